Source: an optimization exercise on an open RTL-to-GDS flow (aim: small area and a short achievable clock period). Production flows keep margins and buffers that such runs may drop.
Function was checked by simulation only, so behaviour that the tests miss may differ from the original.
The runs stand in the order in which they began. Some may have run side by side, so a run need not build on the results above it, and the first need not be the original design.
The series may have gaps, and a smaller design here may also do less where the tests do not look.

File: design/flow/run.sh
#!/bin/bash
# synth_recipe.tcl (not shown) runs the flow's synth.tcl, then flattens the netlist and writes it again
# the make line also repeats each setting of config.mk as NAME=value (left out here)
make -C /OpenROAD-flow-scripts/flow DESIGN_CONFIG=/design/flow/config.mk WORK_HOME=/design/flow/orfs CLKGATE_MAP_FILE= SYNTH_SCRIPT=/design/flow/synth_recipe.tcl finish
File: design/flow/config.mk
export PLATFORM = sky130hd
export DESIGN_NAME = mdu
export DESIGN_NICKNAME = mdu
export VERILOG_FILES = /design/flow/design.v
export SDC_FILE = /design/flow/constraint.sdc
export NUM_CORES = 4
export LEC_CHECK = 0
export CAP_MARGIN = 20
export CORE_MARGIN = 2
export CORE_UTILIZATION = 40
export SLEW_MARGIN = 20
File: design/flow/constraint.sdc
create_clock -name core_clock -period 105.0 [get_ports {clk}]
set_input_delay 21.0000 -clock core_clock [delete_from_list [all_inputs] [get_ports {clk}]]
set_output_delay 21.0000 -clock core_clock [all_outputs]
set_load 0.01 [all_outputs]
File: design/flow/design.v
module mdu (
   input  logic        clk,
   input  logic        rst_n,
   input  logic        start,
   input  logic [3:0]  opMDU,
   input  logic [31:0] SrcA,
   input  logic [31:0] SrcB,
   output logic        busy,
   output logic        stall_req,
   output logic [31:0] HI,
   output logic [31:0] LO
);
   localparam logic [3:0] OP_MULT  = 4'b0001;
   localparam logic [3:0] OP_MULTU = 4'b0010;
   localparam logic [3:0] OP_DIV   = 4'b0011;
   localparam logic [3:0] OP_DIVU  = 4'b0100;
   localparam logic [3:0] OP_MTHI  = 4'b0101;
   localparam logic [3:0] OP_MTLO  = 4'b0110;
   localparam logic [3:0] MULT_CYC = 4'd5;
   localparam logic [3:0] DIV_CYC  = 4'd10;
   typedef enum logic {
      S_IDLE = 1'b0,
      S_BUSY = 1'b1
   } state_t;
   state_t      r_state;
   state_t      w_stateNext;
   logic [3:0]  r_cnt;
   logic [31:0] r_hi;
   logic [31:0] r_lo;
   logic [31:0] r_pendHi;
   logic [31:0] r_pendLo;
   logic        r_pendWr;
   logic        w_isMult;
   logic        w_isMultu;
   logic        w_isDiv;
   logic        w_isDivu;
   logic        w_isMul;
   logic        w_isMulDiv;
   logic        w_accept;
   logic        w_done;
   logic        w_idle;
   logic [63:0] w_opA64;
   logic [63:0] w_opB64;
   logic [63:0] w_prod;
   logic        w_negA;
   logic        w_negB;
   logic [31:0] w_magA;
   logic [31:0] w_magB;
   logic        w_divZero;
   logic [31:0] w_divisor;
   logic [31:0] w_quoMag;
   logic [31:0] w_remMag;
   logic [31:0] w_quo;
   logic [31:0] w_rem;
   logic [31:0] w_resHi;
   logic [31:0] w_resLo;
   logic        w_resWr;
   assign w_isMult   = (opMDU == OP_MULT);
   assign w_isMultu  = (opMDU == OP_MULTU);
   assign w_isDiv    = (opMDU == OP_DIV);
   assign w_isDivu   = (opMDU == OP_DIVU);
   assign w_isMul    = w_isMult | w_isMultu;
   assign w_isMulDiv = w_isMul | w_isDiv | w_isDivu;
   assign w_idle     = (r_state == S_IDLE);
   assign w_opA64 = w_isMult ? {{32{SrcA[31]}}, SrcA} : {32'd0, SrcA};
   assign w_opB64 = w_isMult ? {{32{SrcB[31]}}, SrcB} : {32'd0, SrcB};
   assign w_prod  = w_opA64 * w_opB64;
   assign w_negA    = w_isDiv & SrcA[31];
   assign w_negB    = w_isDiv & SrcB[31];
   assign w_magA    = w_negA ? (~SrcA + 32'd1) : SrcA;
   assign w_magB    = w_negB ? (~SrcB + 32'd1) : SrcB;
   assign w_divZero = (SrcB == 32'd0);
   assign w_divisor = w_divZero ? 32'd1 : w_magB;
   assign w_quoMag  = w_magA / w_divisor;
   assign w_remMag  = w_magA % w_divisor;
   assign w_quo     = (w_negA ^ w_negB) ? (~w_quoMag + 32'd1) : w_quoMag;
   assign w_rem     = w_negA ? (~w_remMag + 32'd1) : w_remMag;
   assign w_resHi = w_isMul ? w_prod[63:32] : w_rem;
   assign w_resLo = w_isMul ? w_prod[31:0]  : w_quo;
   assign w_resWr = w_isMul | ~w_divZero;
   always_comb begin
      w_stateNext = r_state;
      w_accept    = 1'b0;
      w_done      = 1'b0;
      case (r_state)
         S_IDLE: begin
            if (start && w_isMulDiv) begin
               w_accept    = 1'b1;
               w_stateNext = S_BUSY;
            end
         end
         S_BUSY: begin
            if (r_cnt == 4'd1) begin
               w_done      = 1'b1;
               w_stateNext = S_IDLE;
            end
         end
         default: w_stateNext = S_IDLE;
      endcase
   end
   always_ff @(posedge clk or negedge rst_n) begin
      if (!rst_n) begin
         r_state <= S_IDLE;
      end else begin
         r_state <= w_stateNext;
      end
   end
   always_ff @(posedge clk or negedge rst_n) begin
      if (!rst_n) begin
         r_cnt    <= 4'd0;
         r_pendHi <= 32'd0;
         r_pendLo <= 32'd0;
         r_pendWr <= 1'b0;
      end else if (w_accept) begin
         r_cnt    <= w_isMul ? MULT_CYC : DIV_CYC;
         r_pendHi <= w_resHi;
         r_pendLo <= w_resLo;
         r_pendWr <= w_resWr;
      end else if (r_state == S_BUSY) begin
         r_cnt <= r_cnt - 4'd1;
      end
   end
   always_ff @(posedge clk or negedge rst_n) begin
      if (!rst_n) begin
         r_hi <= 32'd0;
         r_lo <= 32'd0;
      end else if (w_done) begin
         if (r_pendWr) begin
            r_hi <= r_pendHi;
            r_lo <= r_pendLo;
         end
      end else if (w_idle && start) begin
         if (opMDU == OP_MTHI) begin
            r_hi <= SrcA;
         end
         if (opMDU == OP_MTLO) begin
            r_lo <= SrcA;
         end
      end
   end
   assign busy      = (r_state == S_BUSY);
   assign stall_req = busy | (start & w_isMulDiv);
   assign HI        = r_hi;
   assign LO        = r_lo;
endmodule
==> notes.md, run 1 <==
- Slowest CP cell: a221oi_1
- Placer Congestion: 1.060
- Final Worst Setup Slack: 3.464 ns
- PortBufs: 136
- Area of the mapped netlist: between 80000 and 90000 µm²
- Most frequent CP cell: buf_4
- RSZ-0062 raised after global routing: no
- Average size of a mapped cell: ~8 µm²
- Post-synthesis sequential area ratio: under 10%
- Placement row count: approximately 170
- Global-route wire length before repair: about 630 mm
- Vias in the first global route: between 90000 and 100k
- Crit path time final: 101.54 ns
- Initial DRT Pass Iterations: 6
- Final setup viols: 0
- Yosys warns: 1
- Critical Path RT: 105.38 ns
- Crit path DAT: 101.92 ns
- Share of cells above drive strength 1: between 10% and 20%
- Sink Count: 134
- Root Buffer: clkbuf_16
- Outcome: complete, no violations
- Final number of hold-violating endpoints: 0
- Clk Latency, worst-skew pair: 0.50 ns
- Critical path class: in -> reg
- Crit-path max FO: 21
- Max-slew violations: 0
- WL final: 432.8 mm
- Die X: 472.0 µm
- Synth area leader: fa_1
- Worst-path clk slew: 0.07 ns
- Synth top area cells: fa_1, ha_1, inv_1, nand2_1, a21oi_1
- MaxCap Viol Count: 0
- Top Ports: 137
- Final core occ: between 40% and 50%
- DRC errors left: 0
- Syn_nets: ~13000
- Multi-input combinational cell area: 77430 µm²
- Synth top area share: between 30 and 40%
- Post-synth EDFFs: 0
- Cell count after synthesis: roughly 11000
- Die area: around 220000 µm²
- Slew @ Worst Pin: about 1.2 ns
- Core area: 217400 µm²
- Post-DRT Antenna Nets: 0
- Commonest cells after routing, fill and taps aside: buf_4, inv_1, fa_1
- Syn-to-layout area delta: 19.84%
- CTS H-tree depth: 4
- Place WS: -3.415 ns
- Largest net degree at the start of global routing: 86
- Antenna violations before repair: 33
- Asr flop ratio synth: 100.0%
- Storage element area: 3353 µm²
- Post-DP HPWL: around 360 mm
- Clk_skew: 0.01628 ns
- Critical path's largest stage delay: between 0.7 and 0.8 ns
- Die Y: between 400 and 500 µm
- Fillers: 21450
- Maximum clock frequency: between 0.009 and 0.01 GHz
- Tcrit/Tclk final: 96.70%
- Most common cell after layout, fill and taps aside: buf_4
- CTS buffer count: 17
- Avg WL per Cell: between 20 and 30 µm
- Overall routing resource usage: 38.50%
- Initial Util: approximately 40%
- Grt ovf: 0
- Via/cell ratio: a little under 6
- Distinct cells, synth: 119
- Via count of the routed design: approximately 90000
- Relative slew slack: approximately a fifth
- Layout Nets: roughly 15000
- CTS tree: done
- Worst Hold Class: reg -> reg
- Synth Flop Type: dfrtp_1
- Flops & latches, synth: 134
- Max clock buf depth: 2
- CP Capture Type: flip-flop
- CP Launch Type: primary input
- DR iter-0 viols: slightly below 9000
==> state kept, by name (all words and copies together), names as in the netlist <==
name	flops
r_state	1
r_pendHi	32
r_lo	32
r_pendWr	1
r_pendLo	32
r_cnt	4
r_hi	32
==> worst paths after layout <==
kind                          from            to  slack, ns  depth (start not counted)
setup / recovery           SrcB[1]  r_pendLo[26]       3.46                        348
hold / removal             r_lo[6]       r_lo[6]       0.48                          2
setup reg to reg           r_state      r_hi[30]     102.03                          8
hold reg to reg            r_lo[6]       r_lo[6]       0.48                          2
max in group asynchronous    rst_n      r_hi[25]      82.97                          2
min in group asynchronous    rst_n       r_lo[6]      20.57                          1
==> per-stage QoR <==
stage               hold WS, ns  TNS [ns]  instance area [µm²]  instances
floorplan                0.4391         0                87600      10930
CTS                      0.4853         0               104300      15170
detailed placement       0.4709   -163.07               103600      15140
finish                   0.4826         0               105000      15200
global route             0.4983         0               105000      15190
global placement         0.4627   -137.67               103600      15140
==> metal layers <==
metal / wire, µm / up-vias / GRT usage [%]
li1: - / 38890 / -
met1: 169300 / 44370 / 47.95
met2: 195600 / 4187 / 61.76
met3: 33380 / 1130 / 6.155
met4: 34510 / 6 / 25.33
met5: 38 / - / 0
==> area by class of cell <==
class | instances | share of cell area, %
Antenna cell | 17 | 0.04052
Clock buffer | 17 | 0.4052
Clock inverter | 15 | 0.2002
Inverter | 1550 | 5.543
Multi-Input combinational cell | 8758 | 73.76
Sequential cell | 134 | 3.194
Tap cell | 2854 | 3.402
Timing Repair Buffer | 1855 | 13.46
==> critical path, delay by kind of cell <==
family | cells | cell delay (ns)
compound gates | 134 | 32.78
simple gates | 126 | 27.41
fa+ha+maj | 33 | 9.68
buf+inv | 49 | 9.55
xor+xnor | 4 | 0.82
mux | 2 | 0.35
==> synthesized netlist by cell type (all sizes together) (50+ instances only) <==
master  instances
clkbuf        339
nand3         179
xnor2         386
nor4           53
nor2b          91
a21oi         714
nand2        1440
or2            50
o21a          134
a211oi         81
buf           146
and2          387
nand4          77
nor3          192
and3           53
xor2          215
a21o          156
fa           1442
o31ai          54
nand2b         64
inv          1546
dfrtp         134
o21bai         58
nor2          785
o21ai         462
or3            66
o211ai         72
ha            829
a31oi         108
==> cells by family after synthesis <==
| kind of cell | synth area share [%] |
|---|---|
| AOI/OAI and AO/OA | 16.67 |
| adders and majority gates | 44.80 |
| muxes | 0.8342 |
| DFF | 3.828 |
| buffers and inverters | 8.833 |
| and+or+nand+nor | 19.01 |
| xor gates and xnor gates | 6.026 |
==> repair_timing <==
item	4_1_cts	5_1_grt
pin swaps	0	12
resized for setup	21	118
setup buffers	0	14
setup endpoints to repair	64	64
hold buffers	0	0
Power of run 1 is left out: the tool's default activity adds up to more than one toggle a clock period on the data nets, which glitch-free logic cannot reach.
==> run 2, diff against run 1 <==
==> design/flow/design.v (replaced) <==
module mdu (
   input  logic        clk,
   input  logic        rst_n,
   input  logic        start,
   input  logic [3:0]  opMDU,
   input  logic [31:0] SrcA,
   input  logic [31:0] SrcB,
   output logic        busy,
   output logic        stall_req,
   output logic [31:0] HI,
   output logic [31:0] LO
);
   localparam logic [3:0] OP_MULT  = 4'b0001;
   localparam logic [3:0] OP_MULTU = 4'b0010;
   localparam logic [3:0] OP_DIV   = 4'b0011;
   localparam logic [3:0] OP_DIVU  = 4'b0100;
   localparam logic [3:0] OP_MTHI  = 4'b0101;
   localparam logic [3:0] OP_MTLO  = 4'b0110;
   logic w_isMult, w_isMultu, w_isDiv, w_isDivu, w_isMul, w_isDv, w_isMulDiv;
   assign w_isMult   = (opMDU == OP_MULT);
   assign w_isMultu  = (opMDU == OP_MULTU);
   assign w_isDiv    = (opMDU == OP_DIV);
   assign w_isDivu   = (opMDU == OP_DIVU);
   assign w_isMul    = w_isMult | w_isMultu;
   assign w_isDv     = w_isDiv | w_isDivu;
   assign w_isMulDiv = w_isMul | w_isDv;
   logic        r_busy;
   logic [3:0]  r_cnt;
   logic        r_div;       
   logic        r_sgn;       
   logic        r_sA;        
   logic [31:0] r_m;         
   logic [33:0] r_acc;       
   logic [32:0] r_q;         
   logic [31:0] r_hi;
   logic [31:0] r_lo;
   logic w_accept, w_done;
   assign w_accept = ~r_busy & start & w_isMulDiv;
   assign w_done   = r_busy & (r_cnt == 4'd0);
   logic        f_div, f_sgn;
   logic [31:0] f_m;
   assign f_div = r_busy & r_div;
   assign f_sgn = r_busy ? r_sgn : (w_isMult | w_isDiv);
   assign f_m   = r_busy ? r_m   : SrcB;
   logic w_sD;                           
   logic w_sDf;                          
   assign w_sD  = r_sgn & r_m[31];
   assign w_sDf = f_sgn & f_m[31];
   logic        w_negAin;
   logic [31:0] w_preA;
   logic [31:0] w_ain;
   assign w_negAin = w_isDiv & SrcA[31];
   always_comb begin
      w_preA[0] = 1'b0;
      for (int i = 1; i < 32; i++) w_preA[i] = w_preA[i-1] | SrcA[i-1];
   end
   assign w_ain = SrcA ^ ({32{w_negAin}} & w_preA);
   logic       w_sDin;
   logic [4:0] w_dl;                      
   logic [5:1] w_small;                   
   logic [4:0] w_nq;
   logic [4:0] w_nr;
   assign w_sDin = w_isDiv & SrcB[31];
   assign w_dl   = w_sDin ? (5'd0 - SrcB[4:0]) : SrcB[4:0];
   always_comb begin
      w_small[1] = w_sDin ? ((&SrcB[31:1]) & (|SrcB[0:0])) : ~(|SrcB[31:1]);
      w_small[2] = w_sDin ? ((&SrcB[31:2]) & (|SrcB[1:0])) : ~(|SrcB[31:2]);
      w_small[3] = w_sDin ? ((&SrcB[31:3]) & (|SrcB[2:0])) : ~(|SrcB[31:3]);
      w_small[4] = w_sDin ? ((&SrcB[31:4]) & (|SrcB[3:0])) : ~(|SrcB[31:4]);
      w_small[5] = w_sDin ? ((&SrcB[31:5]) & (|SrcB[4:0])) : ~(|SrcB[31:5]);
   end
   always_comb begin
      logic [4:0] t;
      logic [4:0] r;
      r = 5'd0;
      for (int i = 1; i <= 5; i++) begin
         t = {r[3:0], w_ain[32-i]};
         if (w_small[i] && (t >= w_dl)) begin
            w_nq[5-i] = 1'b1;
            r = t - w_dl;
         end else begin
            w_nq[5-i] = 1'b0;
            r = t;
         end
      end
      w_nr = r;
   end
   logic [6:0]  w_win;                   
   assign w_win = {(w_done ? (r_sgn & r_q[5]) : r_q[6]), r_q[5:0]};
   logic [34:0] w_mxr;                   
   logic [34:0] w_mxf;                   
   assign w_mxr = {{3{w_sD}}, r_m};
   assign w_mxf = {{3{w_sDf}}, f_m};
   logic [34:0] w_x [0:3];
   logic [34:0] w_y [0:2];
   logic [34:0] w_s [0:2];
   logic [35:0] w_c [0:2];
   logic [2:0]  w_one, w_two, w_neg;
   logic [3:1]  w_abit;
   assign w_abit[1] = r_q[31];
   assign w_abit[2] = r_q[30];
   assign w_abit[3] = r_q[29];
   assign w_x[0] = r_busy ? {r_acc[33], r_acc} : 35'd0;
   genvar r, j;
   generate
      for (r = 0; r < 3; r++) begin : g_row
         logic x2, x1, x0, sR;
         logic [34:0] mx;
         if (r == 2) begin : g_in
            assign x2 = r_busy ? w_win[6] : SrcA[2];
            assign x1 = r_busy ? w_win[5] : SrcA[1];
            assign x0 = r_busy ? w_win[4] : 1'b0;
            assign mx = w_mxf;
         end else begin : g_reg
            assign x2 = w_win[2*r+2];
            assign x1 = w_win[2*r+1];
            assign x0 = w_win[2*r];
            assign mx = w_mxr;
         end
         if (r == 0) begin : g_sr0
            assign sR = r_acc[33];
         end else begin : g_srn
            assign sR = w_s[r-1][32];
         end
         always_comb begin
            if (!f_div) begin
               if (r_busy || (r == 2)) begin
                  w_one[r] = x1 ^ x0;
                  w_two[r] = (x2 & ~x1 & ~x0) | (~x2 & x1 & x0);
                  w_neg[r] = x2;
               end else begin
                  w_one[r] = 1'b0;
                  w_two[r] = 1'b0;
                  w_neg[r] = 1'b0;
               end
            end else if (w_done && (r == 0)) begin
               w_one[r] = 1'b0;
               w_two[r] = r_acc[33];
               w_neg[r] = w_sD;
            end else begin
               w_one[r] = 1'b1;
               w_two[r] = 1'b0;
               w_neg[r] = ~(sR ^ w_sD);
            end
         end
         assign w_y[r][0] = (w_one[r] & mx[0]) ^ w_neg[r];
         for (j = 1; j < 35; j++) begin : g_sel
            assign w_y[r][j] = ((w_one[r] & mx[j]) | (w_two[r] & mx[j-1])) ^ w_neg[r];
         end
         assign w_c[r][0] = w_neg[r];
         for (j = 0; j < 35; j++) begin : g_fa
            assign w_s[r][j]   = w_x[r][j] ^ w_y[r][j] ^ w_c[r][j];
            assign w_c[r][j+1] = (w_x[r][j] & w_y[r][j]) | (w_c[r][j] & (w_x[r][j] ^ w_y[r][j]));
         end
         if (r == 1) begin : g_nx_in
            for (j = 0; j < 35; j++) begin : g_nx
               if (j == 0) begin : g_b
                  assign w_x[2][j] = !r_busy ? (SrcA[0] & w_mxf[1]) :
                                     f_div ? w_abit[2] : w_s[1][2];
               end else begin : g_b
                  assign w_x[2][j] = !r_busy ? (SrcA[0] & w_mxf[(j+1 > 34) ? 34 : j+1]) :
                                     f_div ? w_s[1][j-1] : w_s[1][(j+2 > 34) ? 34 : j+2];
               end
            end
         end else begin : g_nx_reg
            assign w_x[r+1][0] = f_div ? w_abit[r+1] : w_s[r][2];
            for (j = 1; j < 35; j++) begin : g_nx
               assign w_x[r+1][j] = f_div ? w_s[r][j-1] : w_s[r][(j+2 > 34) ? 34 : j+2];
            end
         end
      end
   endgenerate
   logic [31:0] w_ru, w_preR, w_remS;
   logic [31:0] w_preQ, w_quoS;
   logic        w_negR, w_negQ;
   assign w_ru   = w_s[0][32:1];
   assign w_negR = r_sA;
   assign w_negQ = r_sA ^ w_sD;
   always_comb begin
      w_preR[0] = 1'b0;
      w_preQ[0] = 1'b0;
      for (int i = 1; i < 32; i++) begin
         w_preR[i] = w_preR[i-1] | w_ru[i-1];
         w_preQ[i] = w_preQ[i-1] | r_q[i-1];
      end
   end
   assign w_remS = w_ru ^ ({32{w_negR}} & w_preR);
   assign w_quoS = r_q[31:0] ^ ({32{w_negQ}} & w_preQ);
   logic [31:0] w_resHi, w_resLo;
   logic        w_resWr;
   assign w_resHi = r_div ? w_remS : w_s[2][32:1];
   assign w_resLo = r_div ? w_quoS : {w_s[2][0], w_s[1][1:0], w_s[0][1:0], r_q[32:6]};
   assign w_resWr = ~r_div | (|r_m);
   always_ff @(posedge clk or negedge rst_n) begin
      if (!rst_n) begin
         r_busy <= 1'b0;
         r_cnt  <= 4'd0;
      end else begin
         r_busy <= w_accept | (r_busy & ~w_done);
         if (w_accept)
            r_cnt <= w_isMul ? 4'd4 : 4'd9;
         else
            r_cnt <= r_cnt - 4'd1;
      end
   end
   always_ff @(posedge clk) begin
      r_div <= r_busy ? r_div : w_isDv;
      r_sgn <= f_sgn;
      r_sA  <= r_busy ? r_sA : w_negAin;
      r_m   <= f_m;
      if (!r_busy && w_isDv)
         r_acc <= {28'd0, w_nr, w_ain[26]};
      else
         r_acc <= w_x[3][33:0];
      if (r_busy && !r_div)
         r_q <= {w_s[2][1:0], w_s[1][1:0], w_s[0][1:0], r_q[32:6]};
      else if (r_busy)
         r_q <= {1'b0, r_q[28:0], ~w_s[0][32], ~w_s[1][32], ~w_s[2][32]};
      else if (!w_isDv)
         r_q <= {w_s[2][1:0], SrcA[0] & SrcB[0], SrcA[31:2]};
      else
         r_q <= {1'b0, w_ain[25:0], 1'b0, w_nq};
   end
   always_ff @(posedge clk or negedge rst_n) begin
      if (!rst_n) begin
         r_hi <= 32'd0;
         r_lo <= 32'd0;
      end else if (w_done) begin
         if (w_resWr) begin
            r_hi <= w_resHi;
            r_lo <= w_resLo;
         end
      end else if (!r_busy && start) begin
         if (opMDU == OP_MTHI) r_hi <= SrcA;
         if (opMDU == OP_MTLO) r_lo <= SrcA;
      end
   end
   assign busy      = r_busy;
   assign stall_req = r_busy | (start & w_isMulDiv);
   assign HI        = r_hi;
   assign LO        = r_lo;
endmodule
==> run 2 against run 1 <==
Non-clock buffer count shrank 1687; clock skew grew 0.00072 ns; critical path type is now reg -> reg; register-to-register slack lost 45 ns; critical path depth shrank 220; core utilization shrank 2.7 points; cell count shrank 83%; setup slack gained 54 ns; sequential cell count grew 37; still clean on timing, DRC and antenna.
==> notes.md, run 2 <==
- Slew @ Worst Pin: just over 1 ns
- Worst-path clk slew: 0.08 ns
- Slowest CP cell: o22ai_4
- Critical Path RT: 105.34 ns
- Finished Cell Area: around 19000 µm²
- Post-CTS repair timing setup buffer count: 0
- Flops & latches, synth: 171
- Synth top area cells: fa_1, dfxtp_1, dfrtp_1, xor2_1, a21oi_1
- Maximum clock frequency: ~0.021 GHz
- Crit path max-delay family: adder cells
- Synth area leader: fa_1
- Area of the mapped netlist: 16770 µm²
- Critical path's largest stage delay: between 0.7 and 0.8 ns
- Synth top area share: between 10% and 20%
- Grt ovf: 0
- R2R setup slack: roughly 57 ns
- PortBufs: approximately 140
- Max-slew violations: 0
- Sink of the worst hold path: r_q[26]
- Layout Nets: between 2000 and 2500
- Share of cells above drive strength 1: a little under 7%
- Die Y: approximately 210 µm
- Post-DRT Antenna Nets: 0
- Max clock buf depth: 2
- Final setup viols: 0
- DR iter-0 viols: roughly 1800
- Post-CTS Hold Fix Bufs: 0
- Yosys warns: 5
- Setup TNS: 0 ns
- Asr flop ratio synth: 40.35%
- Diodes inserted: 0
- Syn-to-layout area delta: 13.38%
- Crit-path max FO: 35
- Syn_nets: 2300
- CTS buffer count: 17
- Initial Util: between 40% and 50%
- Tcrit/Tclk final: 45.51%
- Via/cell ratio: 6.096
- CP Capture Type: flip-flop
- CTS H-tree depth: 4
- Die X: ~210 µm
- CP Buf/Inv Count: 13
- Biggest register: r_acc
- Crit path time final: between 40 and 50 ns
- Via count of the routed design: between 15000 and 20000
- Most common cell after layout, fill and taps aside: nand2_1
- Distinct cells, synth: a little under 80
- Relative slew slack: 32.12%
- Most frequent CP cell: fa_1
- Die area: roughly 44000 µm²
- Global-route wire length before repair: a little under 100 mm
- Placement row count: 75
- Worst R2R Path Depth: approximately 130
- Average size of a mapped cell: approximately 8 µm²
- Min-delay src: r_q[32]
- Reg2reg start: r_cnt[0]
- Critical path class: reg -> reg
- Sink Count: approximately 170
- DRC errors left: 0
- Post-synth EDFFs: 2
- Post-CTS Resized: 0
- Post-synthesis sequential area ratio: between 20% and 30%
- Top Ports: between 100 and 150
- CP Launch Type: flip-flop
- Synth Flop Type: dfxtp_1
- Post-Layout Cell Count: 2660
- CTS tree: done
- WL final: 64.07 mm
- Placer Congestion: ~0.94
- Critical path depth: approximately 130
- Synth cell count leaders: nand2_1, a21oi_1, nor2_1
- Worst Hold Class: reg -> reg
- Vias in the first global route: between 15000 and 20000
- R2r endpoint: r_acc[33]
- Cell count after synthesis: about 2100
- MaxCap Viol Count: 0
- Biggest regs: r_acc (34), r_q (33)
- Clk Latency, worst-skew pair: 0.48 ns
- Outcome: complete, no violations
- Largest net degree at the start of global routing: 70
- Min-Delay Path Depth: 2
- Cell with the most instances after synthesis: nand2_1
- Overall routing resource usage: between 20 and 30%
- Antenna violations before repair: 0
- DP Cell Count: around 2600
- Initial DRT Pass Iterations: 6
- Core area: between 40000 and 50000 µm²
- Final number of hold-violating endpoints: 0
- Post-DP HPWL: between 40 and 50 mm
- Commonest cells after routing, fill and taps aside: nand2_1, a21oi_1, nor2_1
- Dpl cell area: ~18000 µm²
- Clk_skew: roughly 0.017 ns
- Root Buffer: clkbuf_16
- Max reg flops: 34
- Avg WL per Cell: roughly 24 µm
- Crit path DAT: between 40 and 50 ns
- RSZ-0062 raised after global routing: no
run 2: cell count changes after synthesis, moves of 310 or more:
cell / previous run / this run
nor2_1: 782 / 187
o21ai_0: 445 / 127
a21oi_1: 711 / 190
xnor2_1: 384 / 74
and2_1: 386 / 42
fa_1: 1442 / 103
ha_1: 829 / 28
inv_1: 1545 / 52
nand2_1: 1438 / 246
run 2: kinds of logic after synthesis:
| kind of cell | Yosys count | synth area share, % |
|---|---|---|
| AO/OA/AOI/OAI | 613 | 22.83 |
| XOR/XNOR | 191 | 10.14 |
| adder cells (fa/ha/maj) | 131 | 14.38 |
| buffers and inverters | 230 | 5.312 |
| flip-flops | 171 | 22.59 |
| multiplexers | 105 | 6.617 |
| AND/OR/NAND/NOR | 657 | 18.13 |
run 2: stage by stage:
step,utilization (%),setup WS (ns),hold slack [ns]
2_1_floorplan,-,59.05,0.4648
3_3_place_gp,44.28,57.67,0.4736
3_5_place_dp,44.28,57.30,0.4838
4_1_cts,45.64,57.13,0.4951
5_1_grt,45.64,55.44,0.5214
6_report,45.64,57.21,0.4968
run 2: worst max-delay path by stage:
| stage | from | endpoint | slack [ns] |
|---|---|---|---|
| 2_1_floorplan | r_cnt[0] | r_acc[32] | 59.05 |
| 3_5_place_dp | r_cnt[0] | r_acc[32] | 57.30 |
| 4_1_cts | r_cnt[0] | r_acc[32] | 57.13 |
| 6_report | r_cnt[0] | r_acc[33] | 57.21 |
| 5_1_grt | r_cnt[0] | r_acc[33] | 55.44 |
| 3_3_place_gp | r_cnt[0] | r_acc[33] | 57.67 |
run 2: worst min-delay path: cells and delay by family (launching register included):
kind | cells | cell delay (ns)
AOI/OAI and AO/OA | 1 | 0.08
DFF | 1 | 0.30
and+or+nand+nor | 1 | 0.07
run 2: final cells by class:
| type | instances | area [µm²] |
|---|---|---|
| repair buffers | 168 | 1599 |
| inverters | 53 | 198.9 |
| clock buffers | 18 | 439.2 |
| well taps | 539 | 674.4 |
| fillers | 4267 | 22650 |
| clock inverters | 14 | 126.4 |
| flip-flops and latches | 171 | 3792 |
| multi-input cells | 1697 | 12180 |
run 2: routing by layer:
layer  up-vias  routed length [µm]  GRT usage [%]
met5         -                   0              0
met4         0                1592          9.089
met3        70                5354          4.479
met2       751               28110          44.92
met1      7955               29010          42.68
li1       7440                   -              -
Power of run 2 is left out for the same reason.
==> run 3, diff against run 2 <==
--- a/design/flow/design.v
+++ b/design/flow/design.v
@@ -47,43 +47,64 @@
    assign w_sD  = r_sgn & r_m[31];
    assign w_sDf = f_sgn & f_m[31];
+   logic [31:0] w_hiIn, w_loIn, w_hiOut, w_loOut;
+   logic        w_hiNeg, w_loNeg;
+   logic [31:0] w_hiPre, w_loPre;
    logic        w_negAin;
-   logic [31:0] w_preA;
-   logic [31:0] w_ain;
    assign w_negAin = w_isDiv & SrcA[31];
    always_comb begin
-      w_preA[0] = 1'b0;
-      for (int i = 1; i < 32; i++) w_preA[i] = w_preA[i-1] | SrcA[i-1];
-   end
-   assign w_ain = SrcA ^ ({32{w_negAin}} & w_preA);
+      w_hiPre[0] = 1'b0;
+      w_loPre[0] = 1'b0;
+      for (int i = 1; i < 32; i++) begin
+         w_hiPre[i] = w_hiPre[i-1] | w_hiIn[i-1];
+         w_loPre[i] = w_loPre[i-1] | w_loIn[i-1];
+      end
+   end
+   assign w_hiOut = w_hiIn ^ ({32{w_hiNeg}} & w_hiPre);
+   assign w_loOut = w_loIn ^ ({32{w_loNeg}} & w_loPre);
+   logic [31:0] w_ain;
+   assign w_ain = w_hiOut;
    logic       w_sDin;
    logic [4:0] w_dl;                      
    logic [5:1] w_small;                   
+   logic [5:1] w_ones, w_zeros;           
+   logic [4:0] w_dpre;
    logic [4:0] w_nq;
    logic [4:0] w_nr;
    assign w_sDin = w_isDiv & SrcB[31];
-   assign w_dl   = w_sDin ? (5'd0 - SrcB[4:0]) : SrcB[4:0];
-   always_comb begin
-      w_small[1] = w_sDin ? ((&SrcB[31:1]) & (|SrcB[0:0])) : ~(|SrcB[31:1]);
-      w_small[2] = w_sDin ? ((&SrcB[31:2]) & (|SrcB[1:0])) : ~(|SrcB[31:2]);
-      w_small[3] = w_sDin ? ((&SrcB[31:3]) & (|SrcB[2:0])) : ~(|SrcB[31:3]);
-      w_small[4] = w_sDin ? ((&SrcB[31:4]) & (|SrcB[3:0])) : ~(|SrcB[31:4]);
-      w_small[5] = w_sDin ? ((&SrcB[31:5]) & (|SrcB[4:0])) : ~(|SrcB[31:5]);
-   end
-   always_comb begin
-      logic [4:0] t;
-      logic [4:0] r;
-      r = 5'd0;
-      for (int i = 1; i <= 5; i++) begin
-         t = {r[3:0], w_ain[32-i]};
-         if (w_small[i] && (t >= w_dl)) begin
-            w_nq[5-i] = 1'b1;
-            r = t - w_dl;
-         end else begin
-            w_nq[5-i] = 1'b0;
-            r = t;
-         end
-      end
-      w_nr = r;
-   end
+   assign w_ones[5]  = &SrcB[31:5];
+   assign w_zeros[5] = ~(|SrcB[31:5]);
+   assign w_dpre[0]  = 1'b0;
+   genvar i, k;
+   generate
+      for (i = 4; i >= 1; i--) begin : g_oz
+         assign w_ones[i]  = w_ones[i+1] & SrcB[i];
+         assign w_zeros[i] = w_zeros[i+1] & ~SrcB[i];
+      end
+      for (i = 1; i < 5; i++) begin : g_dp
+         assign w_dpre[i] = w_dpre[i-1] | SrcB[i-1];
+      end
+      for (i = 1; i <= 5; i++) begin : g_sm
+         assign w_small[i] = w_sDin ? (w_ones[i] & (w_dpre[i-1] | SrcB[i-1]))
+                                    : w_zeros[i];
+      end
+   endgenerate
+   assign w_dl = SrcB[4:0] ^ ({5{w_sDin}} & w_dpre);
+   logic [4:0] w_nrr [0:5];              
+   assign w_nrr[0] = 5'd0;
+   generate
+      for (i = 1; i <= 5; i++) begin : g_nrow
+         logic [i-1:0] t, d;
+         logic [i:0]   bw;
+         assign t = (i == 1) ? w_ain[31] : {w_nrr[i-1][(i > 1 ? i-2 : 0):0], w_ain[32-i]};
+         assign bw[0] = 1'b0;
+         for (k = 0; k < i; k++) begin : g_b
+            assign d[k]    = t[k] ^ w_dl[k] ^ bw[k];
+            assign bw[k+1] = (~t[k] & w_dl[k]) | (~(t[k] ^ w_dl[k]) & bw[k]);
+         end
+         assign w_nq[5-i] = w_small[i] & ~bw[i];
+         assign w_nrr[i]  = 5'(w_nq[5-i] ? d : t);
+      end
+   endgenerate
+   assign w_nr = w_nrr[5];
    logic [6:0]  w_win;                   
    assign w_win = {(w_done ? (r_sgn & r_q[5]) : r_q[6]), r_q[5:0]};
@@ -171,24 +192,12 @@
       end
    endgenerate
-   logic [31:0] w_ru, w_preR, w_remS;
-   logic [31:0] w_preQ, w_quoS;
-   logic        w_negR, w_negQ;
-   assign w_ru   = w_s[0][32:1];
-   assign w_negR = r_sA;
+   logic w_negQ;
    assign w_negQ = r_sA ^ w_sD;
-   always_comb begin
-      w_preR[0] = 1'b0;
-      w_preQ[0] = 1'b0;
-      for (int i = 1; i < 32; i++) begin
-         w_preR[i] = w_preR[i-1] | w_ru[i-1];
-         w_preQ[i] = w_preQ[i-1] | r_q[i-1];
-      end
-   end
-   assign w_remS = w_ru ^ ({32{w_negR}} & w_preR);
-   assign w_quoS = r_q[31:0] ^ ({32{w_negQ}} & w_preQ);
-   logic [31:0] w_resHi, w_resLo;
-   logic        w_resWr;
-   assign w_resHi = r_div ? w_remS : w_s[2][32:1];
-   assign w_resLo = r_div ? w_quoS : {w_s[2][0], w_s[1][1:0], w_s[0][1:0], r_q[32:6]};
+   assign w_hiIn  = !r_busy ? SrcA : r_div ? w_s[0][32:1] : w_s[2][32:1];
+   assign w_hiNeg = !r_busy ? w_negAin : (r_div & r_sA);
+   assign w_loIn  = !r_busy ? SrcA : r_div ? r_q[31:0]
+                                   : {w_s[2][0], w_s[1][1:0], w_s[0][1:0], r_q[32:6]};
+   assign w_loNeg = r_busy & r_div & w_negQ;
+   logic w_resWr;
    assign w_resWr = ~r_div | (|r_m);
    always_ff @(posedge clk or negedge rst_n) begin
@@ -218,5 +227,5 @@
          r_q <= {1'b0, r_q[28:0], ~w_s[0][32], ~w_s[1][32], ~w_s[2][32]};
       else if (!w_isDv)
-         r_q <= {w_s[2][1:0], SrcA[0] & SrcB[0], SrcA[31:2]};
+         r_q <= {w_s[2][1:0], SrcA[0] & SrcB[0], w_ain[31:2]};
       else
          r_q <= {1'b0, w_ain[25:0], 1'b0, w_nq};
@@ -226,12 +235,9 @@
          r_hi <= 32'd0;
          r_lo <= 32'd0;
-      end else if (w_done) begin
-         if (w_resWr) begin
-            r_hi <= w_resHi;
-            r_lo <= w_resLo;
-         end
-      end else if (!r_busy && start) begin
-         if (opMDU == OP_MTHI) r_hi <= SrcA;
-         if (opMDU == OP_MTLO) r_lo <= SrcA;
+      end else begin
+         if ((w_done && w_resWr) || (!r_busy && start && opMDU == OP_MTHI))
+            r_hi <= w_hiOut;
+         if ((w_done && w_resWr) || (!r_busy && start && opMDU == OP_MTLO))
+            r_lo <= w_loOut;
       end
    end
--- a/design/flow/config.mk
+++ b/design/flow/config.mk
@@ -8,4 +8,5 @@
 export CAP_MARGIN = 20
 export CORE_MARGIN = 2
-export CORE_UTILIZATION = 40
+export CORE_UTILIZATION = 65
+export PLACE_DENSITY = 0.75
 export SLEW_MARGIN = 20
==> run 3 against run 2 <==
Hold slack better by 0.019 ns; setup slack got worse by 4.1 ns; highest routed layer unchanged; largest cell class unchanged; first-iteration DRC count is 3.4% higher; cell count down 19%; synthesized cell count decreased by 15%; still clean on timing, DRC and antenna; core utilization rose by 29 points; global-route usage up 11 points; wire length shrank 23%; via count fell by 13%; die area is 43% lower.
==> notes.md, run 3 <==
- Max clock buf depth: 2
- Initial DRT Pass Iterations: 8
- Placement row count: between 50 and 60
- Most common cell after layout, fill and taps aside: nand2_1
- Via/cell ratio: between 6 and 7
- Post-DP HPWL: ~37 mm
- Flops & latches, synth: around 170
- Critical path class: reg -> reg
- WL final: a little under 50 mm
- Multi-input combinational cell area: ~11000 µm²
- Yosys warns: 6
- Finished Cell Area: approximately 17000 µm²
- CP Launch Type: flip-flop
- CTS buffer count: 17
- Synth Flop Type: dfxtp_1
- Tcrit/Tclk final: 49.38%
- Synth area leader: fa_1
- Dpl cell area: 16660 µm²
- Grt ovf: 0
- Setup TNS: 0 ns
- Top Ports: about 140
- Layout Nets: approximately 2000
- Worst R2R Path Depth: 167
- Cell count after synthesis: 1774
- Max-slew violations: 0
- PortBufs: approximately 140
- Avg WL per Cell: approximately 23 µm
- Outcome: complete, no violations
- Biggest regs: r_acc (34), r_q (33)
- Die X: between 150 and 200 µm
- Final setup viols: 0
- Slew @ Worst Pin: slightly below 0.9 ns
- Fillers: 1867
- Die Y: approximately 160 µm
- Min-Delay Path Depth: 1
- Crit path time final: about 52 ns
- CP Capture Type: flip-flop
- Via count of the routed design: ~14000
- Biggest register: r_acc
- Largest net degree at the start of global routing: between 100 and 150
- Root Buffer: clkbuf_16
- Core area: around 23000 µm²
- Sink Count: ~170
- Area of the mapped netlist: roughly 15000 µm²
- Vias in the first global route: 13450
- Share of cells above drive strength 1: about 8.6%
- Commonest cells after routing, fill and taps aside: nand2_1, nor2_1, clkdlybuf4s50_1
- Distinct cells, synth: 75
- DP Cell Count: approximately 2100
- Post-synth EDFFs: 2
- Initial Util: around two thirds
- Clk Latency, worst-skew pair: 0.45 ns
- Worst Hold Class: reg -> reg
- Slowest CP cell: buf_4
- CTS H-tree depth: 4
- RSZ-0062 raised after global routing: no
- Maximum clock frequency: ~0.019 GHz
- Overall routing resource usage: roughly two fifths
- Post-CTS Resized: 0
- Average size of a mapped cell: about 8.6 µm²
- Synth top area cells: fa_1, dfxtp_1, dfrtp_1, xor2_1, xnor2_1
- Die area: 24720 µm²
- Worst-path clk slew: approximately 0.080 ns
- Clk_skew: between 0.01 and 0.015 ns
- Storage element area: between 3000 and 4000 µm²
- Final number of hold-violating endpoints: 0
- Antenna violations before repair: 0
- Critical path's largest stage delay: 0.51 ns
- Global-route wire length before repair: 75.86 mm
- MaxCap Viol Count: 0
- Crit path DAT: approximately 52 ns
- Asr flop ratio synth: about two fifths
- Syn_nets: roughly 2000
- Critical Path RT: around 110 ns
- Synth cell count leaders: nand2_1, nor2_1, a21oi_1
- DR iter-0 viols: roughly 1800
- Cell with the most instances after synthesis: nand2_1
- Synth top area share: between 10% and 20%
- Post-synthesis sequential area ratio: roughly 25%
- Max reg flops: 34
- Relative slew slack: 40.03%
- DRC errors left: 0
- Post-CTS Hold Fix Bufs: 0
- Most frequent CP cell: fa_1
- Syn-to-layout area delta: 13.17%
- Worst hold slack: slightly above 0.5 ns
- CTS tree: done
- Post-Layout Cell Count: 2159
- Crit-path max FO: 34
- Post-CTS repair timing setup buffer count: 0
- Diodes inserted: 0
- Post-DRT Antenna Nets: 0
- Placer Congestion: slightly above 1
-- run 3: final cells by class --
| class | count | share of cell area [%] |
|---|---|---|
| Inverter | 51 | 1.109 |
| Clock inverter | 14 | 0.9564 |
| Timing Repair Buffer | 160 | 8.970 |
| Multi-Input combinational cell | 1426 | 62.15 |
| Tap cell | 319 | 2.311 |
| Clock buffer | 18 | 2.543 |
| Sequential cell | 171 | 21.96 |
-- run 3: path summary, 6_finish.rpt --
kind / from / endpoint / slack (ns)
setup / recovery: r_cnt[0] / r_acc[4] / 53.15
hold / removal: r_hi[28] / r_hi[28] / 0.52
setup reg to reg: r_cnt[0] / r_acc[4] / 53.15
hold reg to reg: r_hi[28] / r_hi[28] / 0.52
max in group asynchronous: rst_n / r_busy / 83.63
min in group asynchronous: rst_n / r_cnt[2] / 20.72
-- run 3: routing by layer --
layer | wire [µm] | global-route usage, % | up-vias
met4 | 2458 | 18.74 | 0
met1 | 18810 | 53.24 | 6763
met3 | 5606 | 9.196 | 189
met5 | 0 | 0 | -
met2 | 22500 | 63.82 | 912
li1 | - | - | 6283
-- run 3: kinds of logic after synthesis --
logic type                 after synthesis  share of synthesized area [%]
DFF                                    171                          24.83
buffers and inverters                  177                          5.207
muxes                                  127                          8.806
and+or+nand+nor                        553                          17.28
xor gates and xnor gates               184                          10.56
AOI/OAI and AO/OA                      446                          18.44
adders and majority gates              116                          14.87
-- run 3: per-stage QoR --
step	worst slack [ns]	utilization, %
after CTS	53.36	74.21
after global routing	50.92	74.24
after detailed placement	53.47	71.62
after global placement	54.36	71.62
final	53.15	74.24
after floorplan	55.58	-
-- run 3: worst max-delay path: cells and delay by family (launching register included) --
| family | cells | cell delay (ns) |
|---|---|---|
| compound gates | 14 | 3.49 |
| xor+xnor | 4 | 0.70 |
| fa+ha+maj | 107 | 40.75 |
| buf+inv | 25 | 3.24 |
| flops | 1 | 0.40 |
| mux | 6 | 1.68 |
| simple gates | 11 | 1.51 |
Power of run 3 is left out for the same reason.
==> run 4, diff against run 3 <==
==> design/flow/flow/run.sh (new file) <==
#!/bin/bash
# Layout flow: the standard ORFS flow, with
#  - synthesis: the standard script, ABC mapping for area (abc_area.script);
#  - full adders reconnected so carry chains run through CIN (fa_swap.py);
#  - port buffers of the smallest buffer cell;
#  - clock tree synthesis without dummy loads.
# Each tool's output goes to a log file of its own in this folder.
set -euo pipefail
W=$(pwd)
export FLOW_DIR=$W/flow
export FLOW_WORK=$W
ORFS=$W/orfs
R=$ORFS/results/$FLOW_PLATFORM/mdu/base
MK=(make -C "$FLOW_HOME" "DESIGN_CONFIG=$FLOW_CONFIG" "WORK_HOME=$ORFS" "CLKGATE_MAP_FILE="
    "SYNTH_SCRIPT=$W/flow/synth_area.tcl"
    "BUFFER_PORTS_ARGS=-buffer_cell sky130_fd_sc_hd__buf_1"
    "CTS_ARGS=-sink_clustering_enable -repair_clock_nets -dont_use_dummy_load")
"${MK[@]}" "$R/1_2_yosys.v" > "$W/synth.log" 2>&1
python3 "$W/flow/fa_swap.py" "$R/1_2_yosys.v" > "$W/fa_swap.log" 2>&1
"${MK[@]}" finish > "$W/layout.log" 2>&1
: # left out here: write the final layout as DEF
==> design/flow/flow/abc_area.script (new file) <==
strash
dch -f
amap
==> design/flow/flow/fa_swap.py (new file) <==
#!/usr/bin/env python3
"""Reconnect each full adder so that a carry coming from another full adder
(directly or through one inverter) enters its CIN pin, the fastest input to
COUT. A, B and CIN are interchangeable in a full adder, so the logic does not
change; only which pin each net reaches."""
import re
import sys

path = sys.argv[1]
text = open(path).read()
cell_re = re.compile(r'(sky130_fd_sc_hd__fa_\d+\s+\S+\s*\()(.*?)(\);)', re.S)
pin_re = re.compile(r'\.(\w+)\(([^()]*)\)')

couts = set()
for m in cell_re.finditer(text):
    pins = dict(pin_re.findall(m.group(2)))
    couts.add(pins['COUT'].strip())
inv_re = re.compile(r'sky130_fd_sc_hd__(?:inv|clkinv)_\d+\s+\S+\s*\((.*?)\);', re.S)
carry = set(couts)
for m in inv_re.finditer(text):
    pins = dict(pin_re.findall(m.group(1)))
    if pins.get('A', '').strip() in couts:
        carry.add(pins['Y'].strip())

swapped = 0


def fix(m):
    global swapped
    body = m.group(2)
    pins = dict((k, v.strip()) for k, v in pin_re.findall(body))
    if pins['CIN'] in carry:
        return m.group(0)
    for p in ('A', 'B'):
        if pins[p] in carry:
            pins[p], pins['CIN'] = pins['CIN'], pins[p]
            swapped += 1
            new = body
            new = re.sub(r'\.%s\([^()]*\)' % p, '.%s(@@%s@@)' % (p, p), new)
            new = re.sub(r'\.CIN\([^()]*\)', '.CIN(@@CIN@@)', new)
            new = new.replace('@@%s@@' % p, pins[p]).replace('@@CIN@@', pins['CIN'])
            return m.group(1) + new + m.group(3)
    return m.group(0)


out = cell_re.sub(fix, text)
open(path, 'w').write(out)
print('full adders: %d carries: %d swapped: %d' % (len(couts), len(carry), swapped))
==> design/flow/flow/synth_area.tcl (new file) <==
# The standard synthesis script (synth_recipe.tcl), with ABC mapping the
# logic for area instead of delay: the clock period leaves most paths with
# plenty of slack, and placement repairs the few that need it.
proc abc {args} {
  set i [lsearch $args -script]
  set args [lreplace $args $i [expr {$i + 1}] -script $::env(FLOW_DIR)/abc_area.script]
  puts "abc (area script): $args"
  yosys abc {*}$args
}
source $::env(FLOW_WORK)/synth_recipe.tcl
==> design/flow/standard.sh (new file) <==
#!/bin/bash
# synth_recipe.tcl (not shown) runs the flow's synth.tcl, then flattens the netlist and writes it again
# the make line also repeats each setting of config.mk as NAME=value (left out here)
make -C /OpenROAD-flow-scripts/flow DESIGN_CONFIG=/design/flow/config.mk WORK_HOME=/design/flow/orfs CLKGATE_MAP_FILE= SYNTH_SCRIPT=/design/flow/synth_recipe.tcl "${@:-finish}"
removed: design/flow/run.sh
==> run 4 against run 3 <==
Sequential cell count stayed put; clock skew is 0.016 ns higher; critical endpoint is now r_acc[1]; hold slack worse by 0.036 ns; critical path depth stayed put; fmax is 3.7% higher; still clean; register-to-register slack better by 1.8 ns; sequential share of layout area is 2.8 points higher; global-route usage is 5.0 points higher; via count is 9.0% higher.
==> notes.md, run 4 <==
- Outcome: complete, no violations
- Synth cell count leaders: nor2_1, o22ai_1, clkinv_1
- Yosys warns: 6
- CTS buffer count: 17
- Post-CTS Resized: 0
- Global-route wire length before repair: 78.27 mm
- Most common cell after layout, fill and taps aside: nor2_1
- Post-DRT Antenna Nets: 0
- Clk_skew: around 0.030 ns
- Max-slew violations: 0
- DR iter-0 viols: 2195
- Crit path max-delay family: adder cells
- Commonest cells after routing, fill and taps aside: nor2_1, o22ai_1, clkinv_1
- Biggest regs: r_acc (34), r_q (33)
- Post-synthesis sequential area ratio: 27.73%
- Critical Path RT: about 110 ns
- Via count of the routed design: 15420
- Placer Congestion: between 1 and 1.5
- Top Ports: 137
- GR Util met3: 10.28%
- Largest net degree at the start of global routing: 70
- DRC errors left: 0
- Distinct cells, synth: 44
- Initial Util: approximately 66%
- Diodes inserted: 0
- CTS tree: done
- Cell with the most instances after synthesis: nor2_1
- Synth top area share: 15.97%
- Sink of the worst hold path: r_lo[17]
- PortBufs: between 100 and 150
- RSZ-0062 raised after global routing: no
- Slew @ Worst Pin: ~1.3 ns
- Asr flop ratio synth: 40.35%
- CTS H-tree depth: 4
- WL final: ~51 mm
- Relative slew slack: a little over an eighth
- Fillers: approximately 1700
- Initial DRT Pass Iterations: 8
- R2r endpoint: r_acc[1]
- Synth area leader: fa_1
- Biggest register: r_acc
- Synth top area cells: fa_1, dfxtp_1, dfrtp_1, o22ai_1, nor2_1
- Max clock buf depth: 2
- Critical path's largest stage delay: around 0.93 ns
- Antenna violations before repair: 0
- CP Capture Type: flip-flop
- Dpl cell area: approximately 15000 µm²
- Area of the mapped netlist: 13660 µm²
- Crit path time final: 50.00 ns
- Vias in the first global route: about 14000
- Average size of a mapped cell: 7.808 µm²
- Cell count after synthesis: roughly 1800
- Setup TNS: 0 ns
- Syn_nets: a little under 2000
- Final Worst Setup Slack: roughly 55 ns
- Syn-to-layout area delta: 11.90%
- Finished Cell Area: 15290 µm²
- Min-Delay Path Depth: 2
- Placement row count: between 50 and 60
- Core area: 20820 µm²
- Grt met2 use: roughly 70%
- Crit path DAT: a little over 50 ns
- Grt ovf: 0
- Most frequent CP cell: fa_1
- Maximum clock frequency: roughly 0.020 GHz
- Flops & latches, synth: roughly 170
- Worst hold slack: between 0.4 and 0.5 ns
- CP Buf/Inv Count: 33
- Post-synth EDFFs: 2
- Die area: roughly 22000 µm²
- Max reg flops: 34
- Root Buffer: clkbuf_16
- Synth Flop Type: dfxtp_1
- Post-CTS Hold Fix Bufs: 0
- Avg WL per Cell: approximately 23 µm
- Crit-path max FO: 67
- Slowest CP cell: edfxtp_1
- Met1 GRT Util: about three fifths
- Reg2reg start: r_div
- Via/cell ratio: 6.990
- Post-CTS repair timing setup buffer count: 0
- Critical path class: reg -> reg
- Die Y: 149.0 µm
- Overall routing resource usage: 45.48%
- Die X: about 150 µm
- Place WS: 55.62 ns
- Sink Count: 171
- CP Launch Type: flip-flop
- Layout Nets: 2120
- Worst-path clk slew: roughly 0.08 ns
- Min-delay src: r_lo[17]
- R2R setup slack: between 50 and 60 ns
- Clk Latency, worst-skew pair: 0.44 ns
- Share of cells above drive strength 1: under 10%
- Tcrit/Tclk final: between 40% and 50%
- Final setup viols: 0
- Worst Hold Class: reg -> reg
- Worst R2R Path Depth: roughly 170
- Most used routing layer in global routing: met2
- Final number of hold-violating endpoints: 0
- MaxCap Viol Count: 0
- Post-DP HPWL: 36.84 mm
-- run 4: worst reg2reg max path, delay by kind of cell, from the launching register on --
kind	cells	cell delay (ns)
adder cells (fa/ha/maj)	105	38.35
flip-flops	1	0.93
buffers and inverters	33	4.73
AND/OR/NAND/NOR	8	1.49
AO/OA/AOI/OAI	21	4.47
-- run 4: cell type report --
type	instances	area (µm²)	share of cell area, %
Multi-Input combinational cell	1399	9310	60.89
Timing Repair Buffer	164	742.0	4.852
Inverter	180	676.9	4.427
Sequential cell	171	3792	24.80
Tap cell	275	344.1	2.250
Clock buffer	17	425.4	2.782
-- run 4: per-stage QoR --
stage | util (%) | cells
after floorplan | - | 1750
after global placement | 71.26 | 2188
final | 73.43 | 2206
after CTS | 73.30 | 2205
after detailed placement | 71.26 | 2188
after global routing | 73.43 | 2206
-- run 4: layer usage --
metal	share of wire (%)	up-vias	wire, µm
met4	5.0	0	2547
met2	45	1313	22550
li1	-	6821	-
met3	14	243	6878
met1	37	7043	18640
met5	0	-	0
-- run 4: kinds of logic (layout without fill, tap and decap cells) --
logic type	after synthesis	in the layout	share of synthesized area [%]
simple gates	526	526	16.24
xor+xnor	1	1	0.06411
fa+ha+maj	116	116	16.61
flops	171	171	27.73
buf+inv	180	361	4.945
compound gates	756	756	34.41
-- run 4: worst max path at each step --
| stage | startpoint | to | slack, ns | cells past startpoint |
|---|---|---|---|---|
| 6_report | r_div | r_acc[1] | 55.00 | 167 |
| 5_1_grt | r_div | r_acc[2] | 52.83 | 167 |
| 4_1_cts | r_div | r_acc[2] | 55.58 | 166 |
| 3_5_place_dp | r_div | r_acc[1] | 55.62 | 166 |
| 3_3_place_gp | r_div | r_acc[2] | 56.47 | 166 |
| 2_1_floorplan | r_busy | r_acc[1] | 38.97 | 161 |
Power of run 4 is left out for the same reason.
==> run 5, diff against run 4 <==
==> design/flow/design.v (replaced) <==
module mdu (
   input  logic        clk,
   input  logic        rst_n,
   input  logic        start,
   input  logic [3:0]  opMDU,
   input  logic [31:0] SrcA,
   input  logic [31:0] SrcB,
   output logic        busy,
   output logic        stall_req,
   output logic [31:0] HI,
   output logic [31:0] LO
);
   localparam logic [3:0] OP_MULT  = 4'b0001;
   localparam logic [3:0] OP_MULTU = 4'b0010;
   localparam logic [3:0] OP_DIV   = 4'b0011;
   localparam logic [3:0] OP_DIVU  = 4'b0100;
   localparam logic [3:0] OP_MTHI  = 4'b0101;
   localparam logic [3:0] OP_MTLO  = 4'b0110;
   localparam int NN = 5;                
   logic w_isMult, w_isMultu, w_isDiv, w_isDivu, w_isMul, w_isDv, w_isMulDiv;
   assign w_isMult   = (opMDU == OP_MULT);
   assign w_isMultu  = (opMDU == OP_MULTU);
   assign w_isDiv    = (opMDU == OP_DIV);
   assign w_isDivu   = (opMDU == OP_DIVU);
   assign w_isMul    = w_isMult | w_isMultu;
   assign w_isDv     = w_isDiv | w_isDivu;
   assign w_isMulDiv = w_isMul | w_isDv;
   logic        r_busy;
   logic [3:0]  r_cnt;
   logic        r_div;       
   logic        r_done;      
   logic        r_neg0;      
   logic        r_sgn;       
   logic        r_sA;        
   logic        r_negQ;      
   logic [31:0] r_m;         
   logic [33:0] r_acc;       
   logic [32:0] r_q;         
   logic [31:0] r_hi;
   logic [31:0] r_lo;
   logic w_accept, w_done;
   assign w_accept = ~r_busy & start & w_isMulDiv;
   assign w_done   = r_done;
   logic        f_sgn;
   logic [31:0] f_m;
   assign f_sgn = r_busy ? r_sgn : (w_isMult | w_isDiv);
   assign f_m   = r_busy ? r_m   : SrcB;
   logic w_sD;                           
   logic w_sDf;                          
   assign w_sD  = r_sgn & r_m[31];
   assign w_sDf = f_sgn & f_m[31];
   logic [31:0] w_hiIn, w_hiOut, w_hiPre;
   logic        w_hiNeg;
   logic        w_negAin;
   assign w_negAin = w_isDiv & SrcA[31];
   always_comb begin
      w_hiPre[0] = 1'b0;
      for (int i = 1; i < 32; i++) w_hiPre[i] = w_hiPre[i-1] | w_hiIn[i-1];
   end
   assign w_hiOut = w_hiIn ^ ({32{w_hiNeg}} & w_hiPre);
   logic [31:0] w_ain;
   assign w_ain = w_hiOut;
   logic          w_sDin;
   logic          w_negQin;
   logic [NN-1:0] w_dl;                   
   logic [NN:1]   w_small;                
   logic [NN:1]   w_ones, w_zeros;        
   logic [NN-1:0] w_dpre;
   logic [NN-1:0] w_nq;                   
   logic [NN-1:0] w_nr;
   assign w_sDin   = w_isDiv & SrcB[31];
   assign w_negQin = w_isDiv & (SrcA[31] ^ SrcB[31]);
   assign w_ones[NN]  = &SrcB[31:NN];
   assign w_zeros[NN] = ~(|SrcB[31:NN]);
   assign w_dpre[0]   = 1'b0;
   genvar i, k;
   generate
      for (i = NN - 1; i >= 1; i--) begin : g_oz
         assign w_ones[i]  = w_ones[i+1] & SrcB[i];
         assign w_zeros[i] = w_zeros[i+1] & ~SrcB[i];
      end
      for (i = 1; i < NN; i++) begin : g_dp
         assign w_dpre[i] = w_dpre[i-1] | SrcB[i-1];
      end
      for (i = 1; i <= NN; i++) begin : g_sm
         assign w_small[i] = w_sDin ? (w_ones[i] & (w_dpre[i-1] | SrcB[i-1]))
                                    : w_zeros[i];
      end
   endgenerate
   assign w_dl = SrcB[NN-1:0] ^ ({NN{w_sDin}} & w_dpre);
   logic [NN-1:0] w_nrr [0:NN];          
   assign w_nrr[0] = '0;
   generate
      for (i = 1; i <= NN; i++) begin : g_nrow
         logic [i-1:0] t, d;
         logic [i:0]   bw;
         if (i == 1) begin : g_t1
            assign t = w_ain[31];
         end else begin : g_tn
            assign t = {w_nrr[i-1][i-2:0], w_ain[32-i]};
         end
         assign bw[0] = 1'b0;
         for (k = 0; k < i; k++) begin : g_b
            assign d[k]    = t[k] ^ w_dl[k] ^ bw[k];
            assign bw[k+1] = (~t[k] & w_dl[k]) | (~(t[k] ^ w_dl[k]) & bw[k]);
         end
         assign w_nq[NN-i] = w_small[i] & ~bw[i];
         assign w_nrr[i]   = NN'(w_nq[NN-i] ? d : t);
      end
   endgenerate
   assign w_nr = w_nrr[NN];
   logic [6:0]  w_win;                   
   assign w_win = {(w_done ? (r_sgn & r_q[5]) : r_q[6]), r_q[5:0]};
   logic [34:0] w_mxr;                   
   logic [34:0] w_mxf;                   
   assign w_mxr = {{3{w_sD}}, r_m};
   assign w_mxf = {{3{w_sDf}}, f_m};
   logic [34:0] w_x [0:3];
   logic [34:0] w_y [0:2];
   logic [34:0] w_s [0:2];
   logic [35:0] w_c [0:2];
   logic [2:0]  w_one, w_two, w_neg, w_cin;
   logic [2:0]  w_sub;                   
   logic [3:1]  w_abit;
   assign w_abit[1] = r_q[31];
   assign w_abit[2] = r_q[30];
   assign w_abit[3] = r_q[29];
   assign w_x[0] = r_busy ? {r_acc[33], r_acc} : 35'd0;
   logic [31:0] w_qfin;
   assign w_qfin = r_q[31:0];
   genvar r, j;
   generate
      for (r = 0; r < 3; r++) begin : g_row
         logic x2, x1, x0;
         logic [34:0] mx;
         if (r == 2) begin : g_in
            assign x2 = r_busy ? w_win[6] : SrcA[2];
            assign x1 = r_busy ? w_win[5] : SrcA[1];
            assign x0 = r_busy ? w_win[4] : 1'b0;
            assign mx = w_mxf;
         end else begin : g_reg
            assign x2 = w_win[2*r+2];
            assign x1 = w_win[2*r+1];
            assign x0 = w_win[2*r];
            assign mx = w_mxr;
         end
         if (r == 0) begin : g_sub0
            assign w_sub[r] = r_neg0;
         end else begin : g_subn
            assign w_sub[r] = w_c[r-1][32] ^ ~(w_x[r-1][32] ^ w_y[r-1][32] ^ w_sD);
         end
         always_comb begin
            if (!r_div) begin
               if (r_busy || (r == 2)) begin
                  w_one[r] = x1 ^ x0;
                  w_two[r] = (x2 & ~x1 & ~x0) | (~x2 & x1 & x0);
                  w_neg[r] = x2;
               end else begin
                  w_one[r] = 1'b0;
                  w_two[r] = 1'b0;
                  w_neg[r] = 1'b0;
               end
            end else if (r == 2 || !w_done) begin
               w_one[r] = 1'b1;
               w_two[r] = 1'b0;
               w_neg[r] = w_sub[r];
            end else if (r == 0) begin
               w_one[r] = 1'b0;
               w_two[r] = r_acc[33];
               w_neg[r] = w_sub[r];
            end else begin
               w_one[r] = 1'b0;
               w_two[r] = 1'b0;
               w_neg[r] = 1'b0;
            end
         end
         if (r == 1) begin : g_cin1
            assign w_cin[r] = (r_div & w_done) ? r_negQ : w_neg[r];
         end else begin : g_cinn
            assign w_cin[r] = w_neg[r];
         end
         assign w_y[r][0] = (w_one[r] & mx[0]) ^ w_neg[r];
         for (j = 1; j < 35; j++) begin : g_sel
            assign w_y[r][j] = ((w_one[r] & mx[j]) | (w_two[r] & mx[j-1])) ^ w_neg[r];
         end
         assign w_c[r][0] = w_cin[r];
         for (j = 0; j < 35; j++) begin : g_fa
            assign w_s[r][j]   = w_x[r][j] ^ w_y[r][j] ^ w_c[r][j];
            assign w_c[r][j+1] = (w_x[r][j] & w_y[r][j]) | (w_c[r][j] & (w_x[r][j] ^ w_y[r][j]));
         end
         if (r == 1) begin : g_nx_in
            for (j = 0; j < 35; j++) begin : g_nx
               if (j == 0) begin : g_b
                  assign w_x[2][j] = !r_busy ? (SrcA[0] & w_mxf[1]) :
                                     r_div ? w_abit[2] : w_s[1][2];
               end else begin : g_b
                  assign w_x[2][j] = !r_busy ? (SrcA[0] & w_mxf[(j+1 > 34) ? 34 : j+1]) :
                                     r_div ? w_s[1][j-1] : w_s[1][(j+2 > 34) ? 34 : j+2];
               end
            end
         end else if (r == 0) begin : g_nx_q
            for (j = 0; j < 35; j++) begin : g_nx
               logic qf;
               if (j < 32) begin : g_q
                  assign qf = w_qfin[j];
               end else begin : g_q0
                  assign qf = 1'b0;
               end
               if (j == 0) begin : g_b
                  assign w_x[1][j] = !r_div ? w_s[0][2] : w_done ? qf : w_abit[1];
               end else begin : g_b
                  assign w_x[1][j] = !r_div ? w_s[0][(j+2 > 34) ? 34 : j+2] :
                                     w_done ? qf : w_s[0][j-1];
               end
            end
         end else begin : g_nx_reg
            assign w_x[r+1][0] = r_div ? w_abit[r+1] : w_s[r][2];
            for (j = 1; j < 35; j++) begin : g_nx
               assign w_x[r+1][j] = r_div ? w_s[r][j-1] : w_s[r][(j+2 > 34) ? 34 : j+2];
            end
         end
      end
   endgenerate
   assign w_hiIn  = !r_busy ? SrcA : w_s[0][32:1];
   assign w_hiNeg = !r_busy ? w_negAin : (r_div & r_sA);
   logic [31:0] w_hiNext;
   assign w_hiNext = (r_busy && !r_div) ? w_s[2][32:1] : w_hiOut;
   logic [31:0] w_loIn;
   assign w_loIn = !r_busy ? SrcA : r_div ? w_s[1][31:0]
                                  : {w_s[2][0], w_s[1][1:0], w_s[0][1:0], r_q[32:6]};
   logic w_resWr;
   assign w_resWr = ~r_div | (|r_m);
   always_ff @(posedge clk or negedge rst_n) begin
      if (!rst_n) begin
         r_busy <= 1'b0;
         r_cnt  <= 4'd0;
         r_done <= 1'b0;
         r_div  <= 1'b0;
      end else begin
         r_busy <= w_accept | (r_busy & ~w_done);
         r_done <= r_busy & ~w_done & (r_cnt == 4'd1);
         r_div  <= w_accept ? w_isDv : (r_div & ~w_done);
         if (w_accept)
            r_cnt <= w_isMul ? 4'd4 : 4'd9;
         else
            r_cnt <= r_cnt - 4'd1;
      end
   end
   always_ff @(posedge clk) begin
      r_sgn  <= f_sgn;
      r_sA   <= r_busy ? r_sA : w_negAin;
      r_negQ <= r_busy ? r_negQ : w_negQin;
      r_m    <= f_m;
      r_neg0 <= r_busy ? w_c[2][32] ^ ~(w_x[2][32] ^ w_y[2][32] ^ w_sD)
                       : ~w_sDin;
      if (!r_busy && w_isDv)
         r_acc <= {{(33-NN){1'b0}}, w_nr, w_ain[31-NN]};
      else
         r_acc <= w_x[3][33:0];
      if (r_busy && !r_div)
         r_q <= {w_s[2][1:0], w_s[1][1:0], w_s[0][1:0], r_q[32:6]};
      else if (r_busy)
         r_q <= {1'b0, r_q[28:0], ~w_s[0][32] ^ r_negQ, ~w_s[1][32] ^ r_negQ,
                 ~w_s[2][32] ^ r_negQ};
      else if (!w_isDv)
         r_q <= {w_s[2][1:0], SrcA[0] & SrcB[0], w_ain[31:2]};
      else
         r_q <= {1'b0, w_ain[30-NN:0], 1'b0, w_nq ^ {NN{w_negQin}}};
   end
   always_ff @(posedge clk or negedge rst_n) begin
      if (!rst_n) begin
         r_hi <= 32'd0;
         r_lo <= 32'd0;
      end else begin
         if ((w_done && w_resWr) || (!r_busy && start && opMDU == OP_MTHI))
            r_hi <= w_hiNext;
         if ((w_done && w_resWr) || (!r_busy && start && opMDU == OP_MTLO))
            r_lo <= w_loIn;
      end
   end
   assign busy      = r_busy;
   assign stall_req = r_busy | (start & w_isMulDiv);
   assign HI        = r_hi;
   assign LO        = r_lo;
endmodule
--- a/design/flow/flow/run.sh
+++ b/design/flow/flow/run.sh
@@ -4,5 +4,8 @@
 #  - full adders reconnected so carry chains run through CIN (fa_swap.py);
 #  - port buffers of the smallest buffer cell;
-#  - clock tree synthesis without dummy loads.
+#  - clock tree synthesis without dummy loads;
+#  - timing repair aiming at a setup slack of SETUP_MARGIN ns rather than 0,
+#    so that the layout is not left slower than it needs to be; the clock
+#    period and constraints are the design's.
 # Each tool's output goes to a log file of its own in this folder.
 set -euo pipefail
@@ -15,5 +18,6 @@
     "SYNTH_SCRIPT=$W/flow/synth_area.tcl"
     "BUFFER_PORTS_ARGS=-buffer_cell sky130_fd_sc_hd__buf_1"
-    "CTS_ARGS=-sink_clustering_enable -repair_clock_nets -dont_use_dummy_load")
+    "CTS_ARGS=-sink_clustering_enable -repair_clock_nets -dont_use_dummy_load"
+    "SETUP_SLACK_MARGIN=${SETUP_MARGIN:-61}")
 "${MK[@]}" "$R/1_2_yosys.v" > "$W/synth.log" 2>&1
 python3 "$W/flow/fa_swap.py" "$R/1_2_yosys.v" > "$W/fa_swap.log" 2>&1
--- a/design/flow/config.mk
+++ b/design/flow/config.mk
@@ -8,5 +8,5 @@
 export CAP_MARGIN = 20
 export CORE_MARGIN = 2
-export CORE_UTILIZATION = 65
-export PLACE_DENSITY = 0.75
+export CORE_UTILIZATION = 50
+export PLACE_DENSITY = 0.6
 export SLEW_MARGIN = 20
==> run 5 against run 4 <==
Still clean; cell count grew 1.8%; setup slack gained 6.2 ns; core utilization fell by 16 points; synthesized cell count is 1.8% lower; design area increased by 0.23%; critical path depth decreased by 158; synthesized area decreased by 0.51%; sequential share of layout area increased by 0.41 points; register-to-register slack improved by 7.5 ns.
==> notes.md, run 5 <==
- Core area: 26800 µm²
- DR top layer: met4
- WL final: 57.47 mm
- Vias in the first global route: roughly 14000
- Grt ovf: 0
- Critical path's largest stage delay: approximately 0.38 ns
- Max clock buf depth: 2
- Antenna violations before repair: 2
- Global-route wire length before repair: between 80 and 90 mm
- Most frequent CP cell: buf_1
- Slew @ Worst Pin: roughly 1.1 ns
- Adder-cell area share of the yosys netlist: 17.12%
- Crit-path max FO: 14
- Average size of a mapped cell: around 8 µm²
- Area of the mapped netlist: roughly 14000 µm²
- Worst R2R Path Depth: around 150
- Min-delay src: r_lo[29]
- Tcrit/Tclk final: 41.69%
- Post-synthesis sequential area ratio: between 20 and 30%
- Placer Congestion: 0.9764
- CTS H-tree depth: 4
- Finished Cell Area: approximately 15000 µm²
- Placement row count: 60
- Relative slew slack: 28.63%
- Via/cell ratio: roughly 6.8
- Crit path DAT: around 23 ns
- Cell count after synthesis: about 1700
- Min-Delay Path Depth: 2
- Post-synth EDFFs: 2
- Post-DRT Antenna Nets: 0
- Share of cells above drive strength 1: around 3.6%
- Max-slew violations: 0
- Reg2reg start: r_div
- Clk_skew: a little over 0.03 ns
- DR WL met3: about 6.5 mm
- Diodes inserted: 0
- Outcome: complete, no violations
- CP Capture Type: output port
- Final core occ: between 50% and 60%
- Initial Util: ~51%
- R2R setup slack: about 63 ns
- Simple-gate area share of the yosys netlist: between 10% and 20%
- Compound-Gate Fraction of Synth Area: between 30% and 40%
- Biggest regs: r_acc (34), r_q (33)
- Commonest cells after routing, fill and taps aside: nor2_1, clkinv_1, nand2_1
- Critical path class: in -> out
- Sink of the worst hold path: r_lo[29]
- Distinct cells, synth: 42
- Initial DRT Pass Iterations: 6
- Maximum clock frequency: 0.02285 GHz
- Sink Count: 174
- Asr flop ratio synth: 40.80%
- Critical Path RT: roughly 84 ns
- Die X: 168.9 µm
- Most common cell after layout, fill and taps aside: nor2_1
- Dpl cell area: about 15000 µm²
- Via count of the routed design: around 15000
- Final number of hold-violating endpoints: 0
- Synth area leader: fa_1
- PortBufs: about 140
- Post-synthesis xor/xnor area fraction: less than 1%
- Synth Flop Type: dfxtp_1
- Largest family of logic cells by synthesized area: compound AO/OA/AOI/OAI gates
- Root Buffer: clkbuf_16
- Top Ports: 137
- Largest net degree at the start of global routing: around 70
- Overall routing resource usage: between 40% and 50%
- Multiplexer share of the synthesized area: 0%
- Metal-1 WL: between 20 and 25 mm
- DR iter-0 viols: between 2000 and 2500
- DRC errors left: 0
- Die area: ~29000 µm²
- Final Worst Setup Slack: 61.23 ns
- Crit path time final: around 44 ns
- RSZ-0062 raised after global routing: no
- MaxCap Viol Count: 0
- Cell with the most instances after synthesis: nor2_1
- Syn-to-layout area delta: 12.74%
- Met2 wire length: roughly 26 mm
- Flops & latches, synth: between 150 and 200
- CTS buffer count: 17
- Worst-path clk slew: ~0.06 ns
- Yosys warns: 6
- Setup TNS: 0 ns
- Final setup viols: 0
- Synth cell count leaders: nor2_1, clkinv_1, nand2_1
- Post-DP HPWL: a little over 40 mm
- CTS tree: done
- Clk Latency, worst-skew pair: between 0.4 and 0.5 ns
- Max reg flops: 34
- R2r endpoint: r_acc[33]
- Biggest register: r_acc
- Layout Nets: between 2000 and 2500
- Slowest CP cell: clkinv_1
- Synth top area share: around 16%
- Place WS: slightly above 60 ns
- Worst Hold Class: reg -> reg
- Synth top area cells: fa_1, dfxtp_1, dfrtp_1, o22ai_1, nor2_1
- Avg WL per Cell: ~26 µm
- CP cell instances: buf_1 > or2_0 > nor3_1 > a31oi_1 > buf_4 > clkinv_1 > o21ai_1 > nand2_1 > buf_1
- Syn_nets: roughly 1900
- CP Launch Type: primary input
- Die Y: 168.9 µm
[run 5: timing repair]
action	in CTS	in global routing
gates resized for setup	0	3
hold buffers	0	0
setup endpoints to repair	0	6
setup buffers	0	0
hold endpoints to repair	0	0
[run 5: how the worst max path moves through the flow]
stage / startpoint / endpoint / slack (ns)
floorplan: opMDU[3] / stall_req / 61.26
global placement: opMDU[3] / stall_req / 61.24
detailed placement: opMDU[3] / stall_req / 61.15
CTS: opMDU[3] / stall_req / 61.15
global route: opMDU[3] / stall_req / 61.06
finish: opMDU[3] / stall_req / 61.23
[run 5: critical path, delay by kind of cell]
kind / cells / cell delay, ns
buffers and inverters: 4 / 0.88
AND/OR/NAND/NOR: 3 / 0.40
AO/OA/AOI/OAI: 2 / 0.50
[run 5: area by class of cell]
| type | instances | area [µm²] |
|---|---|---|
| fill | 2642 | 11470 |
| multi-input combinational | 1326 | 9010 |
| sequential | 174 | 3864 |
| inverter | 219 | 827.0 |
| timing repair buffer | 169 | 773.2 |
| tap | 341 | 426.7 |
| clock buffer | 17 | 425.4 |
[run 5: kinds of logic (layout without fill, tap and decap cells)]
kind of cell / count (synthesis) / count (layout)
AOI/OAI and AO/OA: 665 / 666
xor gates and xnor gates: 2 / 2
adders and majority gates: 120 / 120
buffers and inverters: 219 / 405
DFF: 174 / 174
and+or+nand+nor: 538 / 538
[run 5: stage by stage]
step / std cells / hold slack [ns]
after detailed placement: 2228 / 0.4705
after CTS: 2245 / 0.4829
after global placement: 2228 / 0.4641
after global routing: 2246 / 0.5233
after floorplan: 1718 / 0.4270
final: 2246 / 0.4775
[run 5: routing by layer]
layer | GRT usage (%) | vias to the layer above
met5 | 0 | -
met4 | 15.44 | 0
met3 | 8.160 | 152
met2 | 62.60 | 1034
met1 | 55.80 | 7303
li1 | - | 6707
Power of run 5 is left out for the same reason.
==> run 6, diff against run 5 <==
--- a/design/flow/design.v
+++ b/design/flow/design.v
@@ -126,5 +126,5 @@
    assign w_abit[2] = r_q[30];
    assign w_abit[3] = r_q[29];
-   assign w_x[0] = r_busy ? {r_acc[33], r_acc} : 35'd0;
+   assign w_x[0] = {r_acc[33], r_acc};
    logic [31:0] w_qfin;
    assign w_qfin = r_q[31:0];
@@ -152,13 +152,7 @@
          always_comb begin
             if (!r_div) begin
-               if (r_busy || (r == 2)) begin
-                  w_one[r] = x1 ^ x0;
-                  w_two[r] = (x2 & ~x1 & ~x0) | (~x2 & x1 & x0);
-                  w_neg[r] = x2;
-               end else begin
-                  w_one[r] = 1'b0;
-                  w_two[r] = 1'b0;
-                  w_neg[r] = 1'b0;
-               end
+               w_one[r] = x1 ^ x0;
+               w_two[r] = (x2 & ~x1 & ~x0) | (~x2 & x1 & x0);
+               w_neg[r] = x2;
             end else if (r == 2 || !w_done) begin
                w_one[r] = 1'b1;
--- a/design/flow/flow/run.sh
+++ b/design/flow/flow/run.sh
@@ -18,6 +18,6 @@
     "SYNTH_SCRIPT=$W/flow/synth_area.tcl"
     "BUFFER_PORTS_ARGS=-buffer_cell sky130_fd_sc_hd__buf_1"
-    "CTS_ARGS=-sink_clustering_enable -repair_clock_nets -dont_use_dummy_load"
-    "SETUP_SLACK_MARGIN=${SETUP_MARGIN:-61}")
+    "CTS_ARGS=-sink_clustering_enable -repair_clock_nets -dont_use_dummy_load -buf_list sky130_fd_sc_hd__clkbuf_8 -root_buf sky130_fd_sc_hd__clkbuf_8"
+    "SETUP_SLACK_MARGIN=${SETUP_MARGIN:-62.5}")
 "${MK[@]}" "$R/1_2_yosys.v" > "$W/synth.log" 2>&1
 python3 "$W/flow/fa_swap.py" "$R/1_2_yosys.v" > "$W/fa_swap.log" 2>&1
==> design/flow/flow/abc_area.script (replaced) <==
strash
dch -f
amap -m
strash
dch -f
amap -m
==> run 6 against run 5 <==
Largest cell class unchanged; global-route usage is 0.89 points lower; clock skew is 0.0048 ns higher; via count is 2.8% lower; still clean; highest routed layer unchanged; hold slack better by 0.0046 ns; die area is 1.7% lower; critical path type unchanged; fmax is 2.0% higher; cell count is 1.3% lower.
==> notes.md, run 6 <==
- Min-delay src: r_hi[31]
- CP Launch Type: primary input
- R2r endpoint: r_q[0]
- PortBufs: 136
- CP Capture Type: output port
- Final number of hold-violating endpoints: 0
- Via count of the routed design: around 15000
- RSZ-0062 raised after global routing: yes
- Finished Cell Area: 14990 µm²
- Largest net degree at the start of global routing: between 70 and 80
- Setup TNS: 0 ns
- MaxCap Viol Count: 0
- Top Ports: about 140
- Share of cells above drive strength 1: 4.838%
- Flops & latches, synth: approximately 170
- Synth top area cells: fa_1, dfxtp_1, dfrtp_1, o22ai_1, o21ai_0
- Post-DP HPWL: a little under 40 mm
- Core area: roughly 26000 µm²
- Asr flop ratio synth: 40.80%
- Met1 GRT Util: between 50 and 60%
- Layout Nets: 2074
- R2R setup slack: around 64 ns
- Initial Util: 51.12%
- Placement row count: 59
- Post-DRT Antenna Nets: 0
- Diodes inserted: 0
- CTS tree: done
- Reg2reg start: r_div
- Tcrit/Tclk final: 40.88%
- Largest family of logic cells by synthesized area: compound AO/OA/AOI/OAI gates
- Min-Delay Path Depth: 2
- Post-synthesis sequential area ratio: 28.89%
- Post-synth EDFFs: 2
- Compound-Gate Fraction of Synth Area: between 30% and 40%
- Synth top area share: 16.49%
- Distinct cells, synth: 48
- Die Y: 167.5 µm
- Overall routing resource usage: roughly two fifths
- Max-slew violations: 0
- Root Buffer: clkbuf_8
- Adder-cell area share of the yosys netlist: ~17%
- Biggest register: r_acc
- Sink Count: roughly 170
- Dpl cell area: about 15000 µm²
- Final setup viols: 0
- Synth cell count leaders: nor2_1, clkinv_1, o22ai_1
- Max clock buf depth: 2
- Critical Path RT: 84.00 ns
- Synth Flop Type: dfxtp_1
- Syn-to-layout area delta: 12.22%
- Maximum clock frequency: ~0.023 GHz
- Initial DRT Pass Iterations: 19
- Relative slew slack: between 30% and 40%
- Area of the mapped netlist: 13360 µm²
- DRC errors left: 0
- Syn_nets: approximately 1900
- Avg WL per Cell: around 25 µm
- Via/cell ratio: around 6.7
- Multiplexer share of the synthesized area: 0.07493%
- Crit-path max FO: 2
- Worst R2R Path Depth: 136
- Grt met2 use: approximately three fifths
- Grt ovf: 0
- Cell with the most instances after synthesis: nor2_1
- Outcome: complete, no violations
- Commonest cells after routing, fill and taps aside: nor2_1, o22ai_1, clkinv_1
- WL final: ~56 mm
- Most used routing layer in global routing: met2
- Biggest regs: r_acc (34), r_q (33)
- Max reg flops: 34
- Most common cell after layout, fill and taps aside: nor2_1
- Worst Setup SP: opMDU[3]
- Critical path class: in -> out
- Clk_skew: about 0.036 ns
- CTS H-tree depth: 4
- Synth area leader: fa_1
- Crit path DAT: ~22 ns
- Die area: approximately 28000 µm²
- Slew @ Worst Pin: around 1.0 ns
- Antenna violations before repair: 0
- Post-synthesis xor/xnor area fraction: 0.1311%
- Worst-path clk slew: about 0.07 ns
- Die X: about 170 µm
- CTS buffer count: 17
- Worst Hold Class: reg -> reg
- Vias in the first global route: 13740
- Average size of a mapped cell: slightly below 8 µm²
- DR iter-0 viols: about 2100
- Simple-gate area share of the yosys netlist: roughly 15%
- Sink of the worst hold path: r_hi[31]
- Yosys warns: 6
- Cell count after synthesis: around 1700
- Placer Congestion: about 0.9
- Crit path time final: ~43 ns
- Clk Latency, worst-skew pair: just under 0.5 ns
- Global-route wire length before repair: approximately 84 mm
- GR Util met3: approximately 7.9%
-- run 6: worst max-delay path by stage --
| stage | slack [ns] | end | depth (start not counted) |
|---|---|---|---|
| floorplan | 62.24 | stall_req | 6 |
| global placement | 61.99 | stall_req | 7 |
| detailed placement | 61.96 | stall_req | 8 |
| CTS | 62.12 | stall_req | 8 |
| global route | 62.02 | stall_req | 8 |
| finish | 62.08 | stall_req | 8 |
-- run 6: cells by family (layout without fill, tap and decap cells) --
family                     Yosys count  after routing
DFF                                174            174
xor gates and xnor gates             2              2
AOI/OAI and AO/OA                  694            695
adders and majority gates          120            120
muxes                                1              1
buffers and inverters              192            389
and+or+nand+nor                    500            500
-- run 6: layout make-up --
| cell class | count | area [µm²] |
|---|---|---|
| Sequential cell | 174 | 3861 |
| Tap cell | 335 | 419.2 |
| Multi-Input combinational cell | 1318 | 8897 |
| Inverter | 192 | 730.7 |
| Clock buffer | 17 | 234.0 |
| Fill cell | 2526 | 11140 |
| Timing Repair inverter | 1 | 5.005 |
| Timing Repair Buffer | 179 | 843.3 |
-- run 6: timing repair --
action / CTS / global route
setup buffers: 5 / 3
endpoints found under the setup margin: 1 / 8
resized for setup: 5 / 6
pin swaps: 4 / 4
hold buffers: 0 / 0
gates cloned: 0 / 2
-- run 6: critical path: stages --
cell,delay [ns]
buf_1,0.07
or2_1,0.25
nor2_2,0.17
nand2_2,0.09
o31ai_4,0.08
o21ai_2,0.08
nand2_1,0.05
buf_2,0.12
-- run 6: per-layer routing --
metal | wire, µm | part of all wire [%]
met5 | 0 | 0
met4 | 2261 | 4.0
met3 | 6649 | 12
met2 | 24800 | 44
met1 | 22230 | 40
-- run 6: per-stage QoR --
stage	setup WS, ns	utilization, %	hold slack [ns]	std cells
2_1_floorplan	62.24	-	0.4469	1683
3_3_place_gp	61.99	56.06	0.4605	2189
3_5_place_dp	61.96	56.06	0.4679	2189
4_1_cts	62.12	57.12	0.4854	2211
5_1_grt	62.02	57.36	0.5211	2216
6_report	62.08	57.36	0.4821	2216
Power of run 6 is left out for the same reason.
==> run 7, diff against run 6 <==
==> design/flow/flow/run.sh (replaced) <==
#!/bin/bash
# Layout flow for mdu: the standard ORFS flow, changed only in how the
# layout is made:
#  - synthesis is the standard script (synth_recipe.tcl) with ABC mapping the
#    logic for area (abc_area.script) instead of delay; the registers are
#    the standard synthesis's;
#  - full adders are reconnected so that carry chains enter CIN, their
#    fastest input (fa_swap.py; A, B and CIN are interchangeable);
#  - port buffers use the smallest buffer cell;
#  - the clock tree uses clkbuf_8 buffers and no dummy loads;
set -euo pipefail
W=$(pwd)
export FLOW_DIR=$W/flow
export FLOW_WORK=$W
ORFS=$W/orfs
R=$ORFS/results/$FLOW_PLATFORM/mdu/base
MK=(make -C "$FLOW_HOME" "DESIGN_CONFIG=$FLOW_CONFIG" "WORK_HOME=$ORFS" "CLKGATE_MAP_FILE="
    "SYNTH_SCRIPT=$W/flow/synth_area.tcl"
    "BUFFER_PORTS_ARGS=-buffer_cell sky130_fd_sc_hd__buf_1"
    "CTS_ARGS=-sink_clustering_enable -repair_clock_nets -dont_use_dummy_load -buf_list sky130_fd_sc_hd__clkbuf_8 -root_buf sky130_fd_sc_hd__clkbuf_8"
    "SETUP_SLACK_MARGIN=62.5")
"${MK[@]}" "$R/1_2_yosys.v" > "$W/yosys.log" 2>&1
python3 "$W/flow/fa_swap.py" "$R/1_2_yosys.v" > "$W/fa_swap.log" 2>&1
for step in synth floorplan place cts route finish; do
  "${MK[@]}" "$step" > "$W/$step.log" 2>&1
done
: # left out here: write the final layout as DEF
==> run 7 against run 6 <==
Still clean on timing, DRC and antenna; wire length unchanged; clock skew unchanged; die area unchanged; core utilization unchanged; synthesized area unchanged; design area unchanged; register-to-register slack about the same; non-clock buffer count unchanged; critical endpoint unchanged; highest routed layer unchanged.
==> notes.md, run 7 <==
- Cell with the most instances after synthesis: nor2_1
- Critical path class: in -> out
- DRC errors left: 0
- Max-slew violations: 0
- Placer Congestion: between 0.9 and 1
- Slew @ Worst Pin: between 1 and 1.5 ns
- Top Ports: between 100 and 150
- Vias in the first global route: about 14000
- Share of cells above drive strength 1: between 4 and 5%
- Adder-cell area share of the yosys netlist: ~17%
- PortBufs: ~140
- MaxCap Viol Count: 0
- Post-synthesis sequential area ratio: between 20% and 30%
- Setup TNS: 0 ns
- Tcrit/Tclk final: ~41%
- Initial Util: between 50% and 60%
- Multiplexer share of the synthesized area: 0.07493%
- Syn_nets: between 1500 and 2000
- Final number of hold-violating endpoints: 0
- CP Launch Type: primary input
- Maximum clock frequency: approximately 0.023 GHz
- Final setup viols: 0
- CTS tree: done
- Area of the mapped netlist: 13360 µm²
- Flops & latches, synth: roughly 170
- Largest family of logic cells by synthesized area: compound AO/OA/AOI/OAI gates
- Avg WL per Cell: 25.24 µm
- DR iter-0 viols: roughly 2100
- Die Y: ~170 µm
- Yosys warns: 6
- Critical Path RT: 84.00 ns
- Initial DRT Pass Iterations: 19
- Diodes inserted: 0
- Overall routing resource usage: approximately two fifths
- Synth top area cells: fa_1, dfxtp_1, dfrtp_1, o22ai_1, o21ai_0
- Grt ovf: 0
- Die X: roughly 170 µm
- Post-DRT Antenna Nets: 0
- Average size of a mapped cell: 7.937 µm²
- Outcome: complete, no violations
- Commonest cells after routing, fill and taps aside: nor2_1, o22ai_1, clkinv_1
- Sink Count: approximately 170
- Worst Hold Class: reg -> reg
- Max clock buf depth: 2
- Syn-to-layout area delta: 12.22%
- Post-Layout Cell Count: 2216
- Max reg flops: 34
- Distinct cells, synth: 48
- Biggest regs: r_acc (34), r_q (33)
- Worst hold slack: a little under 0.5 ns
- Synth top area share: roughly 16%
- Post-synthesis xor/xnor area fraction: 0.1311%
- Worst-path clk slew: approximately 0.07 ns
- Root Buffer: clkbuf_8
- Most common cell after layout, fill and taps aside: nor2_1
- Simple-gate area share of the yosys netlist: between 10% and 20%
- RSZ-0062 raised after global routing: yes
- Core area: 26130 µm²
- DP Cell Count: 2189
- Post-synth EDFFs: 2
- Clk Latency, worst-skew pair: between 0.4 and 0.5 ns
- CTS H-tree depth: 4
- Via/cell ratio: between 6 and 7
- Synth cell count leaders: nor2_1, clkinv_1, o22ai_1
- Via count of the routed design: ~15000
- Synth area leader: fa_1
- Antenna violations before repair: 0
- Biggest register: r_acc
- Crit path DAT: roughly 22 ns
- Largest net degree at the start of global routing: 76
- Final Worst Setup Slack: between 60 and 70 ns
- Crit path time final: around 43 ns
- CTS buffer count: 17
- Placement row count: just under 60
- Die area: about 28000 µm²
- Post-DP HPWL: around 40 mm
- Compound-Gate Fraction of Synth Area: about 33%
- Asr flop ratio synth: a little over 40%
- WL final: roughly 56 mm
- Synth Flop Type: dfxtp_1
- Global-route wire length before repair: 83.88 mm
- Relative slew slack: 31.09%
- Cell count after synthesis: roughly 1700
- CP Capture Type: output port
- Crit-path max FO: 2
- Clk_skew: 0.03578 ns
- Layout Nets: between 2000 and 2500
- Place WS: roughly 62 ns
==> run 7: cell counts after synthesis <==
Identical to the previous run, type by type.
==> run 7: worst max-delay path, cell delays in order <==
cell and delay [ns]:
buf_1 0.07, or2_1 0.25, nor2_2 0.17, nand2_2 0.09, o31ai_4 0.08, o21ai_2 0.08, nand2_1 0.05, buf_2 0.12
==> run 7: area by class of cell <==
cell class	instances	area [µm²]
Clock buffer	17	234.0
Fill cell	2526	11140
Inverter	192	730.7
Multi-Input combinational cell	1318	8897
Sequential cell	174	3861
Tap cell	335	419.2
Timing Repair Buffer	179	843.3
Timing Repair inverter	1	5.005
==> run 7: kinds of logic after synthesis <==
kind of cell / Yosys count
compound gates: 694
xor+xnor: 2
fa+ha+maj: 120
buf+inv: 192
flops: 174
mux: 1
simple gates: 500
==> run 7: worst paths after layout <==
kind | start | end | slack, ns | cells after the start
setup / recovery | opMDU[3] | stall_req | 62.08 | 8
hold / removal | r_hi[31] | r_hi[31] | 0.48 | 2
setup reg to reg | r_div | r_q[0] | 64.17 | 136
hold reg to reg | r_hi[31] | r_hi[31] | 0.48 | 2
max in group asynchronous | rst_n | r_busy | 83.82 | 2
min in group asynchronous | rst_n | r_hi[4] | 20.66 | 2
==> run 7: per-layer routing <==
| metal | vias to the layer above | wire length (µm) | track usage, % |
|---|---|---|---|
| met1 | 6979 | 22230 | 54.99 |
| met3 | 182 | 6649 | 7.894 |
| met4 | 0 | 2261 | 14.25 |
| li1 | 6573 | - | - |
| met5 | - | 0 | 0 |
| met2 | 1039 | 24800 | 61.30 |
==> run 7: what timing repair did <==
item / in CTS / in global routing
gates resized for setup: 5 / 6
setup buffers: 5 / 3
cloned: 0 / 2
hold buffers: 0 / 0
endpoints found under the setup margin: 1 / 8
pin swaps: 4 / 4
==> run 7: per-stage QoR <==
step | area (µm²) | utilization (%)
2_1_floorplan | 13380 | -
3_3_place_gp | 14650 | 56.06
3_5_place_dp | 14650 | 56.06
4_1_cts | 14930 | 57.12
5_1_grt | 14990 | 57.36
6_report | 14990 | 57.36
Power of run 7 is left out for the same reason.

[separate check: timing with driven ports]
The results above use ideal ports. As a check the final layouts listed here were re-extracted and re-timed, cells and wires unchanged. Step 1: set_driving_cell puts a clkbuf_16 on clk and a buf_2 on each other input, an assumption about the parent block. Step 2 adds t to the input delays and takes it off the output delays; t is the mean of the earliest and latest rising clock arrival at the registers after step 1. Input paths then give back, and output paths get back, about the clock's delay inside the block. Three values: no drivers, after step 1, after step 2; two values: the first two.
run | t, ns | setup WS [ns] | hold WS [ns] | worst slew at a driven data input, ns | cell pins on the clock port's net
run 1 | 0.571 | 3.464 / 3.519 / 2.948 | 0.483 / 0.483 / 0.483 | 0.33 | 1
run 2 | 0.526 | 57.211 / 57.211 / 57.211 | 0.497 / 0.497 / 0.497 | 0.04 | 1
run 3 | 0.498 | 53.154 / 53.154 / 53.154 | 0.515 / 0.515 / 0.515 | 0.04 | 1
run 4 | 0.481 | 55.001 / 55.001 / 55.001 | 0.480 / 0.480 / 0.480 | 0.05 | 1
run 5 | 0.484 | 61.228 / 61.205 / 61.205 | 0.477 / 0.477 / 0.477 | 0.04 | 1
run 6 | 0.518 | 62.078 / 62.056 / 62.056 | 0.482 / 0.482 / 0.482 | 0.04 | 1
run 7 | 0.518 | 62.078 / 62.056 / 62.056 | 0.482 / 0.482 / 0.482 | 0.04 | 1
After both steps setup and hold are still met in every run listed. The setup slack of run 1, which loses most, moves by +0.055 ns with the drivers and by -0.516 ns with both steps.
